Context: an optimization exercise on an open-source flow, tuned for a short achievable clock period and few clock cycles. The choices shown serve that exercise and are no tape-out recipe.
RTL that was checked went through simulation tests only; none was proved equivalent to the original.
Runs are listed by start time; runs that overlapped did not see each other's results, and the first one shown may already differ from the original design.
Some runs may be left out. An edit can pass the tests and still lose a function that they never use.
The RTL of run 1 was laid out without a check of its function.

$ cat flow/config.mk
export PLATFORM = sky130hd
export DESIGN_NAME = cpu
export DESIGN_NICKNAME = cpu
export VERILOG_FILES = /design/flow/design.v
export SDC_FILE = /design/flow/constraint.sdc
export NUM_CORES = 4
export LEC_CHECK = 0
export ABC_CLOCK_PERIOD_IN_PS = 3500
export CAP_MARGIN = 20
export CORE_MARGIN = 2
export CORE_UTILIZATION = 40
export SLEW_MARGIN = 20
$ cat flow/constraint.sdc
create_clock -name core_clock -period 10.5 [get_ports {clk}]
set_input_delay 2.1000 -clock core_clock [delete_from_list [all_inputs] [get_ports {clk}]]
set_output_delay 2.1000 -clock core_clock [all_outputs]
set_load 0.01 [all_outputs]
$ cat flow/design.v
package cpu_pkg;
    typedef logic [32-1:0]    word_t;      
    typedef logic [5-1:0] reg_idx_t;
    typedef logic [16-1:0]     imm_t;       
    typedef logic [5-1:0]   shamt_t;     
    typedef logic [6-1:0]      fn_t;
    typedef logic [4-1:0]  alu_op_t;
    typedef enum logic [6-1:0] {
        op_and  = 6'b000000,
        op_or   = 6'b000001,
        op_nor  = 6'b000010,
        op_xor  = 6'b000011,
        op_add  = 6'b000100,
        op_sub  = 6'b000101,
        op_andi = 6'b100000,
        op_ori  = 6'b100001,
        op_xori = 6'b100011,
        op_addi = 6'b100100,
        op_lw   = 6'b101000,
        op_sw   = 6'b101001,
        op_beq  = 6'b010101,
        op_bne  = 6'b110101,
        op_nop  = 6'b010011,
        op_halt = 6'b010111
    } opcode_e;
    typedef enum logic [2:0] {
        bus_pc,
        bus_reg,
        bus_imm,
        bus_alu,
        bus_membuf
    } bus_src_e;
    typedef enum logic [4:0] {
        fetch_addr, fetch_wait, decode,
        alu_op, alu_wb, imm_op, imm_wb,
        br_cmp, br_test, br_add, br_load,
        mem_addr, mem_mar, load_wait, load_wb, store_wait,
        done, fault
    } state_e;
endpackage
`timescale 1ns/1ps
module alu (
    input  logic [2:0]     op,
    input  cpu_pkg::word_t a,
    input  cpu_pkg::word_t b,
    output cpu_pkg::word_t y
);
    always_comb begin
        case (op)
            3'b000:  y = a & b;
            3'b001:  y = a | b;
            3'b010:  y = ~(a | b);
            3'b011:  y = a ^ b;
            3'b100:  y = a + b;
            default: y = a - b;
        endcase
    end
endmodule
`timescale 1ns/1ps
module register_file (
    input  logic              clk,
    input  logic              reset_b,
    input  logic              wr,
    input  cpu_pkg::reg_idx_t widx,
    input  cpu_pkg::word_t    wdata,
    input  cpu_pkg::reg_idx_t aidx,
    input  cpu_pkg::reg_idx_t bidx,
    output cpu_pkg::word_t    adata,
    output cpu_pkg::word_t    bdata
);
    cpu_pkg::word_t regs [1:32-1];
    always_ff @(posedge clk or negedge reset_b) begin
        if (!reset_b) begin
            for (int i = 1; i < 32; i++) begin
                regs[i] <= '0;
            end
        end else if (wr && widx != '0) begin
            regs[widx] <= wdata;
        end
    end
    cpu_pkg::word_t ard;
    cpu_pkg::word_t brd;
    assign ard = (aidx == '0) ? '0 : regs[aidx];
    assign brd = (bidx == '0) ? '0 : regs[bidx];
    assign adata = (wr && widx == aidx) ? wdata : ard;
    assign bdata = (wr && widx == bidx) ? wdata : brd;
endmodule
`timescale 1ns/1ps
module cpu (
    input  logic  clk,
    input  logic  reset_b,
    output cpu_pkg::word_t mem_addr,
    output cpu_pkg::word_t mem_wdata,
    output logic  mem_rd,
    output logic  mem_wr,
    input  cpu_pkg::word_t mem_rdata,
    input  logic  mem_ready,     
    output logic  complete,
    output logic  error
);
    localparam logic [2:0] K_ALU   = 3'd0;
    localparam logic [2:0] K_LD    = 3'd1;
    localparam logic [2:0] K_ST    = 3'd2;
    localparam logic [2:0] K_HALT  = 3'd3;
    localparam logic [2:0] K_FAULT = 3'd4;
    localparam logic [2:0] K_BR    = 3'd5;
    logic           p_rd;
    logic           p_wr;
    logic           p_fetch;         
    logic           p_disc;          
    cpu_pkg::word_t p_addr;
    cpu_pkg::word_t p_wdata;
    assign mem_rd    = p_rd;
    assign mem_wr    = p_wr;
    assign mem_addr  = p_addr;
    assign mem_wdata = p_wdata;
    logic p_free;                    
    logic f_ret;                     
    logic ld_ret;                    
    assign p_free = ~(p_rd | p_wr) | mem_ready;
    assign f_ret  = p_fetch & ~p_disc & mem_ready;
    assign ld_ret = p_rd & ~p_fetch & mem_ready;
    logic [5:0]        r_op;
    logic              r_br;
    logic              r_stop;
    logic              r_useb;
    cpu_pkg::reg_idx_t r_bidx;
    assign r_op   = mem_rdata[31:26];
    assign r_br   = (r_op[4:0] == 5'b10101);
    assign r_stop = (r_br & mem_rdata[15]) | (r_op == 6'b010111);
    assign r_bidx = (r_op[5:4] == 2'b00) ? mem_rdata[15:11] : mem_rdata[25:21];
    assign r_useb = (r_op[5:4] == 2'b00) | r_br | (r_op == 6'b101001);
    cpu_pkg::word_t    fpc;          
    logic              fstop;        
    logic              d_v, q_v;
    cpu_pkg::word_t    d_ir, q_ir;
    cpu_pkg::word_t    d_pc, q_pc;
    logic              d_useb, q_useb;
    cpu_pkg::reg_idx_t d_bidx, q_bidx;
    logic              d_pdone;      
    logic              e_v;
    logic [2:0]        e_kind;
    cpu_pkg::word_t    e_a;
    cpu_pkg::word_t    e_b;
    cpu_pkg::word_t    e_imm;
    logic [2:0]        e_op;
    cpu_pkg::shamt_t   e_sh;
    cpu_pkg::reg_idx_t e_rd;
    logic              e_iss;        
    logic              e_done;       
    logic              e_bne;
    logic              e_pred;       
    cpu_pkg::word_t    e_alt, e_alt1;    
    logic              w_v;
    cpu_pkg::reg_idx_t w_rd;
    cpu_pkg::word_t    w_raw;
    cpu_pkg::shamt_t   w_sh;
    cpu_pkg::word_t    w_val;
    logic [63:0]       w_dbl;
    logic              hz_pend;      
    logic              done_q;
    logic              fault_q;
    logic [5:0]        d_op;
    cpu_pkg::reg_idx_t d_r1, d_r2;
    logic d_isreg, d_isimm, d_islw, d_issw, d_isnop, d_ishalt, d_isbr, d_fault, d_usea;
    cpu_pkg::word_t    d_sext;
    assign d_op    = d_ir[31:26];
    assign d_r1    = d_ir[25:21];
    assign d_r2    = d_ir[20:16];
    assign d_sext  = {{(32-16){d_ir[15]}}, d_ir[15:0]};
    assign d_isreg = (d_op[5:3] == 3'b000) && (d_op[2:0] <= 3'd5);
    assign d_isimm = (d_op == 6'b100000) || (d_op == 6'b100001) ||
                     (d_op == 6'b100011) || (d_op == 6'b100100);
    assign d_islw  = (d_op == 6'b101000);
    assign d_issw  = (d_op == 6'b101001);
    assign d_isnop = (d_op == 6'b010011);
    assign d_ishalt = (d_op == 6'b010111);
    assign d_isbr  = (d_op[4:0] == 5'b10101);
    assign d_fault = ~(d_isreg | d_isimm | d_islw | d_issw | d_isnop | d_ishalt | d_isbr)
                   | (d_isreg && d_ir[5:0] != 6'b000000)
                   | ((d_isreg | d_isimm | d_islw) && d_r1 == '0);
    assign d_usea  = d_isreg | d_isimm | d_islw | d_issw | d_isbr;
    cpu_pkg::word_t ra, rb;
    register_file regs_i (
        .clk     (clk),
        .reset_b (reset_b),
        .wr      (w_v),
        .widx    (w_rd),
        .wdata   (w_val),
        .aidx    (d_r2),
        .bidx    (d_bidx),
        .adata   (ra),
        .bdata   (rb)
    );
    logic e_wreg, dep;
    assign e_wreg = e_v && (e_kind == K_ALU || (e_kind == K_LD && !e_done));
    assign dep    = e_wreg && ((d_usea && d_r2 == e_rd) || (d_useb && d_bidx == e_rd));
    logic e_stop, e_free;
    assign e_stop = e_v && (e_kind == K_HALT || e_kind == K_FAULT);
    assign e_free = !e_v || e_kind == K_ALU || e_kind == K_BR || (e_kind == K_ST && e_iss) ||
                    (e_kind == K_LD && e_done);
    logic hz_now;
    cpu_pkg::word_t flush_pc, flush_pc1;
    assign hz_now    = e_v && e_kind == K_ST && e_iss &&
                       ((d_v && d_pc == p_addr) || (q_v && q_pc == p_addr));
    assign flush_pc  = d_v ? d_pc : q_pc;
    assign flush_pc1 = flush_pc + 32'd1;
    logic mp;
    assign mp = e_v && e_kind == K_BR && (((e_a == e_b) ^ e_bne) != e_pred);
    logic d_act, d_go, d_leave, d_pred;
    cpu_pkg::word_t d_tgt, d_tgt1;
    assign d_act   = d_v && !hz_now && !hz_pend && !e_stop;
    assign d_go    = d_act && !d_isnop && !dep && e_free;
    assign d_leave = d_go || (d_act && d_isnop);
    assign d_pred  = d_act && d_isbr && d_ir[15] && !d_pdone;    
    assign d_tgt   = d_pc + d_sext + 32'd1;
    assign d_tgt1  = d_pc + d_sext + 32'd2;
    logic [1:0] n_after;
    logic f_allow, e_req, f_issue;
    cpu_pkg::word_t f_addr, f_addr1, e_addr, alu_y;
    assign n_after = 2'(d_v) + 2'(q_v) - 2'(d_leave) + 2'(f_ret);
    assign f_allow = !e_stop && !hz_now &&
                     (hz_pend || d_pred || (!fstop && !(f_ret && r_stop) && n_after <= 2'd1));
    assign f_addr  = hz_pend ? flush_pc  : d_pred ? d_tgt  : fpc;
    assign f_addr1 = hz_pend ? flush_pc1 : d_pred ? d_tgt1 : fpc + 32'd1;
    assign e_req   = e_v && (e_kind == K_LD || e_kind == K_ST) && !e_iss;
    assign e_addr  = e_a + e_imm;
    assign f_issue = p_free && !e_req && (mp || f_allow);
    alu alu_i (
        .op (e_op),
        .a  (e_a),
        .b  (e_b),
        .y  (alu_y)
    );
    assign w_dbl = {w_raw, w_raw} << w_sh;
    assign w_val = w_dbl[63:32];
    always_ff @(posedge clk or negedge reset_b) begin
        if (!reset_b) begin
            p_rd    <= 1'b1;             
            p_wr    <= 1'b0;
            p_fetch <= 1'b1;
            p_disc  <= 1'b0;
            p_addr  <= '0;
            fpc     <= 32'd1;
            fstop   <= 1'b0;
            d_v     <= 1'b0;
            q_v     <= 1'b0;
            d_pdone <= 1'b0;
            e_v     <= 1'b0;
            e_iss   <= 1'b0;
            e_done  <= 1'b0;
            w_v     <= 1'b0;
            hz_pend <= 1'b0;
            done_q  <= 1'b0;
            fault_q <= 1'b0;
        end else begin
            if (p_free) begin
                if (e_req) begin
                    p_rd    <= (e_kind == K_LD);
                    p_wr    <= (e_kind == K_ST);
                    p_fetch <= 1'b0;
                    p_addr  <= e_addr;
                end else if (mp || f_allow) begin
                    p_rd    <= 1'b1;
                    p_wr    <= 1'b0;
                    p_fetch <= 1'b1;
                    p_addr  <= mp ? e_alt : f_addr;
                end else begin
                    p_rd    <= 1'b0;
                    p_wr    <= 1'b0;
                    p_fetch <= 1'b0;
                end
                p_disc <= 1'b0;
            end else if (mp) begin
                p_disc <= 1'b1;          
            end
            if (mp) begin
                fpc   <= f_issue ? e_alt1 : e_alt;
                fstop <= 1'b0;
            end else begin
                if (f_issue) begin
                    fpc <= f_addr1;
                end else if (hz_pend || d_pred) begin
                    fpc <= f_addr;
                end
                if (hz_pend || d_pred) begin
                    fstop <= 1'b0;
                end else if (f_ret && r_stop) begin
                    fstop <= 1'b1;
                end
            end
            if (mp || hz_pend) begin
                d_v <= 1'b0;
                q_v <= 1'b0;
            end else if (d_v && !d_leave) begin
                if (!q_v && f_ret) begin
                    q_v <= 1'b1;
                end
            end else if (q_v) begin
                d_v <= 1'b1;
                q_v <= f_ret;
            end else begin
                d_v <= f_ret;
            end
            if (d_v && !d_leave) begin
                if (d_pred) d_pdone <= 1'b1;
            end else begin
                d_pdone <= 1'b0;
            end
            if (d_go) begin
                e_v    <= !mp;
                e_iss  <= 1'b0;
                e_done <= 1'b0;
            end else if (e_free) begin
                e_v    <= 1'b0;
            end else begin
                if (p_free && e_req) e_iss <= 1'b1;
                if (ld_ret) e_done <= 1'b1;
            end
            w_v <= (e_v && e_kind == K_ALU) || ld_ret;
            hz_pend <= hz_now;
            if (e_v && e_kind == K_HALT && (!(p_rd | p_wr) || mem_ready)) done_q <= 1'b1;
            if (e_v && e_kind == K_FAULT && (!(p_rd | p_wr) || mem_ready)) fault_q <= 1'b1;
        end
    end
    always_ff @(posedge clk) begin
        if (p_free && e_req) begin
            p_wdata <= e_b;
        end
        if (d_v && !d_leave) begin
            if (!q_v && f_ret) begin
                q_ir   <= mem_rdata;
                q_pc   <= p_addr;
                q_useb <= r_useb;
                q_bidx <= r_bidx;
            end
        end else if (q_v) begin
            d_ir   <= q_ir;
            d_pc   <= q_pc;
            d_useb <= q_useb;
            d_bidx <= q_bidx;
            q_ir   <= mem_rdata;
            q_pc   <= p_addr;
            q_useb <= r_useb;
            q_bidx <= r_bidx;
        end else begin
            d_ir   <= mem_rdata;
            d_pc   <= p_addr;
            d_useb <= r_useb;
            d_bidx <= r_bidx;
        end
        if (d_go) begin
            e_kind <= d_fault  ? K_FAULT :
                      d_ishalt ? K_HALT  :
                      d_isbr   ? K_BR    :
                      d_islw   ? K_LD    :
                      d_issw   ? K_ST    : K_ALU;
            e_a    <= ra;
            e_b    <= d_isimm ? d_sext : rb;
            e_imm  <= d_sext;
            e_op   <= d_op[2:0];
            e_sh   <= d_isreg ? d_ir[10:6] : '0;
            e_rd   <= d_r1;
            e_bne  <= d_op[5];
            e_pred <= d_ir[15];
            e_alt  <= d_ir[15] ? d_pc + 32'd1 : d_tgt;
            e_alt1 <= d_ir[15] ? d_pc + 32'd2 : d_tgt1;
        end
        if (e_v && e_kind == K_ALU) begin
            w_rd  <= e_rd;
            w_raw <= alu_y;
            w_sh  <= e_sh;
        end else begin
            w_rd  <= e_rd;
            w_raw <= mem_rdata;
            w_sh  <= '0;
        end
    end
    assign complete = done_q;
    assign error    = fault_q;
endmodule
$ cat flow/flow/run.sh
#!/bin/bash
set -euo pipefail
bash standard.sh SETUP_SLACK_MARGIN=7 finish > standard.log 2>&1
$ cat flow/standard.sh
#!/bin/bash
# synth_recipe.tcl (not shown) runs the flow's synth.tcl, then flattens the netlist and writes it again
# the make line also repeats each setting of config.mk as NAME=value (left out here)
make -C /OpenROAD-flow-scripts/flow DESIGN_CONFIG=/design/flow/config.mk WORK_HOME=/design/flow/orfs CLKGATE_MAP_FILE= SYNTH_SCRIPT=/design/flow/synth_recipe.tcl "${@:-finish}"
==> results.sh, run 1 <==
export IMPL_setup_ws_ns=5.99
export IMPL_grt_pass1_vias=73490
export IMPL_setup_viol=0
export IMPL_required_ns=11.28
export IMPL_ant_nets=0
export IMPL_final_util_pct=48.8
export IMPL_worstSetupStartpointType="register"
export IMPL_drt_pass1_iter_count=11
export IMPL_ys_seq_elements=1446
export IMPL_place_hpwl_um=244000
export IMPL_die_w_um=452
export IMPL_drc=0
export IMPL_hold_viol_final=0
export IMPL_tns_ns=0
export IMPL_place_ws_ns=4.73
export IMPL_cp_arrival_ns=5.29
export IMPL_die_area_um2=205000
export IMPL_drtIter0Drc=15795
export IMPL_min_period_ns=4.51
export IMPL_final_period_utilization_pct=42.9
export IMPL_yosys_warnings=4
export IMPL_largest_reg_flops=992
export IMPL_cts_hold_buf=0
export IMPL_synth_edf_count=333
export IMPL_final_nets=8917
export IMPL_synth_nets=8831
export IMPL_routed_wl_um=415000
export IMPL_place_gp_congestion=1.01
export IMPL_status="finished clean"
export IMPL_cts_htree_levels=4
export IMPL_grt_max_degree=160
export IMPL_crit_path_max_fanout=51
export IMPL_io_buffers=102
export IMPL_yosys_top_cells_area="dfrtp_1 (33%), edfxtp_1 (12%), a21oi_1 (5.7%), nor2_1 (4.5%), o21ai_0 (3.8%)"
export IMPL_cts_buffers=162
export IMPL_synth_top_area_share_pct=33.2
export IMPL_clock_path_buffers=3
export IMPL_syn_area_per_cell_um2=9.32
export IMPL_cts_sinks=1446
export IMPL_synth_area_um2=80400
export IMPL_reg2reg_depth=12
export IMPL_reg2reg_slack_ns=5.99
export IMPL_rows=164
export IMPL_grt_pass1_wl_um=568000
export IMPL_cp_startpoint="d_v$_DFFE_PN0P_"
export IMPL_clock_latency_ns=0.87
export IMPL_hold_worst_slack_ns=0.453
export IMPL_min_delay_path_depth=0
export IMPL_ys_flop_type="dfrtp_1"
export IMPL_worst_r2r_endpoint="fpc[29]$_DFFE_PN0P_"
export IMPL_synthDistinctLibCells=99
export IMPL_tightest_slew_ns=1.31
export IMPL_fmax_mhz=222
export IMPL_synth_top_cell_by_area="dfrtp_1"
export IMPL_grt_usage_pct=38.8
export IMPL_grt_setup_unrepaired="true"
export IMPL_maxSlewViolCount=0
export IMPL_overflow=0
export IMPL_root_buffer="clkbuf_16"
export IMPL_area_growth_syn_to_layout_pct=21.3
export IMPL_r2r_start="d_v$_DFFE_PN0P_"
export IMPL_holdPathEnd="e_rd[2]$_DFFE_PN_"
export IMPL_routed_via_density=6.98
export IMPL_worstSetupPathType="reg2reg"
export IMPL_synth_cells=8626
export IMPL_yosysSeqAreaShare_pct=46.8
export IMPL_antenna_found_initial=31
export IMPL_fin_skew_ns=0.0953
export IMPL_wl_per_cell_um=36.0
export IMPL_start_util_pct=40.2
export IMPL_hold_path_class="reg2reg"
export IMPL_maxCapViolations=0
export IMPL_pin_count=103
export IMPL_setup_worst_path_end_class="register"
export IMPL_top_register="regs_i.regs"
export IMPL_num_vias=80489
export IMPL_die_h_um=452
export IMPL_async_reset_ff_share_pct=74.1
export IMPL_drive_above_1_share_pct=19.3
export IMPL_slew_headroom_pct=12.8
export IMPL_hp_start="d_ir[23]$_DFFE_PN_"
export IMPL_cts_tree="built"
export IMPL_clkTransAtPathRegs_ns=0.07
export IMPL_coreArea_um2=200000
==> through the flow <==
stage	cell area [µm²]	std cells
3_5_place_dp	84600	10829
5_1_grt	97500	11512
2_1_floorplan	81000	8626
3_3_place_gp	84600	10827
4_1_cts	94700	11381
6_report	97500	11526
==> worst max-delay path, stage by stage, from the launching register on <==
cell and delay [ns]:
dfrtp_2 0.38, buf_12 0.29, mux2i_1 0.27, a21oi_1 0.76, nand4_1 0.71, nor4_1 0.92, nand2_1 0.17, xnor2_1 0.24
nand2_1 0.10, a32oi_1 0.23, o41a_1 0.17, a31oi_1 0.04, a31oi_1 0.15
==> cells by family after synthesis <==
family,count (synthesis),share of synthesized area [%]
AO/OA/AOI/OAI,2944,24.1
AND/OR/NAND/NOR,2578,14.5
flip-flops,1446,46.8
buffers and inverters,886,4.17
XOR/XNOR,315,3.43
multiplexers,287,4.31
adder cells (fa/ha/maj),170,2.68
==> metal layers <==
layer,GRT usage (%),vias to the layer above,share of wire [%]
met2,52.9,7237,40
met5,2.59,-,0.23
li1,-,32217,-
met4,25.8,32,8.4
met3,17.1,2004,16
met1,49.1,38999,36
==> how the worst max path moves through the flow <==
stage / cells past startpoint / end
after global placement: 20 / fpc[21]$_DFFE_PN0P_
after floorplan: 10 / e_a[0]$_DFFE_PN_
after global routing: 22 / fpc[26]$_DFFE_PN0P_
after detailed placement: 12 / fpc[21]$_DFFE_PN0P_
after CTS: 21 / fpc[29]$_DFFE_PN0P_
final: 12 / fpc[29]$_DFFE_PN0P_
==> cell usage after synthesis, types with 20 or more instances <==
| library cell | number |
|---|---|
| mux2_2 | 154 |
| o221ai_1 | 52 |
| ha_1 | 166 |
| o21a_1 | 21 |
| nand3_1 | 137 |
| and2_1 | 29 |
| dfrtp_1 | 1068 |
| a221oi_1 | 297 |
| and3_1 | 49 |
| mux2i_1 | 101 |
| o22ai_1 | 20 |
| a21oi_1 | 912 |
| nand2b_1 | 65 |
| buf_1 | 48 |
| a31oi_1 | 68 |
| inv_1 | 137 |
| a211oi_1 | 56 |
| clkbuf_1 | 683 |
| a22o_1 | 262 |
| o211ai_1 | 41 |
| edfxtp_1 | 333 |
| nor2_1 | 974 |
| nor4_1 | 51 |
| a222oi_1 | 66 |
| xnor2_1 | 184 |
| xor2_1 | 131 |
| or3_1 | 35 |
| dfxtp_1 | 42 |
| o21bai_1 | 25 |
| a21o_1 | 53 |
| nand4_1 | 196 |
| nor2b_1 | 27 |
| nand4b_1 | 20 |
| nor3_1 | 105 |
| o21ai_0 | 608 |
| a22oi_1 | 314 |
| nand2_1 | 791 |
| mux4_2 | 32 |
==> cell type report <==
cell class              count  area [µm²]
diodes                     21        52.6
fillers                 18346      102000
repair buffers            664        6560
clock inverters            65         791
clock buffers             236        4750
repair inverters            1        5.00
flip-flops and latches   1446       37700
well taps                2656        3320
inverters                 142         558
multi-input cells        6295       43800
==> repair_timing <==
action	in CTS	in global routing
cloned	15	7
pin swaps	133	104
resized for setup	840	323
setup endpoints to repair	992	983
setup buffers	236	113
==> placed cells by master (no fill, tap or decap), types with 34 or more instances in the layout <==
cell / Yosys / final
a211oi_1: 56 / 43
nand2_1: 791 / 758
o21ai_1: 3 / 38
nor3_1: 105 / 76
buf_6: 2 / 131
and3_1: 49 / 39
a222oi_1: 66 / 66
edfxtp_1: 333 / 333
nor2_4: 1 / 91
mux2i_1: 101 / 98
nor2_1: 974 / 877
dfrtp_2: 0 / 34
buf_12: 0 / 36
a31oi_1: 68 / 52
nand3_1: 137 / 119
a21o_1: 53 / 51
ha_1: 166 / 125
dfxtp_1: 42 / 41
xnor2_2: 0 / 37
a22oi_1: 314 / 313
xor2_1: 131 / 113
inv_1: 137 / 129
a22o_1: 262 / 261
nand2b_1: 65 / 58
mux2_2: 154 / 146
nand4_1: 196 / 196
dfrtp_1: 1068 / 1033
clkbuf_16: 0 / 172
a221oi_1: 297 / 283
clkbuf_1: 683 / 39
buf_4: 1 / 396
a21oi_1: 912 / 870
xnor2_1: 184 / 145
o211ai_1: 41 / 41
o21ai_0: 608 / 558
Power of run 1 is not shown: the default activity estimate is doubtful for this run.
==> run 2, diff against run 1 <==
--- a/flow/design.v
+++ b/flow/design.v
@@ -39,22 +39,52 @@
     } state_e;
 endpackage
 `timescale 1ns/1ps
+module ks_add #(
+    parameter int W = 32,
+    parameter int L = 5          
+) (
+    input  logic [W-1:0] a,
+    input  logic [W-1:0] b,
+    input  logic         cin,
+    output logic [W-1:0] s
+);
+    logic [W-1:0] g [L+1];
+    logic [W-1:0] p [L+1];
+    logic [W-1:0] c;
+    always_comb begin
+        g[0] = a & b;
+        p[0] = a ^ b;
+        g[0][0] = (a[0] & b[0]) | ((a[0] ^ b[0]) & cin);    
+        for (int l = 0; l < L; l++) begin
+            for (int i = 0; i < W; i++) begin
+                if (i >= (1 << l)) begin
+                    g[l+1][i] = g[l][i] | (p[l][i] & g[l][i - (1 << l)]);
+                    p[l+1][i] = p[l][i] & p[l][i - (1 << l)];
+                end else begin
+                    g[l+1][i] = g[l][i];
+                    p[l+1][i] = p[l][i];
+                end
+            end
+        end
+        c = {g[L][W-2:0], cin};      
+        s = p[0] ^ c;
+    end
+endmodule
 module alu (
-    input  logic [2:0]     op,
+    input  logic [5:0]     op_oh,
     input  cpu_pkg::word_t a,
     input  cpu_pkg::word_t b,
     output cpu_pkg::word_t y
 );
-    always_comb begin
-        case (op)
-            3'b000:  y = a & b;
-            3'b001:  y = a | b;
-            3'b010:  y = ~(a | b);
-            3'b011:  y = a ^ b;
-            3'b100:  y = a + b;
-            default: y = a - b;
-        endcase
-    end
+    cpu_pkg::word_t sum, diff;
+    ks_add #(.W(32)) add_i (.a(a), .b(b),  .cin(1'b0), .s(sum));
+    ks_add #(.W(32)) sub_i (.a(a), .b(~b), .cin(1'b1), .s(diff));
+    assign y = ({32{op_oh[0]}} & (a & b))
+             | ({32{op_oh[1]}} & (a | b))
+             | ({32{op_oh[2]}} & ~(a | b))
+             | ({32{op_oh[3]}} & (a ^ b))
+             | ({32{op_oh[4]}} & sum)
+             | ({32{op_oh[5]}} & diff);
 endmodule
 `timescale 1ns/1ps
 module register_file (
@@ -65,6 +95,8 @@
     input  cpu_pkg::word_t    wdata,
     input  cpu_pkg::reg_idx_t aidx,
     input  cpu_pkg::reg_idx_t bidx,
+    input  logic [32-1:0] aoh,    
+    input  logic [32-1:0] boh,
     output cpu_pkg::word_t    adata,
     output cpu_pkg::word_t    bdata
 );
@@ -80,8 +112,14 @@
     end
     cpu_pkg::word_t ard;
     cpu_pkg::word_t brd;
-    assign ard = (aidx == '0) ? '0 : regs[aidx];
-    assign brd = (bidx == '0) ? '0 : regs[bidx];
+    always_comb begin
+        ard = '0;
+        brd = '0;
+        for (int i = 1; i < 32; i++) begin
+            ard = ard | ({32{aoh[i]}} & regs[i]);
+            brd = brd | ({32{boh[i]}} & regs[i]);
+        end
+    end
     assign adata = (wr && widx == aidx) ? wdata : ard;
     assign bdata = (wr && widx == bidx) ? wdata : brd;
 endmodule
@@ -127,30 +165,55 @@
     cpu_pkg::reg_idx_t r_bidx;
     assign r_op   = mem_rdata[31:26];
     assign r_br   = (r_op[4:0] == 5'b10101);
-    assign r_stop = (r_br & mem_rdata[15]) | (r_op == 6'b010111);
+    assign r_stop = r_br | (r_op == 6'b010111);
     assign r_bidx = (r_op[5:4] == 2'b00) ? mem_rdata[15:11] : mem_rdata[25:21];
     assign r_useb = (r_op[5:4] == 2'b00) | r_br | (r_op == 6'b101001);
     cpu_pkg::word_t    fpc;          
     logic              fstop;        
+    localparam int IW = 4;               
+    localparam int CW = 1 << IW;
+    localparam int TW = 10 - IW;         
+    logic [CW-1:0]     c_v;
+    logic [TW-1:0]     c_t [CW];
+    cpu_pkg::word_t    c_d [CW];
+    logic              c0_v, c1_v, re_v, ro_v;
+    logic [TW-1:0]     c0_t, c1_t, re_t, ro_t;
+    cpu_pkg::word_t    c0_d, c1_d, re_d, ro_d;
+    logic              re_b, ro_b;
+    logic [9:0]        re_tl, ro_tl;
+    logic              rpar;         
+    logic              c0_ok, c1_ok;     
+    logic              c_blk;        
+    logic [CW-1:0]     c_b;          
+    logic [9:0]        c_tl [CW];    
+    logic              c0_b, c1_b;
+    logic [9:0]        c0_tl, c1_tl;
     logic              d_v, q_v;
     cpu_pkg::word_t    d_ir, q_ir;
     cpu_pkg::word_t    d_pc, q_pc;
     logic              d_useb, q_useb;
     cpu_pkg::reg_idx_t d_bidx, q_bidx;
+    logic [31:0]       d_aoh, d_boh;     
     logic              d_pdone;      
+    logic              q_pdone;
+    logic              d_stp, q_stp;     
     logic              e_v;
     logic [2:0]        e_kind;
     cpu_pkg::word_t    e_a;
     cpu_pkg::word_t    e_b;
     cpu_pkg::word_t    e_imm;
-    logic [2:0]        e_op;
+    logic [5:0]        e_op_oh;      
     cpu_pkg::shamt_t   e_sh;
+    logic              e_shnz;       
     cpu_pkg::reg_idx_t e_rd;
     logic              e_iss;        
     logic              e_done;       
     logic              e_bne;
     logic              e_pred;       
+    cpu_pkg::word_t    e_x;          
+    logic              e_mps;        
     cpu_pkg::word_t    e_alt, e_alt1;    
+    cpu_pkg::word_t    alu_y;
     logic              w_v;
     cpu_pkg::reg_idx_t w_rd;
     cpu_pkg::word_t    w_raw;
@@ -189,45 +252,121 @@
         .wdata   (w_val),
         .aidx    (d_r2),
         .bidx    (d_bidx),
+        .aoh     (d_aoh),
+        .boh     (d_boh),
         .adata   (ra),
         .bdata   (rb)
     );
-    logic e_wreg, dep;
-    assign e_wreg = e_v && (e_kind == K_ALU || (e_kind == K_LD && !e_done));
+    logic e_wreg, dep, e_fw, fw_a, fw_b;
+    cpu_pkg::word_t oa, ob;
+    assign e_fw   = e_v && e_kind == K_ALU && !e_shnz;
+    assign e_wreg = e_v && ((e_kind == K_ALU && e_shnz) || (e_kind == K_LD && !e_done));
     assign dep    = e_wreg && ((d_usea && d_r2 == e_rd) || (d_useb && d_bidx == e_rd));
+    assign fw_a   = e_fw && d_r2 == e_rd;
+    assign fw_b   = e_fw && d_bidx == e_rd;
+    assign oa     = fw_a ? alu_y : ra;
+    assign ob     = fw_b ? alu_y : rb;
     logic e_stop, e_free;
     assign e_stop = e_v && (e_kind == K_HALT || e_kind == K_FAULT);
-    assign e_free = !e_v || e_kind == K_ALU || e_kind == K_BR || (e_kind == K_ST && e_iss) ||
-                    (e_kind == K_LD && e_done);
+    logic e_free0;
+    assign e_free0 = !e_v || e_kind == K_ALU || e_kind == K_BR || (e_kind == K_ST && e_iss) ||
+                     (e_kind == K_LD && e_done);
+    assign e_free  = e_free0 || (e_kind == K_LD && ld_ret);
     logic hz_now;
     cpu_pkg::word_t flush_pc, flush_pc1;
     assign hz_now    = e_v && e_kind == K_ST && e_iss &&
-                       ((d_v && d_pc == p_addr) || (q_v && q_pc == p_addr));
+                       ((d_v && d_pc[9:0] == p_addr[9:0]) || (q_v && q_pc[9:0] == p_addr[9:0]));
     assign flush_pc  = d_v ? d_pc : q_pc;
-    assign flush_pc1 = flush_pc + 32'd1;
+    assign flush_pc1 = d_v ? d_pc + 32'd1 : q_pc + 32'd1;
     logic mp;
-    assign mp = e_v && e_kind == K_BR && (((e_a == e_b) ^ e_bne) != e_pred);
+    assign mp = e_v && e_kind == K_BR && ((|e_x) == e_mps);    
     logic d_act, d_go, d_leave, d_pred;
     cpu_pkg::word_t d_tgt, d_tgt1;
     assign d_act   = d_v && !hz_now && !hz_pend && !e_stop;
     assign d_go    = d_act && !d_isnop && !dep && e_free;
-    assign d_leave = d_go || (d_act && d_isnop);
-    assign d_pred  = d_act && d_isbr && d_ir[15] && !d_pdone;    
+    assign d_leave = d_go || (d_act && d_isnop && (e_free || e_kind != K_ST));
+    logic d_leave0;
+    assign d_leave0 = d_act && (d_isnop ? (e_free0 || e_kind != K_ST) : (!dep && e_free0));
+    logic d_ptk;
+    assign d_ptk   = d_ir[15] || ((d_r1 == d_r2) ^ d_op[5]);
+    assign d_pred  = d_act && d_isbr && d_ptk && !d_pdone;    
+    logic d_res;         
+    assign d_res   = d_act && d_isbr && !d_ptk && !d_pdone && d_stp;
     assign d_tgt   = d_pc + d_sext + 32'd1;
     assign d_tgt1  = d_pc + d_sext + 32'd2;
-    logic [1:0] n_after;
+    logic space;
     logic f_allow, e_req, f_issue;
-    cpu_pkg::word_t f_addr, f_addr1, e_addr, alu_y;
-    assign n_after = 2'(d_v) + 2'(q_v) - 2'(d_leave) + 2'(f_ret);
-    assign f_allow = !e_stop && !hz_now &&
-                     (hz_pend || d_pred || (!fstop && !(f_ret && r_stop) && n_after <= 2'd1));
-    assign f_addr  = hz_pend ? flush_pc  : d_pred ? d_tgt  : fpc;
-    assign f_addr1 = hz_pend ? flush_pc1 : d_pred ? d_tgt1 : fpc + 32'd1;
+    cpu_pkg::word_t f_addr, f_addr1, e_addr;
+    assign space   = d_leave0 || !d_v || !(q_v || f_ret);
+    logic              st_chk;       
+    logic              st_c;         
+    logic              c_hit, c_del, f_ok;
+    cpu_pkg::word_t    c_word;
+    logic [IW-1:0]     c0_idx, c1_idx;
+    assign st_chk = e_v && e_kind == K_ST && e_iss;
+    assign st_c   = st_chk && p_addr[31:10] == '0;
+    assign c_word = c1_ok ? c1_d : c0_d;
+    assign c_hit  = (c1_ok ? (c1_v && c1_t == fpc[9:IW]) : (c0_ok && c0_v && c0_t == fpc[9:IW])) &&
+                    fpc[31:10] == '0 && !c_blk && !(st_c && p_addr[9:0] == fpc[9:0]);
+    logic [IW-1:0] r_tgt_lo;
+    assign r_tgt_lo = d_pc[IW-1:0] + d_ir[IW-1:0] + IW'(1);
+    logic d_bb;
+    assign d_bb     = d_v && d_isbr && d_ptk && !d_pdone;
+    logic c_bb;
+    logic [9:0] c_tl_sel;
+    assign c_bb     = c1_ok ? (c1_b && c1_v) : (c0_ok && c0_b && c0_v);
+    assign c_tl_sel = c1_ok ? c1_tl : c0_tl;
+    assign c0_idx   = d_bb ? r_tgt_lo : c_bb ? c_tl_sel[IW-1:0] : fpc[IW-1:0];
+    assign c1_idx   = c0_idx + IW'(1);
+    logic [IW-2:0] ce_idx;
+    assign ce_idx = c0_idx[IW-1:1] + (IW-1)'(c0_idx[0]);
+    assign c0_v  = rpar ? ro_v  : re_v;
+    assign c0_t  = rpar ? ro_t  : re_t;
+    assign c0_d  = rpar ? ro_d  : re_d;
+    assign c0_b  = rpar ? ro_b  : re_b;
+    assign c0_tl = rpar ? ro_tl : re_tl;
+    assign c1_v  = rpar ? re_v  : ro_v;
+    assign c1_t  = rpar ? re_t  : ro_t;
+    assign c1_d  = rpar ? re_d  : ro_d;
+    assign c1_b  = rpar ? re_b  : ro_b;
+    assign c1_tl = rpar ? re_tl : ro_tl;
+    assign f_ok    = !e_stop && !hz_now && !hz_pend && !d_pred && !fstop && !(f_ret && r_stop) && space;
+    logic f_okc;
+    logic d_pred0;
+    assign d_pred0 = d_v && !hz_pend && !e_stop && d_isbr && d_ptk && !d_pdone;
+    assign f_okc   = !e_stop && !hz_pend && !d_pred0 && !fstop && (d_leave0 || !d_v || !q_v);
+    assign c_del   = f_okc && c_hit && !p_fetch;
+    assign f_allow = hz_pend || (f_ok && !c_hit);
+    assign f_addr  = hz_pend ? flush_pc  : fpc;
+    assign f_addr1 = hz_pend ? flush_pc1 : fpc + 32'd1;
     assign e_req   = e_v && (e_kind == K_LD || e_kind == K_ST) && !e_iss;
-    assign e_addr  = e_a + e_imm;
+    ks_add #(.W(32)) addr_i (.a(e_a), .b(e_imm), .cin(1'b0), .s(e_addr));
     assign f_issue = p_free && !e_req && (mp || f_allow);
+    logic [16:0] fill_tgt;
+    logic           fq_v;
+    logic [9:0]     fq_a;
+    cpu_pkg::word_t fq_d;
+    logic           fq_w;
+    assign fq_w     = fq_v && !(st_c && p_addr[9:0] == fq_a);
+    assign fill_tgt = {7'd0, fq_a} + {fq_d[15], fq_d[15:0]} + 17'd1;
+    logic              a_ret;
+    cpu_pkg::word_t    a_ir, a_pc;
+    logic [5:0]        a_op;
+    logic              a_br, a_stop, a_useb, a_pdone;
+    cpu_pkg::reg_idx_t a_bidx;
+    assign a_ret  = f_ret || c_del;
+    assign a_ir   = c_del ? c_word : mem_rdata;
+    assign a_pc   = c_del ? fpc : p_addr;
+    assign a_op   = a_ir[31:26];
+    assign a_br   = (a_op[4:0] == 5'b10101);
+    assign a_pdone = c_del && c_bb;
+    assign a_stop = c_del ? ((a_br & (a_ir[15] | ((a_ir[25:21] == a_ir[20:16]) ^ a_op[5])) & ~a_pdone) |
+                             (a_op == 6'b010111))
+                          : r_stop;
+    assign a_bidx = (a_op[5:4] == 2'b00) ? a_ir[15:11] : a_ir[25:21];
+    assign a_useb = (a_op[5:4] == 2'b00) | a_br | (a_op == 6'b101001);
     alu alu_i (
-        .op (e_op),
+        .op_oh (e_op_oh),
         .a  (e_a),
         .b  (e_b),
         .y  (alu_y)
@@ -246,6 +385,11 @@
             d_v     <= 1'b0;
             q_v     <= 1'b0;
             d_pdone <= 1'b0;
+            c_v     <= '0;
+            fq_v    <= 1'b0;
+            c0_ok   <= 1'b0;
+            c1_ok   <= 1'b0;
+            c_blk   <= 1'b0;
             e_v     <= 1'b0;
             e_iss   <= 1'b0;
             e_done  <= 1'b0;
@@ -277,35 +421,63 @@
             if (mp) begin
                 fpc   <= f_issue ? e_alt1 : e_alt;
                 fstop <= 1'b0;
+                c0_ok <= 1'b0;
+                c1_ok <= 1'b0;
             end else begin
-                if (f_issue) begin
-                    fpc <= f_addr1;
-                end else if (hz_pend || d_pred) begin
-                    fpc <= f_addr;
+                if (d_pred) begin
+                    fpc   <= d_tgt;              
+                    c0_ok <= 1'b1;
+                    c1_ok <= 1'b0;
+                end else if (c_del && c_bb) begin
+                    fpc   <= {22'd0, c_tl_sel};   
+                    c0_ok <= 1'b1;
+                    c1_ok <= 1'b0;
+                end else if (f_issue || c_del) begin
+                    fpc   <= f_addr1;
+                    c0_ok <= 1'b0;
+                    c1_ok <= !hz_pend && !d_bb && !c_bb;    
+                end else if (hz_pend) begin
+                    fpc   <= f_addr;
+                    c0_ok <= 1'b0;
+                    c1_ok <= 1'b0;
+                end else begin
+                    c0_ok <= !d_bb && !c_bb;
+                    c1_ok <= 1'b0;
                 end
-                if (hz_pend || d_pred) begin
+                if (hz_pend || d_pred || d_res) begin
                     fstop <= 1'b0;
-                end else if (f_ret && r_stop) begin
+                end else if (a_ret && a_stop) begin
                     fstop <= 1'b1;
                 end
             end
+            fq_v  <= p_fetch && mem_ready && p_addr[31:10] == '0;
+            c_blk <= st_c && (p_addr[IW-1:0] == c0_idx || p_addr[IW-1:0] == c1_idx);
+            for (int i = 0; i < CW; i++) begin
+                if (fq_w && fq_a[IW-1:0] == IW'(i)) begin
+                    c_v[i] <= 1'b1;
+                end else if (st_c && p_addr[IW-1:0] == IW'(i) && c_t[i] == p_addr[9:IW]) begin
+                    c_v[i] <= 1'b0;
+                end
+            end
             if (mp || hz_pend) begin
                 d_v <= 1'b0;
                 q_v <= 1'b0;
             end else if (d_v && !d_leave) begin
-                if (!q_v && f_ret) begin
+                if (!q_v && a_ret) begin
                     q_v <= 1'b1;
                 end
             end else if (q_v) begin
                 d_v <= 1'b1;
-                q_v <= f_ret;
+                q_v <= a_ret;
             end else begin
-                d_v <= f_ret;
+                d_v <= a_ret;
             end
             if (d_v && !d_leave) begin
-                if (d_pred) d_pdone <= 1'b1;
+                if (d_pred || d_res) d_pdone <= 1'b1;
+            end else if (q_v) begin
+                d_pdone <= q_pdone;
             end else begin
-                d_pdone <= 1'b0;
+                d_pdone <= a_pdone;
             end
             if (d_go) begin
                 e_v    <= !mp;
@@ -328,43 +500,76 @@
             p_wdata <= e_b;
         end
         if (d_v && !d_leave) begin
-            if (!q_v && f_ret) begin
-                q_ir   <= mem_rdata;
-                q_pc   <= p_addr;
-                q_useb <= r_useb;
-                q_bidx <= r_bidx;
+            if (!q_v && a_ret) begin
+                q_stp  <= a_stop;
+                q_pdone <= a_pdone;
+                q_ir   <= a_ir;
+                q_pc   <= a_pc;
+                q_useb <= a_useb;
+                q_bidx <= a_bidx;
             end
         end else if (q_v) begin
+            d_aoh  <= 32'd1 << q_ir[20:16];
+            d_boh  <= 32'd1 << q_bidx;
             d_ir   <= q_ir;
             d_pc   <= q_pc;
             d_useb <= q_useb;
             d_bidx <= q_bidx;
-            q_ir   <= mem_rdata;
-            q_pc   <= p_addr;
-            q_useb <= r_useb;
-            q_bidx <= r_bidx;
+            d_stp  <= q_stp;
+            q_stp  <= a_stop;
+            q_pdone <= a_pdone;
+            q_ir   <= a_ir;
+            q_pc   <= a_pc;
+            q_useb <= a_useb;
+            q_bidx <= a_bidx;
         end else begin
-            d_ir   <= mem_rdata;
-            d_pc   <= p_addr;
-            d_useb <= r_useb;
-            d_bidx <= r_bidx;
+            d_stp  <= a_stop;
+            d_aoh  <= 32'd1 << a_ir[20:16];
+            d_boh  <= 32'd1 << a_bidx;
+            d_ir   <= a_ir;
+            d_pc   <= a_pc;
+            d_useb <= a_useb;
+            d_bidx <= a_bidx;
+        end
+        fq_a <= p_addr[9:0];
+        fq_d <= mem_rdata;
+        if (fq_w) begin
+            c_t[fq_a[IW-1:0]]  <= fq_a[9:IW];
+            c_d[fq_a[IW-1:0]]  <= fq_d;
+            c_b[fq_a[IW-1:0]]  <= (fq_d[30:26] == 5'b10101) && fill_tgt[16:10] == '0 &&
+                                  (fq_d[15] || ((fq_d[25:21] == fq_d[20:16]) ^ fq_d[31]));
+            c_tl[fq_a[IW-1:0]] <= fill_tgt[9:0];
         end
+        rpar  <= c0_idx[0];
+        re_v  <= c_v[{ce_idx, 1'b0}];
+        re_t  <= c_t[{ce_idx, 1'b0}];
+        re_d  <= c_d[{ce_idx, 1'b0}];
+        re_b  <= c_b[{ce_idx, 1'b0}];
+        re_tl <= c_tl[{ce_idx, 1'b0}];
+        ro_v  <= c_v[{c0_idx[IW-1:1], 1'b1}];
+        ro_t  <= c_t[{c0_idx[IW-1:1], 1'b1}];
+        ro_d  <= c_d[{c0_idx[IW-1:1], 1'b1}];
+        ro_b  <= c_b[{c0_idx[IW-1:1], 1'b1}];
+        ro_tl <= c_tl[{c0_idx[IW-1:1], 1'b1}];
         if (d_go) begin
             e_kind <= d_fault  ? K_FAULT :
                       d_ishalt ? K_HALT  :
                       d_isbr   ? K_BR    :
                       d_islw   ? K_LD    :
                       d_issw   ? K_ST    : K_ALU;
-            e_a    <= ra;
-            e_b    <= d_isimm ? d_sext : rb;
+            e_a    <= oa;
+            e_b    <= d_isimm ? d_sext : ob;
             e_imm  <= d_sext;
-            e_op   <= d_op[2:0];
+            e_op_oh <= 6'(6'd1 << d_op[2:0]);
             e_sh   <= d_isreg ? d_ir[10:6] : '0;
+            e_shnz <= d_isreg && d_ir[10:6] != '0;
             e_rd   <= d_r1;
             e_bne  <= d_op[5];
-            e_pred <= d_ir[15];
-            e_alt  <= d_ir[15] ? d_pc + 32'd1 : d_tgt;
-            e_alt1 <= d_ir[15] ? d_pc + 32'd2 : d_tgt1;
+            e_pred <= d_ptk;
+            e_x    <= oa ^ ob;
+            e_mps  <= d_op[5] ^ d_ptk;
+            e_alt  <= d_ptk ? d_pc + 32'd1 : d_tgt;
+            e_alt1 <= d_ptk ? d_pc + 32'd2 : d_tgt1;
         end
         if (e_v && e_kind == K_ALU) begin
             w_rd  <= e_rd;
==> flow/flow/run.sh (replaced) <==
#!/bin/bash
set -euo pipefail
bash standard.sh SETUP_SLACK_MARGIN=8 finish > standard.log 2>&1
--- a/flow/config.mk
+++ b/flow/config.mk
@@ -8,5 +8,6 @@
 export ABC_CLOCK_PERIOD_IN_PS = 3500
 export CAP_MARGIN = 20
 export CORE_MARGIN = 2
-export CORE_UTILIZATION = 40
+export CORE_UTILIZATION = 35
 export SLEW_MARGIN = 20
+export TNS_END_PERCENT = 15
==> results.sh, run 2 <==
export IMPL_crit_path_max_fanout=6
export IMPL_ant_nets=0
export IMPL_synth_cells=11545
export IMPL_ys_seq_elements=2494
export IMPL_rows=216
export IMPL_layout_commonest_cell="nand2_1"
export IMPL_area_growth_syn_to_layout_pct=28.8
export IMPL_hold_viol_final=0
export IMPL_cp_arrival_ns=4.99
export IMPL_hold_path_class="reg2reg"
export IMPL_reg2reg_slack_ns=6.15
export IMPL_fin_skew_ns=0.138
export IMPL_root_buffer="clkbuf_16"
export IMPL_routed_via_density=6.42
export IMPL_die_area_um2=354000
export IMPL_async_reset_ff_share_pct=43.7
export IMPL_drt_pass1_iter_count=11
export IMPL_cts_htree_levels=5
export IMPL_drtIter0Drc=19260
export IMPL_cp_startpoint="d_ir[0]$_DFFE_PN_"
export IMPL_synth_nets=11766
export IMPL_pin_count=103
export IMPL_reg2reg_depth=12
export IMPL_cpPeakStageDelay_ns=0.61
export IMPL_place_gp_congestion=0.946
export IMPL_die_w_um=595
export IMPL_synth_edf_count=1218
export IMPL_ys_flop_type="edfxtp_1"
export IMPL_synth_top_cell_by_area="edfxtp_1"
export IMPL_final_cell_mix="nand2_1 (1,259), edfxtp_1 (1,218), dfrtp_1 (1,058)"
export IMPL_maxCapViolations=0
export IMPL_worstSetupPathType="reg2reg"
export IMPL_start_util_pct=35.2
export IMPL_cts_sinks=2494
export IMPL_final_period_utilization_pct=41.4
export IMPL_cp_cell_sequence="ha_4, fa_2, a211o_4, a21bo_4, a21oi_4, and2_4, nand2_4, o31a_1, or4_4, or4_4, xnor2_4, a21oi_2"
export IMPL_die_h_um=595
export IMPL_required_ns=11.14
export IMPL_grt_setup_unrepaired="true"
export IMPL_grt_pass1_wl_um=764000
export IMPL_syn_area_per_cell_um2=10.6
export IMPL_cts_buffers=283
export IMPL_cp_num_buf_inv=0
export IMPL_final_nets=12473
export IMPL_top_register="regs_i.regs"
export IMPL_clkTransAtPathRegs_ns=0.07
export IMPL_cp_common_cell="or4_4"
export IMPL_place_hpwl_um=295000
export IMPL_yosys_top_cells_area="edfxtp_1 (30%), dfrtp_1 (22%), nand2_1 (4.2%), a21oi_1 (3.5%), nor2_1 (3.3%)"
export IMPL_slew_headroom_pct=14.6
export IMPL_yosysMostFrequentCell="nand2_1"
export IMPL_r2r_start="d_ir[0]$_DFFE_PN_"
export IMPL_grt_usage_pct=29.9
export IMPL_num_vias=109633
export IMPL_yosys_warnings=6
export IMPL_critical_path_top_delay_family="simple AND/OR/NAND/NOR gates"
export IMPL_synthDistinctLibCells=103
export IMPL_synth_top_area_share_pct=29.9
export IMPL_setup_worst_path_end_class="register"
export IMPL_cp_endpoint="e_alt[26]$_DFFE_PP_"
export IMPL_worstSetupPathDepth=12
export IMPL_status="finished clean"
export IMPL_coreArea_um2=347000
export IMPL_wl_per_cell_um=32.9
export IMPL_cpMaxStageDelayCell="or4_4"
export IMPL_antenna_found_initial=40
export IMPL_cts_tree="built"
export IMPL_grt_pass1_vias=101066
export IMPL_cts_hold_buf=0
export IMPL_fillers=30640
export IMPL_clock_path_buffers=4
export IMPL_grt_max_degree=169
export IMPL_tns_ns=0
export IMPL_fmax_mhz=230
export IMPL_tightest_slew_ns=1.28
export IMPL_maxSlewViolCount=0
export IMPL_largest_reg_flops=992
export IMPL_io_buffers=102
export IMPL_yosysSeqAreaShare_pct=55.3
export IMPL_synth_area_um2=122000
export IMPL_synth_common_cells="nand2_1 (1,368), edfxtp_1 (1,218), dfrtp_1 (1,088), nor2_1 (1,088), a21oi_1 (863)"
export IMPL_min_period_ns=4.35
export IMPL_clock_latency_ns=0.96
export IMPL_setup_viol=0
export IMPL_routed_wl_um=562000
export IMPL_worst_r2r_endpoint="e_alt[26]$_DFFE_PP_"
export IMPL_worstSetupStartpointType="register"
export IMPL_drive_above_1_share_pct=25.2
export IMPL_overflow=0
export IMPL_drc=0
==> run 2: cell count changes after synthesis, sizes merged, moves of 78 or more <==
cell    previous run  this run
edfxtp           333      1218
nand2            791      1368
nand3            137       434
o21ai            611       816
mux2i            101       259
dfxtp             42       185
nor2             976      1088
mux4              32       136
a22oi            314       408
clkbuf           683       770
xor2             131       209
==> run 2: cell type report <==
cell class / count / area, µm² / area share [%]
clock inverter: 134 / 1590 / 1.01
antenna: 27 / 67.6 / 0.0429
multi-input combinational: 8011 / 58000 / 36.9
tap: 4578 / 5730 / 3.64
inverter: 171 / 737 / 0.468
timing repair inverter: 5 / 41.3 / 0.0262
clock buffer: 381 / 7920 / 5.03
timing repair buffer: 1286 / 15600 / 9.89
sequential: 2494 / 67700 / 43.0
==> run 2: metal layers <==
| metal | up-vias | part of all wire [%] | GRT usage (%) |
|---|---|---|---|
| met5 | - | 0.051 | 0.216 |
| met4 | 18 | 8.2 | 18.9 |
| met3 | 2457 | 15 | 10.7 |
| met2 | 9367 | 40 | 41.8 |
| met1 | 53536 | 36 | 38.9 |
| li1 | 44255 | - | - |
==> run 2: how the worst min path moves through the flow <==
stage / start / to / slack (ns) / cells past startpoint
after global placement: e_rd[1]$_DFFE_PP_ / w_rd[1]$_DFF_P_ / 0.42 / 0
after CTS: e_rd[1]$_DFFE_PP_ / w_rd[1]$_DFF_P_ / 0.44 / 0
after detailed placement: e_rd[1]$_DFFE_PP_ / w_rd[1]$_DFF_P_ / 0.42 / 0
final: d_ir[25]$_DFFE_PN_ / e_rd[4]$_DFFE_PP_ / 0.43 / 0
after global routing: d_ir[25]$_DFFE_PN_ / e_rd[4]$_DFFE_PP_ / 0.44 / 0
after floorplan: e_rd[1]$_DFFE_PP_ / w_rd[1]$_DFF_P_ / 0.41 / 0
==> run 2: through the flow <==
stage	worst slack [ns]	instance area [µm²]	cells	hold slack, ns	utilization, %
after detailed placement	4.13	129000	15632	0.424	37.1
after CTS	6.31	152000	16779	0.437	43.9
after global placement	4.10	129000	15631	0.421	37.1
after global routing	6.12	157000	17069	0.445	45.4
after floorplan	0.619	122000	11545	0.408	-
final	6.15	157000	17087	0.432	45.4
==> run 2: logic make-up after synthesis <==
| group | Yosys count | synth area share (%) |
|---|---|---|
| AND/OR/NAND/NOR | 3625 | 13.1 |
| AO/OA/AOI/OAI | 3162 | 16.9 |
| flip-flops | 2494 | 55.3 |
| buffers and inverters | 1056 | 3.29 |
| multiplexers | 564 | 6.19 |
| XOR/XNOR | 458 | 3.28 |
| adder cells (fa/ha/maj) | 186 | 1.94 |
==> run 2: worst reg2reg max path, delay by kind of cell, from the launching register on <==
kind | cells | cell delay, ns
compound gates | 5 | 1.30
xor+xnor | 1 | 0.23
fa+ha+maj | 2 | 0.59
flops | 1 | 0.50
simple gates | 4 | 1.45
==> run 2: what timing repair did <==
item | 4_1_cts | 5_1_grt
setup buffers | 499 | 253
gates resized for setup | 1583 | 905
pin swaps | 333 | 256
cloned | 133 | 27
endpoints found under the setup margin | 3880 | 3906
Testbench counts for the RTL of run 2, summed over its fixed seeds: cycles 66,447.
Power of run 2 is not shown: the default activity estimate is doubtful for this run.
==> run 3, diff against run 2 <==
==> flow/run.sh (new file) <==
#!/bin/bash
# synth_recipe.tcl (not shown) runs the flow's synth.tcl, then flattens the netlist and writes it again
# the make line also repeats each setting of config.mk as NAME=value (left out here)
make -C /OpenROAD-flow-scripts/flow DESIGN_CONFIG=/design/flow/config.mk WORK_HOME=/design/flow/orfs CLKGATE_MAP_FILE= SYNTH_SCRIPT=/design/flow/synth_recipe.tcl finish
--- a/flow/config.mk
+++ b/flow/config.mk
@@ -6,8 +6,8 @@
 export NUM_CORES = 4
 export LEC_CHECK = 0
 export ABC_CLOCK_PERIOD_IN_PS = 3500
-export CAP_MARGIN = 20
+export CAP_MARGIN = 30
 export CORE_MARGIN = 2
 export CORE_UTILIZATION = 35
-export SLEW_MARGIN = 20
-export TNS_END_PERCENT = 15
+export SETUP_SLACK_MARGIN = 5
+export SLEW_MARGIN = 30
removed: flow/flow/run.sh
removed: flow/standard.sh
==> results.sh, run 3 <==
export IMPL_status="finished clean"
export IMPL_cts_htree_levels=5
export IMPL_drt_pass1_iter_count=14
export IMPL_dpl_cell_area_um2=129000
export IMPL_drive_above_1_share_pct=10.8
export IMPL_ant_nets=0
export IMPL_cp_arrival_ns=5.83
export IMPL_drc=0
export IMPL_die_area_um2=354000
export IMPL_ff_latch_area_um2=67600
export IMPL_synth_nets=11766
export IMPL_ys_seq_elements=2494
export IMPL_antenna_found_initial=49
export IMPL_synth_cells=11545
export IMPL_cpMaxStageDelayCell="or4_1"
export IMPL_fmax_mhz=192
export IMPL_rows=216
export IMPL_num_vias=101171
export IMPL_hold_worst_slack_ns=0.432
export IMPL_yosys_warnings=6
export IMPL_hold_viol_final=0
export IMPL_grt_max_degree=171
export IMPL_ys_flop_type="edfxtp_1"
export IMPL_fin_skew_ns=0.134
export IMPL_cts_sinks=2494
export IMPL_synth_top_area_share_pct=29.9
export IMPL_async_reset_ff_share_pct=43.7
export IMPL_cts_tree="built"
export IMPL_cts_buffers=280
export IMPL_multi_input_area_um2=51500
export IMPL_tns_ns=0
export IMPL_coreArea_um2=347000
export IMPL_yosys_top_cells_area="edfxtp_1 (30%), dfrtp_1 (22%), nand2_1 (4.2%), a21oi_1 (3.5%), nor2_1 (3.3%)"
export IMPL_final_period_utilization_pct=49.5
export IMPL_grt_pass1_vias=93989
export IMPL_slew_headroom_pct=9.96
export IMPL_yosysMostFrequentCell="nand2_1"
export IMPL_pin_count=103
export IMPL_critical_path_top_delay_family="simple AND/OR/NAND/NOR gates"
export IMPL_final_nets=11598
export IMPL_layout_commonest_cell="nand2_1"
export IMPL_place_hpwl_um=299000
export IMPL_synthDistinctLibCells=103
export IMPL_cpPeakStageDelay_ns=0.70
export IMPL_maxSlewViolCount=0
export IMPL_min_period_ns=5.20
export IMPL_worstSetupPathType="reg2reg"
export IMPL_area_growth_syn_to_layout_pct=13.5
export IMPL_drtIter0Drc=17397
export IMPL_place_gp_congestion=0.963
export IMPL_io_buffers=102
export IMPL_cts_hold_buf=0
export IMPL_crit_path_max_fanout=11
export IMPL_root_buffer="clkbuf_16"
export IMPL_cp_cell_sequence="ha_1, and3_1, a22oi_2, a211oi_4, a21oi_1, xnor2_1, nand2_1, or4_1, or4_1, xnor2_1, a21oi_1"
export IMPL_overflow=0
export IMPL_cp_num_buf_inv=0
export IMPL_clock_path_buffers=4
export IMPL_worstSetupStartpointType="register"
export IMPL_final_util_pct=40.0
export IMPL_required_ns=11.13
export IMPL_tightest_slew_ns=1.35
export IMPL_maxCapViolations=0
export IMPL_grt_usage_pct=27.3
export IMPL_clock_latency_ns=0.96
export IMPL_routed_wl_um=501000
export IMPL_final_cell_mix="nand2_1 (1,351), edfxtp_1 (1,218), dfrtp_1 (1,083)"
export IMPL_grt_setup_unrepaired="false"
export IMPL_synth_edf_count=1218
export IMPL_top_register="regs_i.regs"
export IMPL_hold_path_class="reg2reg"
export IMPL_yosysSeqAreaShare_pct=55.3
export IMPL_synth_area_um2=122000
export IMPL_setup_worst_path_end_class="register"
export IMPL_start_util_pct=35.2
export IMPL_synth_top_cell_by_area="edfxtp_1"
export IMPL_fillers=33228
export IMPL_die_w_um=595
export IMPL_die_h_um=595
export IMPL_routed_via_density=6.25
export IMPL_syn_area_per_cell_um2=10.6
export IMPL_clkTransAtPathRegs_ns=0.06
export IMPL_largest_reg_flops=992
export IMPL_setup_viol=0
export IMPL_grt_pass1_wl_um=703000
export IMPL_stdcell_area_um2=139000
export IMPL_wl_per_cell_um=30.9
export IMPL_synth_common_cells="nand2_1 (1,368), edfxtp_1 (1,218), dfrtp_1 (1,088), nor2_1 (1,088), a21oi_1 (863)"
[run 3: cell types whose count changed in the layout (fill, tap and decap cells not counted), sizes merged, moves of 3 or more]
cell / change
bufbuf: -26
inv: -3
diode: -6
clkinv: -20
buf: -861
clkbuf: -15
clkdlybuf4s50: +75
clkinvlp: -19
nor2: -5
[run 3: what timing repair did]
action / 4_1_cts / 5_1_grt
setup buffers: 2 / 1
gates cloned: 1 / 2
pin swaps: 1 / 1
gates resized for setup: 11 / 14
setup endpoints to repair: 82 / 116
[run 3: logic make-up after synthesis]
group,synth area share (%)
buffers and inverters,3.29
muxes,6.19
AOI/OAI and AO/OA,16.9
and+or+nand+nor,13.1
xor gates and xnor gates,3.28
adders and majority gates,1.94
DFF,55.3
[run 3: worst paths after layout]
| kind | from | to | slack [ns] | depth (start not counted) |
|---|---|---|---|---|
| setup / recovery | d_pc[3]$_DFFE_PN_ | e_alt[26]$_DFFE_PP_ | 5.30 | 11 |
| hold / removal | fq_d[7]$_DFF_P_ | c_d[13][7]$_DFFE_PP_ | 0.43 | 0 |
| setup reg to reg | d_pc[3]$_DFFE_PN_ | e_alt[26]$_DFFE_PP_ | 5.30 | 11 |
| hold reg to reg | fq_d[7]$_DFF_P_ | c_d[13][7]$_DFFE_PP_ | 0.43 | 0 |
| max in group asynchronous | reset_b | regs_i.regs[28][24]$_DFFE_PN0P_ | 7.07 | 4 |
| min in group asynchronous | reset_b | c_v[13]$_DFFE_PN0P_ | 1.14 | 1 |
[run 3: area by class of cell]
| cell class | instances | share of cell area, % |
|---|---|---|
| sequential | 2494 | 48.8 |
| clock buffer | 406 | 5.78 |
| clock inverter | 97 | 0.839 |
| antenna | 21 | 0.0379 |
| inverter | 171 | 0.478 |
| multi-input combinational | 7998 | 37.2 |
| tap | 4578 | 4.13 |
| timing repair buffer | 432 | 2.79 |
[run 3: per-layer routing]
| layer | wire length, µm | track usage (%) |
|---|---|---|
| met5 | 119 | 0.122 |
| met4 | 33200 | 15.0 |
| met3 | 66600 | 8.55 |
| met2 | 206000 | 38.6 |
| met1 | 195000 | 36.9 |
[run 3: stage by stage]
step	instances	setup WS, ns
floorplan	11545	0.619
global placement	15648	4.09
detailed placement	15656	3.99
CTS	16162	5.03
global route	16182	5.07
finish	16197	5.30
Power of run 3 is not shown: the default activity estimate is doubtful for this run.
==> run 4, diff against run 3 <==
--- a/flow/design.v
+++ b/flow/design.v
@@ -191,6 +191,7 @@
     logic              d_v, q_v;
     cpu_pkg::word_t    d_ir, q_ir;
     cpu_pkg::word_t    d_pc, q_pc;
+    cpu_pkg::word_t    d_pc1, q_pc1;     
     logic              d_useb, q_useb;
     cpu_pkg::reg_idx_t d_bidx, q_bidx;
     logic [31:0]       d_aoh, d_boh;     
@@ -277,7 +278,7 @@
     assign hz_now    = e_v && e_kind == K_ST && e_iss &&
                        ((d_v && d_pc[9:0] == p_addr[9:0]) || (q_v && q_pc[9:0] == p_addr[9:0]));
     assign flush_pc  = d_v ? d_pc : q_pc;
-    assign flush_pc1 = d_v ? d_pc + 32'd1 : q_pc + 32'd1;
+    assign flush_pc1 = d_v ? d_pc1 : q_pc1;
     logic mp;
     assign mp = e_v && e_kind == K_BR && ((|e_x) == e_mps);    
     logic d_act, d_go, d_leave, d_pred;
@@ -292,8 +293,8 @@
     assign d_pred  = d_act && d_isbr && d_ptk && !d_pdone;    
     logic d_res;         
     assign d_res   = d_act && d_isbr && !d_ptk && !d_pdone && d_stp;
-    assign d_tgt   = d_pc + d_sext + 32'd1;
-    assign d_tgt1  = d_pc + d_sext + 32'd2;
+    ks_add #(.W(32)) tgt_i  (.a(d_pc),  .b(d_sext), .cin(1'b1), .s(d_tgt));
+    ks_add #(.W(32)) tgt1_i (.a(d_pc1), .b(d_sext), .cin(1'b1), .s(d_tgt1));
     logic space;
     logic f_allow, e_req, f_issue;
     cpu_pkg::word_t f_addr, f_addr1, e_addr;
@@ -505,6 +506,7 @@
                 q_pdone <= a_pdone;
                 q_ir   <= a_ir;
                 q_pc   <= a_pc;
+                q_pc1  <= a_pc + 32'd1;
                 q_useb <= a_useb;
                 q_bidx <= a_bidx;
             end
@@ -513,6 +515,7 @@
             d_boh  <= 32'd1 << q_bidx;
             d_ir   <= q_ir;
             d_pc   <= q_pc;
+            d_pc1  <= q_pc1;
             d_useb <= q_useb;
             d_bidx <= q_bidx;
             d_stp  <= q_stp;
@@ -520,6 +523,7 @@
             q_pdone <= a_pdone;
             q_ir   <= a_ir;
             q_pc   <= a_pc;
+                q_pc1  <= a_pc + 32'd1;
             q_useb <= a_useb;
             q_bidx <= a_bidx;
         end else begin
@@ -528,6 +532,7 @@
             d_boh  <= 32'd1 << a_bidx;
             d_ir   <= a_ir;
             d_pc   <= a_pc;
+            d_pc1  <= a_pc + 32'd1;
             d_useb <= a_useb;
             d_bidx <= a_bidx;
         end
@@ -568,8 +573,8 @@
             e_pred <= d_ptk;
             e_x    <= oa ^ ob;
             e_mps  <= d_op[5] ^ d_ptk;
-            e_alt  <= d_ptk ? d_pc + 32'd1 : d_tgt;
-            e_alt1 <= d_ptk ? d_pc + 32'd2 : d_tgt1;
+            e_alt  <= d_ptk ? d_pc1 : d_tgt;
+            e_alt1 <= d_ptk ? d_pc1 + 32'd1 : d_tgt1;
         end
         if (e_v && e_kind == K_ALU) begin
             w_rd  <= e_rd;
==> flow/flow/run.sh (new file) <==
#!/bin/bash
set -euo pipefail
bash standard.sh SETUP_SLACK_MARGIN=8 finish > standard.log 2>&1
==> flow/standard.sh (new file) <==
#!/bin/bash
# synth_recipe.tcl (not shown) runs the flow's synth.tcl, then flattens the netlist and writes it again
# the make line also repeats each setting of config.mk as NAME=value (left out here)
make -C /OpenROAD-flow-scripts/flow DESIGN_CONFIG=/design/flow/config.mk WORK_HOME=/design/flow/orfs CLKGATE_MAP_FILE= SYNTH_SCRIPT=/design/flow/synth_recipe.tcl "${@:-finish}"
--- a/flow/config.mk
+++ b/flow/config.mk
@@ -9,5 +9,5 @@
 export CAP_MARGIN = 30
 export CORE_MARGIN = 2
 export CORE_UTILIZATION = 35
-export SETUP_SLACK_MARGIN = 5
 export SLEW_MARGIN = 30
+export TNS_END_PERCENT = 15
removed: flow/run.sh
==> results.sh, run 4 <==
export IMPL_synth_area_um2=124000
export IMPL_setup_worst_path_end_class="register"
export IMPL_grt_pass1_vias=100216
export IMPL_yosysSeqAreaShare_pct=56.2
export IMPL_maxCapViolations=0
export IMPL_synth_top_area_share_pct=31.1
export IMPL_worstSetupPathType="reg2reg"
export IMPL_async_reset_ff_share_pct=42.7
export IMPL_fmax_mhz=234
export IMPL_die_w_um=599
export IMPL_fin_skew_ns=0.118
export IMPL_status="finished clean"
export IMPL_die_h_um=599
export IMPL_hold_path_class="reg2reg"
export IMPL_overflow=0
export IMPL_cp_endpoint="d_pc1[30]$_DFFE_PN_"
export IMPL_largest_reg_flops=992
export IMPL_maxSlewViolCount=0
export IMPL_reg2reg_depth=14
export IMPL_die_area_um2=358000
export IMPL_drive_above_1_share_pct=23.8
export IMPL_slew_headroom_pct=23.6
export IMPL_antenna_found_initial=33
export IMPL_ant_nets=0
export IMPL_routed_wl_um=576000
export IMPL_wl_per_cell_um=33.3
export IMPL_setup_viol=0
export IMPL_drc=0
export IMPL_reg2reg_slack_ns=6.23
export IMPL_worstSetupStartpointType="register"
export IMPL_drt_pass1_iter_count=12
export IMPL_coreArea_um2=352000
export IMPL_cts_sinks=2558
export IMPL_synth_common_cells="nand2_1 (1,422), edfxtp_1 (1,282), nor2_1 (1,101)"
export IMPL_yosys_warnings=6
export IMPL_yosys_top_cells_area="edfxtp_1 (31%), dfrtp_1 (22%), nand2_1 (4.3%), a21oi_1 (3.6%), o21ai_0 (3.4%)"
export IMPL_clock_path_buffers=4
export IMPL_pin_count=103
export IMPL_hold_viol_final=0
export IMPL_root_buffer="clkbuf_16"
export IMPL_routed_via_density=6.39
export IMPL_tightest_slew_ns=1.14
export IMPL_ys_seq_elements=2558
export IMPL_synth_top_cell_by_area="edfxtp_1"
export IMPL_cts_htree_levels=5
export IMPL_tns_ns=0
export IMPL_synth_nets=11852
export IMPL_grt_pass1_wl_um=769000
export IMPL_cts_buffers=284
export IMPL_place_gp_congestion=0.960
export IMPL_min_delay_path_depth=1
export IMPL_crit_path_max_fanout=4
export IMPL_clkTransAtPathRegs_ns=0.06
export IMPL_layout_commonest_cell="nand2_1"
export IMPL_hold_worst_slack_ns=0.428
export IMPL_cts_hold_buf=0
export IMPL_io_buffers=102
export IMPL_min_period_ns=4.27
export IMPL_grt_max_degree=172
export IMPL_cp_arrival_ns=4.99
export IMPL_multi_input_area_um2=57100
export IMPL_num_vias=110427
export IMPL_cp_startpoint="p_addr[26]$_DFFE_PN0P_"
export IMPL_clock_latency_ns=0.98
export IMPL_synthDistinctLibCells=95
export IMPL_stdcell_area_um2=159000
export IMPL_rows=218
export IMPL_final_nets=12560
export IMPL_ys_flop_type="edfxtp_1"
export IMPL_top_register="regs_i.regs"
export IMPL_synth_cells=11603
export IMPL_worst_r2r_endpoint="d_pc1[30]$_DFFE_PN_"
export IMPL_area_growth_syn_to_layout_pct=28.4
export IMPL_required_ns=11.22
export IMPL_final_period_utilization_pct=40.7
export IMPL_ff_latch_area_um2=69600
export IMPL_final_cell_mix="nand2_1 (1,292), edfxtp_1 (1,282), dfrtp_1 (1,050)"
export IMPL_fillers=31359
export IMPL_drtIter0Drc=20613
export IMPL_syn_area_per_cell_um2=10.7
export IMPL_grt_setup_unrepaired="true"
export IMPL_synth_edf_count=1282
export IMPL_start_util_pct=35.1
export IMPL_place_hpwl_um=303000
export IMPL_r2r_start="p_addr[26]$_DFFE_PN0P_"
export IMPL_yosysMostFrequentCell="nand2_1"
export IMPL_grt_usage_pct=29.9
export IMPL_dpl_cell_area_um2=131000
export IMPL_cts_tree="built"
## run 4: area by class of cell
type | count | area share (%)
Clock inverter | 128 | 0.856
Tap cell | 4730 | 3.73
Inverter | 193 | 0.502
Sequential cell | 2558 | 43.8
Clock buffer | 389 | 5.09
Antenna cell | 16 | 0.0252
Timing Repair inverter | 12 | 0.112
Timing Repair Buffer | 1253 | 9.88
Multi-Input combinational cell | 8009 | 36.0
## run 4: per-layer routing
layer  vias to the layer above  global-route usage (%)  part of all wire, %
met2                      9661                    41.2                   40
met3                      2489                    11.5                   16
met4                        26                    18.7                  8.3
met1                     53899                    39.3                   36
li1                      44352                       -                    -
met5                         -                   0.134                0.031
## run 4: kinds of logic after synthesis
group                    Yosys count  share of synthesized area (%)
AO/OA/AOI/OAI                   3170                           16.5
flip-flops                      2558                           56.2
XOR/XNOR                         440                           3.11
AND/OR/NAND/NOR                 3611                           12.7
buffers and inverters           1063                           3.26
multiplexers                     547                           6.05
adder cells (fa/ha/maj)          214                           2.20
## run 4: what timing repair did
item / CTS / global route
resized for setup: 1167 / 1058
setup buffers: 332 / 332
endpoints found under the hold margin: 0 / 0
pin swaps: 278 / 326
endpoints found under the setup margin: 4028 / 3964
gates cloned: 157 / 46
## run 4: through the flow
step,cells,setup slack (ns),util [%]
2_1_floorplan,11603,4.59,-
3_3_place_gp,15876,3.61,37.1
3_5_place_dp,15882,3.54,37.1
4_1_cts,16888,6.37,43.0
5_1_grt,17276,6.16,45.1
6_report,17288,6.23,45.1
## run 4: worst min path at each step
stage | slack [ns] | startpoint | end
floorplan | 0.41 | e_rd[2]$_DFFE_PP_ | w_rd[2]$_DFF_P_
global placement | 0.42 | e_sh[0]$_SDFFCE_PN0P_ | w_sh[0]$_SDFF_PN0_
detailed placement | 0.43 | e_sh[0]$_SDFFCE_PN0P_ | w_sh[0]$_SDFF_PN0_
CTS | 0.43 | e_sh[4]$_SDFFCE_PN0P_ | w_sh[4]$_SDFF_PN0_
global route | 0.47 | e_sh[1]$_SDFFCE_PN0P_ | w_sh[1]$_SDFF_PN0_
finish | 0.43 | e_sh[4]$_SDFFCE_PN0P_ | w_sh[4]$_SDFF_PN0_
## run 4: worst max-delay path: stages (launching register included)
cell and delay [ns]:
dfrtp_2 0.46, or4_4 0.57, or4_4 0.57, or4_4 0.53, and3_4 0.23, nand3_4 0.07
or2b_4 0.16, nand2_2 0.08, nand2_4 0.09, ha_4 0.16, o2111ai_4 0.13, nor4b_4 0.37
nand4_1 0.16, xnor2_1 0.18, mux2_4 0.26
Testbench counts for the RTL of run 4, summed over its fixed seeds: cycles 66,447.
Power of run 4 is not shown: the default activity estimate is doubtful for this run.
==> run 5, diff against run 4 <==
==> flow/flow/run.sh (replaced) <==
#!/bin/bash
set -euo pipefail
bash standard.sh SETUP_SLACK_MARGIN=9 finish > standard.log 2>&1
==> flow/config.mk (replaced) <==
export PLATFORM = sky130hd
export DESIGN_NAME = cpu
export DESIGN_NICKNAME = cpu
export VERILOG_FILES = /design/flow/design.v
export SDC_FILE = /design/flow/constraint.sdc
export NUM_CORES = 4
export LEC_CHECK = 0
export ABC_CLOCK_PERIOD_IN_PS = 2500
export CAP_MARGIN = 30
export CORE_MARGIN = 2
export CORE_UTILIZATION = 30
export SLEW_MARGIN = 30
export TNS_END_PERCENT = 25
==> results.sh, run 5 <==
export IMPL_status="finished clean"
export IMPL_ys_flop_type="edfxtp_1"
export IMPL_clock_latency_ns=0.93
export IMPL_die_h_um=646
export IMPL_cts_buffers=277
export IMPL_maxCapViolations=0
export IMPL_r2r_start="p_addr[13]$_DFFE_PN0P_"
export IMPL_start_util_pct=30.2
export IMPL_synthDistinctLibCells=95
export IMPL_grt_max_degree=170
export IMPL_drt_pass1_iter_count=12
export IMPL_cts_tree="built"
export IMPL_worst_r2r_endpoint="fpc[0]$_DFFE_PN1P_"
export IMPL_synth_top_area_share_pct=31.1
export IMPL_cts_sinks=2558
export IMPL_reg2reg_depth=19
export IMPL_synth_area_um2=124000
export IMPL_hold_viol_final=0
export IMPL_die_area_um2=418000
export IMPL_drive_above_1_share_pct=25.7
export IMPL_yosysMostFrequentCell="nand2_1"
export IMPL_num_vias=113310
export IMPL_reg2reg_slack_ns=6.02
export IMPL_final_util_pct=40.0
export IMPL_drtIter0Drc=21576
export IMPL_rows=235
export IMPL_worstSetupPathType="reg2reg"
export IMPL_synth_edf_count=1282
export IMPL_cts_htree_levels=5
export IMPL_pin_count=103
export IMPL_yosys_warnings=6
export IMPL_syn_area_per_cell_um2=10.7
export IMPL_area_growth_syn_to_layout_pct=32.5
export IMPL_crit_path_max_fanout=7
export IMPL_clock_path_buffers=4
export IMPL_grt_usage_pct=26.3
export IMPL_overflow=0
export IMPL_required_ns=11.31
export IMPL_cp_arrival_ns=5.29
export IMPL_synth_cells=11603
export IMPL_maxSlewViolCount=0
export IMPL_fmax_mhz=223
export IMPL_tightest_slew_ns=1.15
export IMPL_synth_nets=11852
export IMPL_grt_setup_unrepaired="true"
export IMPL_drc=0
export IMPL_async_reset_ff_share_pct=42.7
export IMPL_clkTransAtPathRegs_ns=0.08
export IMPL_die_w_um=646
export IMPL_dpl_cell_area_um2=132000
export IMPL_stdcell_area_um2=164000
export IMPL_routed_wl_um=599000
export IMPL_min_period_ns=4.48
export IMPL_synth_common_cells="nand2_1 (1,422), edfxtp_1 (1,282), nor2_1 (1,101)"
export IMPL_cp_endpoint="fpc[0]$_DFFE_PN1P_"
export IMPL_final_nets=12810
export IMPL_final_period_utilization_pct=42.7
export IMPL_hold_path_class="reg2reg"
export IMPL_yosys_top_cells_area="edfxtp_1 (31%), dfrtp_1 (22%), nand2_1 (4.3%), a21oi_1 (3.6%), o21ai_0 (3.4%)"
export IMPL_layout_commonest_cell="nand2_1"
export IMPL_top_register="regs_i.regs"
export IMPL_ys_seq_elements=2558
export IMPL_root_buffer="clkbuf_16"
export IMPL_wl_per_cell_um=32.8
export IMPL_worstSetupStartpointType="register"
export IMPL_hp_start="e_sh[3]$_SDFFCE_PN0P_"
export IMPL_grt_pass1_vias=103380
export IMPL_final_cell_mix="nand2_1 (1,313), edfxtp_1 (1,282), dfrtp_1 (1,048)"
export IMPL_synth_top_cell_by_area="edfxtp_1"
export IMPL_io_buffers=102
export IMPL_place_gp_congestion=0.957
export IMPL_fin_skew_ns=0.127
export IMPL_slew_headroom_pct=23.5
export IMPL_cp_startpoint="p_addr[13]$_DFFE_PN0P_"
export IMPL_setup_worst_path_end_class="register"
export IMPL_largest_reg_flops=992
export IMPL_coreArea_um2=410000
export IMPL_setup_viol=0
export IMPL_routed_via_density=6.21
export IMPL_tns_ns=0
export IMPL_place_hpwl_um=305000
export IMPL_grt_pass1_wl_um=791000
export IMPL_antenna_found_initial=47
export IMPL_ant_nets=0
export IMPL_yosysSeqAreaShare_pct=56.2
==> run 5: cell type report <==
| class | instances | area, µm² |
|---|---|---|
| Inverter | 193 | 820 |
| Multi-Input combinational cell | 8001 | 57400 |
| Tap cell | 5451 | 6820 |
| Clock buffer | 399 | 8010 |
| Clock inverter | 94 | 881 |
| Timing Repair inverter | 12 | 160 |
| Timing Repair Buffer | 1518 | 20100 |
| Antenna cell | 34 | 85.1 |
| Fill cell | 37878 | 246000 |
| Sequential cell | 2558 | 69600 |
==> run 5: cell families (layout without fill, tap and decap cells) <==
logic type               count (synthesis)  in the layout  synth area share (%)
AND/OR/NAND/NOR                       3611           3624                  12.7
AO/OA/AOI/OAI                         3170           3171                  16.5
flip-flops                            2558           2558                  56.2
buffers and inverters                 1063           2216                  3.26
multiplexers                           547            552                  6.05
XOR/XNOR                               440            440                  3.11
adder cells (fa/ha/maj)                214            214                  2.20
other                                    0             34                     0
==> run 5: how the worst min path moves through the flow <==
stage                               endpoint  slack, ns  depth (start not counted)
after floorplan              w_rd[2]$_DFF_P_       0.41                          0
after global placement       w_rd[0]$_DFF_P_       0.43                          0
after detailed placement     w_rd[0]$_DFF_P_       0.42                          0
after CTS                    w_rd[0]$_DFF_P_       0.44                          0
after global routing         w_rd[3]$_DFF_P_       0.45                          0
final                     w_sh[3]$_SDFF_PN0_       0.44                          1
==> run 5: what timing repair did <==
action,4_1_cts,5_1_grt
pin swaps,446,240
endpoints found under the setup margin,4311,4300
setup buffers,588,263
gates resized for setup,2031,719
hold buffers,0,0
cloned,175,92
==> run 5: layer usage <==
layer | routed length (µm) | vias up | track usage [%]
met5 | 296 | - | 0.312
li1 | - | 44897 | -
met2 | 241000 | 10327 | 36.5
met1 | 212000 | 55360 | 33.7
met4 | 48000 | 32 | 16.4
met3 | 97900 | 2694 | 10.7
==> run 5: through the flow <==
stage	cells	worst slack, ns	hold slack [ns]
2_1_floorplan	11603	4.59	0.408
3_3_place_gp	16600	4.49	0.426
3_5_place_dp	16610	4.48	0.423
4_1_cts	17866	6.28	0.439
5_1_grt	18236	6.02	0.454
6_report	18260	6.02	0.439
==> run 5: critical path, stage by stage (launching register included) <==
cell,delay (ns)
dfrtp_2,0.48
nor4_4,0.31
nand4_1,0.20
or4_4,0.57
or4_4,0.51
and3_4,0.23
buf_4,0.14
buf_6,0.11
buf_6,0.11
buf_6,0.10
buf_6,0.11
o41ai_4,0.24
buf_4,0.18
a21o_4,0.17
buf_16,0.15
buf_6,0.12
buf_4,0.11
mux2i_1,0.22
a211oi_1,0.10
a31oi_1,0.19
Power of run 5 is not shown: the default activity estimate is doubtful for this run.
==> run 6, diff against run 5 <==
--- a/flow/design.v
+++ b/flow/design.v
@@ -305,7 +305,7 @@
     cpu_pkg::word_t    c_word;
     logic [IW-1:0]     c0_idx, c1_idx;
     assign st_chk = e_v && e_kind == K_ST && e_iss;
-    assign st_c   = st_chk && p_addr[31:10] == '0;
+    assign st_c   = st_chk;      
     assign c_word = c1_ok ? c1_d : c0_d;
     assign c_hit  = (c1_ok ? (c1_v && c1_t == fpc[9:IW]) : (c0_ok && c0_v && c0_t == fpc[9:IW])) &&
                     fpc[31:10] == '0 && !c_blk && !(st_c && p_addr[9:0] == fpc[9:0]);
==> flow/flow/run.sh (replaced) <==
#!/bin/bash
set -euo pipefail
bash standard.sh SETUP_SLACK_MARGIN=8 finish > standard.log 2>&1
==> flow/config.mk (replaced) <==
export PLATFORM = sky130hd
export DESIGN_NAME = cpu
export DESIGN_NICKNAME = cpu
export VERILOG_FILES = /design/flow/design.v
export SDC_FILE = /design/flow/constraint.sdc
export NUM_CORES = 4
export LEC_CHECK = 0
export ABC_CLOCK_PERIOD_IN_PS = 3500
export CAP_MARGIN = 30
export CORE_MARGIN = 2
export CORE_UTILIZATION = 35
export SLEW_MARGIN = 30
export TNS_END_PERCENT = 15
==> results.sh, run 6 <==
export IMPL_async_reset_ff_share_pct=42.7
export IMPL_ant_nets=0
export IMPL_worstSetupPathDepth=18
export IMPL_ys_flop_type="edfxtp_1"
export IMPL_start_util_pct=35.1
export IMPL_maxCapViolations=0
export IMPL_synth_nets=11646
export IMPL_yosysMostFrequentCell="nand2_1"
export IMPL_place_gp_congestion=0.960
export IMPL_fillers=31659
export IMPL_critical_path_top_delay_family="simple AND/OR/NAND/NOR gates"
export IMPL_rows=219
export IMPL_final_nets=12444
export IMPL_required_ns=11.17
export IMPL_multi_input_area_um2=59000
export IMPL_cts_hold_buf=0
export IMPL_cp_endpoint="d_pc1[28]$_DFFE_PN_"
export IMPL_final_period_utilization_pct=40.7
export IMPL_root_buffer="clkbuf_16"
export IMPL_grt_setup_unrepaired="true"
export IMPL_drc=0
export IMPL_reg2reg_slack_ns=6.23
export IMPL_hold_path_class="reg2reg"
export IMPL_yosys_top_cells_area="edfxtp_1 (31%), dfrtp_1 (22%), nand2_1 (4.3%), mux2_2 (4.0%), dfxtp_1 (3.0%)"
export IMPL_num_vias=110534
export IMPL_syn_area_per_cell_um2=10.9
export IMPL_drive_above_1_share_pct=27.7
export IMPL_tightest_slew_ns=1.21
export IMPL_layout_commonest_cell="nand2_1"
export IMPL_r2r_start="rpar$_DFF_P_"
export IMPL_fmax_mhz=234
export IMPL_ff_latch_area_um2=69600
export IMPL_synthDistinctLibCells=101
export IMPL_clock_latency_ns=0.96
export IMPL_place_hpwl_um=304000
export IMPL_grt_pass1_wl_um=764000
export IMPL_overflow=0
export IMPL_area_growth_syn_to_layout_pct=29.4
export IMPL_grt_usage_pct=29.2
export IMPL_cts_sinks=2558
export IMPL_tns_ns=0
export IMPL_slew_headroom_pct=19.0
export IMPL_synth_cells=11397
export IMPL_grt_max_degree=162
export IMPL_worst_r2r_endpoint="d_pc1[28]$_DFFE_PN_"
export IMPL_clkTransAtPathRegs_ns=0.06
export IMPL_hold_viol_final=0
export IMPL_reg2reg_depth=18
export IMPL_cts_htree_levels=5
export IMPL_io_buffers=102
export IMPL_cts_buffers=279
export IMPL_worstSetupPathType="reg2reg"
export IMPL_synth_area_um2=125000
export IMPL_routed_via_density=6.42
export IMPL_clock_path_buffers=4
export IMPL_antenna_found_initial=48
export IMPL_cp_cell_sequence="buf_12, mux2i_4, xnor2_1, nor3_2, nand4b_1, a2111oi_4, and2b_4, mux2_4, ha_4, nand2_4, or2_4, nor2_4, nand4_1, buf_6, nor2_4, nand3_2, xnor2_1, mux2_2"
export IMPL_setup_viol=0
export IMPL_maxSlewViolCount=0
export IMPL_synth_top_cell_by_area="edfxtp_1"
export IMPL_fin_skew_ns=0.0876
export IMPL_yosysSeqAreaShare_pct=55.8
export IMPL_cp_startpoint="rpar$_DFF_P_"
export IMPL_die_w_um=601
export IMPL_grt_pass1_vias=100744
export IMPL_synth_common_cells="nand2_1 (1,417), edfxtp_1 (1,282), dfrtp_1 (1,088)"
export IMPL_drt_pass1_iter_count=17
export IMPL_min_period_ns=4.27
export IMPL_ys_seq_elements=2558
export IMPL_cpPeakStageDelay_ns=0.52
export IMPL_die_area_um2=361000
export IMPL_yosys_warnings=6
export IMPL_synth_top_area_share_pct=30.9
export IMPL_die_h_um=601
export IMPL_routed_wl_um=570000
export IMPL_worstSetupStartpointType="register"
export IMPL_status="finished clean"
export IMPL_coreArea_um2=355000
export IMPL_pin_count=103
export IMPL_top_register="regs_i.regs"
export IMPL_crit_path_max_fanout=7
export IMPL_synth_edf_count=1282
export IMPL_cp_num_buf_inv=2
export IMPL_wl_per_cell_um=33.1
export IMPL_cts_tree="built"
export IMPL_setup_worst_path_end_class="register"
export IMPL_drtIter0Drc=20219
export IMPL_cpMaxStageDelayCell="a2111oi_4"
export IMPL_largest_reg_flops=992
export IMPL_cp_arrival_ns=4.94
export IMPL_final_cell_mix="nand2_1 (1,304), edfxtp_1 (1,282), dfrtp_1 (1,051)"
[run 6: changes by cell type in the layout (fill, tap and decap cells not counted), sizes merged, moves of 25 or more]
cell,previous run,this run
buf,1402,1241
xor2,209,183
a31oi,35,73
o21ai,853,730
clkbuf,466,440
a21oi,897,697
mux2,171,449
o211ai,34,59
nor2,1111,925
[run 6: worst reg2reg max path, cell delays in order (launching register included)]
cell and delay [ns]:
dfxtp_4 0.37, buf_12 0.14, mux2i_4 0.24, xnor2_1 0.13
nor3_2 0.25, nand4b_1 0.25, a2111oi_4 0.52, and2b_4 0.29
mux2_4 0.21, ha_4 0.19, nand2_4 0.07, or2_4 0.28
nor2_4 0.14, nand4_1 0.14, buf_6 0.17, nor2_4 0.11
nand3_2 0.09, xnor2_1 0.15, mux2_2 0.27
[run 6: layout make-up]
| type | count | share of cell area, % |
|---|---|---|
| Antenna cell | 40 | 0.0621 |
| Clock buffer | 381 | 4.88 |
| Clock inverter | 123 | 0.924 |
| Inverter | 184 | 0.486 |
| Multi-Input combinational cell | 7818 | 36.6 |
| Sequential cell | 2558 | 43.2 |
| Tap cell | 4751 | 3.69 |
| Timing Repair Buffer | 1345 | 10.1 |
| Timing Repair inverter | 9 | 0.0993 |
[run 6: how the worst min path moves through the flow]
stage / from / end / depth (start not counted)
2_1_floorplan: e_rd[1]$_DFFE_PP_ / w_rd[1]$_DFF_P_ / 0
3_3_place_gp: e_sh[0]$_SDFFCE_PN0P_ / w_sh[0]$_SDFF_PN0_ / 1
3_5_place_dp: e_sh[2]$_SDFFCE_PN0P_ / w_sh[2]$_SDFF_PN0_ / 1
4_1_cts: d_ir[25]$_DFFE_PN_ / e_rd[4]$_DFFE_PP_ / 0
5_1_grt: e_sh[3]$_SDFFCE_PN0P_ / w_sh[3]$_SDFF_PN0_ / 1
6_report: e_sh[0]$_SDFFCE_PN0P_ / w_sh[0]$_SDFF_PN0_ / 1
[run 6: timing repair]
item / CTS / global route
cloned: 130 / 39
setup endpoints to repair: 3951 / 3878
setup buffers: 393 / 381
gates resized for setup: 1012 / 1655
pin swaps: 166 / 424
[run 6: stage by stage]
step	area, µm²	utilization, %	hold WS (ns)	cells	worst slack (ns)
2_1_floorplan	125000	-	0.409	11397	4.44
3_3_place_gp	131000	37.0	0.428	15706	2.98
3_5_place_dp	132000	37.1	0.427	15717	3.18
4_1_cts	151000	42.6	0.432	16744	6.48
5_1_grt	161000	45.4	0.462	17183	6.21
6_report	161000	45.4	0.429	17209	6.23
[run 6: logic make-up (layout without fill, tap and decap cells)]
family          after synthesis  in the layout  share of synthesized area [%]
simple gates               3403           3419                           12.0
compound gates             2924           2926                           15.5
flops                      2558           2558                           55.8
buf+inv                    1049           2042                           3.27
mux                         817            827                           8.25
xor+xnor                    432            432                           3.04
fa+ha+maj                   214            214                           2.18
other cells                   0             40                              0
[run 6: metal layers]
| metal | vias to the layer above | GRT usage [%] | share of wire, % |
|---|---|---|---|
| met5 | - | 0.172 | 0.074 |
| met1 | 54462 | 38.1 | 36 |
| met3 | 2530 | 10.0 | 15 |
| met4 | 18 | 18.9 | 8.1 |
| met2 | 9476 | 41.1 | 41 |
| li1 | 44048 | - | - |
Testbench counts for the RTL of run 6, summed over its fixed seeds: cycles 66,447.
Power of run 6 is not shown: the default activity estimate is doubtful for this run.
==> run 7, diff against run 6 <==
--- a/flow/config.mk
+++ b/flow/config.mk
@@ -8,6 +8,6 @@
 export ABC_CLOCK_PERIOD_IN_PS = 3500
 export CAP_MARGIN = 30
 export CORE_MARGIN = 2
-export CORE_UTILIZATION = 35
+export CORE_UTILIZATION = 40
 export SLEW_MARGIN = 30
 export TNS_END_PERCENT = 15
==> results.sh, run 7 <==
export IMPL_yosys_warnings=6
export IMPL_crit_path_max_fanout=5
export IMPL_ant_nets=0
export IMPL_yosys_top_cells_area="edfxtp_1 (31%), dfrtp_1 (22%), nand2_1 (4.3%), mux2_2 (4.0%), dfxtp_1 (3.0%)"
export IMPL_grt_usage_pct=34.1
export IMPL_cts_hold_buf=0
export IMPL_fillers=26142
export IMPL_routed_via_density=6.68
export IMPL_final_nets=12393
export IMPL_drt_pass1_iter_count=15
export IMPL_hold_viol_final=0
export IMPL_place_ws_ns=4.20
export IMPL_status="finished clean"
export IMPL_clock_path_buffers=4
export IMPL_start_util_pct=40.3
export IMPL_grt_pass1_wl_um=777000
export IMPL_cp_arrival_ns=4.71
export IMPL_die_h_um=562
export IMPL_routed_wl_um=572000
export IMPL_cts_tree="built"
export IMPL_maxSlewViolCount=0
export IMPL_root_buffer="clkbuf_16"
export IMPL_top_usage_layer="met2"
export IMPL_cts_sinks=2558
export IMPL_tightest_slew_ns=1.25
export IMPL_tns_ns=0
export IMPL_cpMaxStageDelayCell="edfxtp_1"
export IMPL_grt_max_degree=185
export IMPL_async_reset_ff_share_pct=42.7
export IMPL_place_hpwl_um=306000
export IMPL_drc=0
export IMPL_synth_top_cell_by_area="edfxtp_1"
export IMPL_grt_setup_unrepaired="true"
export IMPL_coreArea_um2=309000
export IMPL_wl_per_cell_um=34.6
export IMPL_synth_area_um2=125000
export IMPL_drive_above_1_share_pct=26.7
export IMPL_largest_reg_flops=992
export IMPL_cp_startpoint="e_kind[0]$_SDFFCE_PP0P_"
export IMPL_maxCapViolations=0
export IMPL_gr_usage_met2_pct=49.0
export IMPL_synth_nets=11646
export IMPL_antenna_found_initial=30
export IMPL_r2r_start="e_kind[0]$_SDFFCE_PP0P_"
export IMPL_synth_common_cells="nand2_1 (1,417), edfxtp_1 (1,282), dfrtp_1 (1,088)"
export IMPL_fmax_mhz=249
export IMPL_setup_ws_ns=6.48
export IMPL_rows=204
export IMPL_die_w_um=562
export IMPL_cts_htree_levels=5
export IMPL_grt_use_met1_pct=43.1
export IMPL_drtIter0Drc=19720
export IMPL_slew_headroom_pct=17.0
export IMPL_yosysMostFrequentCell="nand2_1"
export IMPL_synthDistinctLibCells=101
export IMPL_cp_common_cell="mux2_4"
export IMPL_top_register="regs_i.regs"
export IMPL_grt_pass1_vias=102899
export IMPL_synth_cells=11397
export IMPL_worstSetupPathType="reg2reg"
export IMPL_cpPeakStageDelay_ns=0.49
export IMPL_final_cell_mix="nand2_1 (1,297), edfxtp_1 (1,282), dfrtp_1 (1,047)"
export IMPL_synth_edf_count=1282
export IMPL_overflow=0
export IMPL_use_met3_pct=12.8
export IMPL_syn_area_per_cell_um2=10.9
export IMPL_clock_latency_ns=0.96
export IMPL_ys_seq_elements=2558
export IMPL_num_vias=110299
export IMPL_hp_start="e_rd[0]$_DFFE_PP_"
export IMPL_area_growth_syn_to_layout_pct=27.3
export IMPL_place_gp_congestion=0.969
export IMPL_fin_skew_ns=0.0729
export IMPL_required_ns=11.18
export IMPL_clkTransAtPathRegs_ns=0.07
export IMPL_min_period_ns=4.02
export IMPL_ys_flop_type="edfxtp_1"
export IMPL_cts_buffers=284
export IMPL_io_buffers=102
export IMPL_yosysSeqAreaShare_pct=55.8
export IMPL_final_period_utilization_pct=38.3
export IMPL_synth_top_area_share_pct=30.9
export IMPL_die_area_um2=316000
export IMPL_hold_path_class="reg2reg"
export IMPL_ff_latch_area_um2=69600
export IMPL_setup_worst_path_end_class="register"
export IMPL_setup_viol=0
export IMPL_cp_cell_sequence="buf_6, nand3b_1, o21ai_2, a21o_2, or3_4, a2111oi_4, and2b_4, mux2_4, ha_4, nand2_4, or2_4, nor2_4, nand4_1, nor2_2, nand3_2, xnor2_2, mux2_4"
export IMPL_multi_input_area_um2=58000
export IMPL_layout_commonest_cell="nand2_1"
export IMPL_pin_count=103
export IMPL_worstSetupStartpointType="register"
## run 7: logic make-up (layout without fill, tap and decap cells)
kind of cell             Yosys count  after routing  share of synthesized area (%)
buffers and inverters           1049           1992                           3.27
adder cells (fa/ha/maj)          214            214                           2.18
multiplexers                     817            826                           8.25
XOR/XNOR                         432            432                           3.04
AND/OR/NAND/NOR                 3403           3417                           12.0
AO/OA/AOI/OAI                   2924           2926                           15.5
other                              0             26                              0
flip-flops                      2558           2558                           55.8
## run 7: critical path, delay by kind of cell (launching register included)
kind                     cells  cell delay [ns]
AO/OA/AOI/OAI                3             0.66
XOR/XNOR                     1             0.16
adder cells (fa/ha/maj)      1             0.16
buffers and inverters        1             0.17
flip-flops                   1             0.49
multiplexers                 2             0.45
AND/OR/NAND/NOR              9             1.69
## run 7: path summary, 6_finish.rpt
| check | end | slack, ns | cells after the start |
|---|---|---|---|
| max in group asynchronous | regs_i.regs[25][25]$_DFFE_PN0P_ | 7.24 | 4 |
| worst min register to register | w_rd[0]$_DFF_P_ | 0.45 | 0 |
| worst min-delay path | w_rd[0]$_DFF_P_ | 0.45 | 0 |
| min in group asynchronous | regs_i.regs[8][9]$_DFFE_PN0P_ | 1.12 | 1 |
| worst max register to register | d_pc1[28]$_DFFE_PN_ | 6.48 | 17 |
| worst max-delay path | d_pc1[28]$_DFFE_PN_ | 6.48 | 17 |
## run 7: layer usage
layer | share of wire (%) | up-vias
li1 | - | 43896
met1 | 35 | 54305
met2 | 41 | 9405
met3 | 15 | 2649
met4 | 8.3 | 44
met5 | 0.18 | -
## run 7: cell type report
type,count,share of cell area (%)
Clock buffer,394,5.12
Multi-Input combinational cell,7815,36.6
Sequential cell,2558,43.9
Timing Repair Buffer,1286,9.72
Timing Repair inverter,15,0.114
Inverter,184,0.488
Clock inverter,113,0.827
Tap cell,4120,3.25
Antenna cell,26,0.0410
## run 7: metrics by stage
| step | std cells | hold slack, ns | area, µm² | util, % |
|---|---|---|---|---|
| floorplan | 11397 | 0.409 | 125000 | - |
| global placement | 15055 | 0.432 | 130000 | 42.1 |
| detailed placement | 15063 | 0.429 | 131000 | 42.2 |
| CTS | 16166 | 0.443 | 152000 | 49.1 |
| global route | 16488 | 0.449 | 159000 | 51.2 |
| finish | 16511 | 0.449 | 159000 | 51.3 |
## run 7: repair_timing
action | in CTS | in global routing
setup buffers | 450 | 281
hold endpoints to repair | 0 | 0
pin swaps | 281 | 317
gates resized for setup | 1319 | 1018
gates cloned | 146 | 33
endpoints found under the setup margin | 3969 | 3989
Power of run 7 is not shown: the default activity estimate is doubtful for this run.

-- re-timing with driven ports --
The flow's constraints put no driver on any port. The routed layouts listed below were extracted and timed again, unchanged, in two steps.
Step 1 assumes that a clkbuf_16 drives the clock port and a buf_2 every other input.
Step 2 also shifts input and output timing later by t, the mid clock arrival at the registers, as if the neighbouring blocks saw the same clock.
Three values: no drivers, after step 1, after step 2; two values: the first two.
run	shift t [ns]	setup WS [ns]	worst slew at a driven data input, ns
run 1	0.914	5.991 / 5.991 / 5.314	0.06
run 2	0.992	6.150 / 6.150 / 5.844	0.21
run 3	0.986	5.301 / 5.301 / 4.353	0.19
run 4	1.026	6.232 / 6.232 / 5.463	0.18
run 5	0.978	6.022 / 6.022 / 5.256	0.49
run 6	1.016	6.226 / 6.226 / 5.878	0.27
run 7	1.030	6.477 / 6.477 / 5.903	0.18
After both steps setup and hold are still met in every run listed. The setup slack of run 3, which loses most, moves by 0.000 ns with the drivers and by -0.948 ns with both steps.
